This design comes from an exercise in tuning for small area and a short achievable clock period on the open sky130 flow, not from production work.
At most, simulation tests tie the RTL to the original design; equivalence was not proved.
Order is by start time. A run may have started before the one above it ended, and the first run may already hold edits.
Some runs may be left out. An edit can pass the tests and still lose a function that they never use.
No functional check of the RTL was part of runs 1 and 2.
No activity file was given, so power comes from the tool's default toggle rates.

## flow/config.mk

```make
export PLATFORM = sky130hd
export DESIGN_NAME = rope_sim_top
export DESIGN_NICKNAME = rope_sim_top
export VERILOG_FILES = /design/flow/design.v
export SDC_FILE = /design/flow/constraint.sdc
export NUM_CORES = 4
export LEC_CHECK = 0
export CAP_MARGIN = 20
export CORE_MARGIN = 2
export CORE_UTILIZATION = 40
export SLEW_MARGIN = 20
```

## flow/constraint.sdc

```tcl
create_clock -name core_clock -period 24.0 [get_ports {clk}]
set_input_delay 4.8000 -clock core_clock [delete_from_list [all_inputs] [get_ports {clk}]]
set_output_delay 4.8000 -clock core_clock [all_outputs]
set_load 0.01 [all_outputs]
```

## flow/design.v

```verilog
`default_nettype none
package rope_sim_pkg;
    localparam int FRAC_BITS = 16;
    typedef logic signed [31:0] coord_t;
    localparam int NUM_NODES = 4;
    typedef logic [$clog2(NUM_NODES)-1:0] node_sel_t;
    localparam coord_t GRAVITY = coord_t'((3 * (1 << FRAC_BITS) + 5) / 10);
    localparam coord_t REST_LEN = coord_t'(10 << FRAC_BITS);
    localparam coord_t BASE_X = coord_t'(200 << FRAC_BITS);
    localparam coord_t NODE_SPACING = coord_t'(10 << FRAC_BITS);
    localparam int PH_VERLET  = 0;
    localparam int PH_FIX     = 1;
    localparam int PH_DONE    = 2;
    localparam int NUM_PHASES = 3;
endpackage
`default_nettype wire
`timescale 1ns/10ps
`default_nettype none
module step_sequencer (
    input  wire logic clk,
    input  wire logic reset,
    input  wire logic step,
    output logic      verlet_state,
    output logic      fix_constraint_state,
    output logic      step_done,
    output logic      busy
);
    logic [rope_sim_pkg::NUM_PHASES-1:0] phase;
    logic accept;
    assign accept = step && !busy;
    always_ff @(posedge clk) begin
        if (reset) begin
            phase <= '0;
        end else begin
            phase <= {phase[rope_sim_pkg::NUM_PHASES-2:0], accept};
        end
    end
    assign verlet_state = phase[rope_sim_pkg::PH_VERLET];
    assign fix_constraint_state = phase[rope_sim_pkg::PH_FIX];
    assign step_done = phase[rope_sim_pkg::PH_DONE];
    assign busy = |phase;
endmodule
`default_nettype wire
`timescale 1ns/10ps
`default_nettype none
module verlet_node #(
    parameter int node_id = 0
) (
    input  wire logic                 clk,
    input  wire logic                 reset,
    input  wire logic                 verlet_state,
    input  wire logic                 fix_constraint_state,
    input  wire rope_sim_pkg::coord_t x_fix_constraint,
    input  wire rope_sim_pkg::coord_t y_fix_constraint,
    output rope_sim_pkg::coord_t      x_pos,
    output rope_sim_pkg::coord_t      y_pos
);
    rope_sim_pkg::coord_t x;
    rope_sim_pkg::coord_t y;
    rope_sim_pkg::coord_t px;
    rope_sim_pkg::coord_t py;
    always_ff @(posedge clk) begin
        if (reset) begin
            x  <= rope_sim_pkg::BASE_X;
            y  <= rope_sim_pkg::coord_t'(node_id) * rope_sim_pkg::NODE_SPACING;
            px <= rope_sim_pkg::BASE_X;
            py <= rope_sim_pkg::coord_t'(node_id) * rope_sim_pkg::NODE_SPACING;
        end else if (verlet_state) begin
            x  <= (x <<< 1) - px;
            y  <= (y <<< 1) - py + rope_sim_pkg::GRAVITY;
            px <= x;
            py <= y;
        end else if (fix_constraint_state) begin
            x <= x_fix_constraint;
            y <= y_fix_constraint;
        end
    end
    assign x_pos = x;
    assign y_pos = y;
endmodule
`default_nettype wire
`timescale 1ns/10ps
`default_nettype none
module rope_constraint (
    input  wire rope_sim_pkg::coord_t anchor_x,
    input  wire rope_sim_pkg::coord_t anchor_y,
    input  wire logic [rope_sim_pkg::NUM_NODES-1:0][31:0] x_in,
    input  wire logic [rope_sim_pkg::NUM_NODES-1:0][31:0] y_in,
    output logic [rope_sim_pkg::NUM_NODES-1:0][31:0]      x_fix,
    output logic [rope_sim_pkg::NUM_NODES-1:0][31:0]      y_fix
);
    function automatic rope_sim_pkg::coord_t clamp_axis(
        input rope_sim_pkg::coord_t pos,
        input rope_sim_pkg::coord_t pred
    );
        rope_sim_pkg::coord_t offset;
        rope_sim_pkg::coord_t result;
        offset = pos - pred;
        if (offset > rope_sim_pkg::REST_LEN) begin
            result = pred + rope_sim_pkg::REST_LEN;
        end else if (offset < -rope_sim_pkg::REST_LEN) begin
            result = pred - rope_sim_pkg::REST_LEN;
        end else begin
            result = pos;
        end
        clamp_axis = result;
    endfunction
    assign x_fix[0] = anchor_x;
    assign y_fix[0] = anchor_y;
    for (genvar i = 1; i < rope_sim_pkg::NUM_NODES; i++) begin : g_clamp
        assign x_fix[i] = clamp_axis(x_in[i], x_fix[i-1]);
        assign y_fix[i] = clamp_axis(y_in[i], y_fix[i-1]);
    end
endmodule
`default_nettype wire
`timescale 1ns/10ps
`default_nettype none
module position_readout (
    input  wire logic                    clk,
    input  wire logic                    reset,
    input  wire rope_sim_pkg::node_sel_t node_sel,
    input  wire logic [rope_sim_pkg::NUM_NODES-1:0][31:0]    x_in,
    input  wire logic [rope_sim_pkg::NUM_NODES-1:0][31:0]    y_in,
    output rope_sim_pkg::coord_t         sel_x,
    output rope_sim_pkg::coord_t         sel_y
);
    always_ff @(posedge clk) begin
        if (reset) begin
            sel_x <= rope_sim_pkg::BASE_X;
            sel_y <= '0;
        end else begin
            sel_x <= x_in[node_sel];
            sel_y <= y_in[node_sel];
        end
    end
endmodule
`default_nettype wire
`timescale 1ns/10ps
`default_nettype none
module rope_sim_top (
    input  wire logic                    clk,
    input  wire logic                    reset,
    input  wire logic                    step,
    input  wire rope_sim_pkg::coord_t    anchor_x,
    input  wire rope_sim_pkg::coord_t    anchor_y,
    input  wire rope_sim_pkg::node_sel_t node_sel,
    output logic                         step_done,
    output logic                         busy,
    output rope_sim_pkg::coord_t         sel_x,
    output rope_sim_pkg::coord_t         sel_y
);
    logic verlet_state;
    logic fix_constraint_state;
    logic [rope_sim_pkg::NUM_NODES-1:0][31:0] x_pos;
    logic [rope_sim_pkg::NUM_NODES-1:0][31:0] y_pos;
    logic [rope_sim_pkg::NUM_NODES-1:0][31:0] x_fix;
    logic [rope_sim_pkg::NUM_NODES-1:0][31:0] y_fix;
    step_sequencer step_sequencer_inst (
        .clk                  (clk),
        .reset                (reset),
        .step                 (step),
        .verlet_state         (verlet_state),
        .fix_constraint_state (fix_constraint_state),
        .step_done            (step_done),
        .busy                 (busy)
    );
    for (genvar i = 0; i < rope_sim_pkg::NUM_NODES; i++) begin : g_node
        verlet_node #(
            .node_id (i)
        ) verlet_node_inst (
            .clk                  (clk),
            .reset                (reset),
            .verlet_state         (verlet_state),
            .fix_constraint_state (fix_constraint_state),
            .x_fix_constraint     (x_fix[i]),
            .y_fix_constraint     (y_fix[i]),
            .x_pos                (x_pos[i]),
            .y_pos                (y_pos[i])
        );
    end
    rope_constraint rope_constraint_inst (
        .anchor_x (anchor_x),
        .anchor_y (anchor_y),
        .x_in     (x_pos),
        .y_in     (y_pos),
        .x_fix    (x_fix),
        .y_fix    (y_fix)
    );
    position_readout position_readout_inst (
        .clk      (clk),
        .reset    (reset),
        .node_sel (node_sel),
        .x_in     (x_pos),
        .y_in     (y_pos),
        .sel_x    (sel_x),
        .sel_y    (sel_y)
    );
endmodule
`default_nettype wire
```

## flow/run.sh

```bash
#!/bin/bash
# synth_recipe.tcl (not shown) runs the flow's synth.tcl, then flattens the netlist and writes it again
# the make line also repeats each setting of config.mk as NAME=value (left out here)
make -C /OpenROAD-flow-scripts/flow DESIGN_CONFIG=/design/flow/config.mk WORK_HOME=/design/flow/orfs CLKGATE_MAP_FILE= SYNTH_SCRIPT=/design/flow/synth_recipe.tcl finish
```

==> notes.md, run 1 <==
Setup Skew=approximately 35 ps; clk slew on worst S/H paths=around 50 ps; DR iter-0 viols=about 4,200; first-pass GRT wire length=307,000 um; Crit path required time=approximately 25,000 ps; initial antenna violation count=6; Rows=between 100 and 150; vias in the first global route=~52,000; Final ANT Viol Nets=0; Pleak=around 25 nW; minimum clock period after layout=22,300 ps; dominant synthesized flop cell=dfxtp_1; drt drc=0; clock latency on the worst-skew pair=~720 ps; CTS buffer count=76; total global routing overflow=0; Setup violations, final=0; Post-CTS Resized=0; Layout Utilization=0.443; CP endpoint kind=flip-flop; type of the tightest min-delay check=flip-flop to flip-flop; core area=140,000 sq um; power per standard cell area=roughly 84 nW/um^2; DR vias/cell=just under 6; Seq/Total Area, Yosys=0.206; fmax=roughly 45 MHz; final net count=~8,000; Final Hold Fails=0; Synth area leader=dfxtp_1; Slew Limit Fails=0; status=complete, no violations; Max FO, Critical Path=31; detailed-route wire length per cell=21.7 um; H-Tree Depth=3; WP data arrival=approximately 23,000 ps; crit path kind=primary input to flip-flop; RSZ-0062 raised after global routing=no; DR pass1 iterations=6; Final WS setup=1700 ps; dpl ws=~1300 ps; Final Cell Area=61,900 sq um; worst slew pin tran=1170 ps; share of the synthesized area in the top cell type=0.206; syn_area_per_cell=7.65 sq um; WHS=434 ps; Synth async-reset ratio=0; I/O Pins=about 140; Die Span Y=about 380 um; PortBufs=approximately 130; worst path buffer plus inverter count=6; Top delay family on crit path=compound AO/OA/AOI/OAI gates; Slew HR=0.222; hold buffers post-CTS=0; clk sink count=slightly below 600; most used cell along the critical path=o21ai_0; Post-Route Setup TNS=0 ps; Slowest cell on crit path=nor4_1; Tcrit/Tclk final=0.929; CTS tree=done; count leader, synth=nor2_1; syn nets=7,980; Setup crit start kind=primary input; HPWL after DPL=between 150,000 and 200,000 um; share of cells above drive strength 1=0.0601; initial core utilization=0.403; top cells by area, synth=dfxtp_1 (21%), ha_1 (12%), mux2i_1 (6.4%); Detailed Route WL=approximately 200,000 um; die width=about 380 um; number of flops mapped to enable cells by yosys=0; Die Area=between 100,000 and 150,000 sq um; n_diodes=0; Routability Congestion=1.01; Unique masters post-synth=approximately 130; commonest cells in the netlist=nor2_1 (810), inv_1 (729), dfxtp_1 (579), ha_1 (542); postcts setup bufs=0; Cells after Synth=about 7,400; Total GRT Usage=0.273; clk buf depth=3; synthesis warning total=7; Area growth syn-to-layout=9.99%; Worst path max stage delay=900 ps; VDD IR max=roughly 0.000053 V; flops & latches, synth=between 500 and 600; DP Area=59,300 sq um; fillers=roughly 14,000; Synth Cell Area=56,300 sq um; max-cap viol count=0; largest net degree at the start of global routing=210; vias after detailed routing=about 54,000; CTS root buffer=clkbuf_16
-- layout make-up --
cell class	instances	area, sq um	share of cell area
multi-input cells	5667	40400	0.654
flip-flops and latches	579	11600	0.187
inverters	735	2770	0.0447
well taps	1876	2350	0.0379
clock buffers	108	2190	0.0354
repair buffers	234	2120	0.0342
clock inverters	32	404	0.00653
-- per-layer routing --
| layer | global-route usage | share of wire |
|---|---|---|
| met1 | 0.322 | 0.41 |
| met3 | 0.0330 | 0.047 |
| met5 | 0 | 0.00018 |
| met4 | 0.166 | 0.070 |
| met2 | 0.470 | 0.47 |
-- stage by stage --
step,cells,power (mW)
after floorplan,7353,3.21
after global placement,9091,3.95
after detailed placement,9091,3.96
after CTS,9231,5.20
after global routing,9231,5.58
final,9231,5.21
-- registers in the layout (all words and copies together), names as in the netlist --
signal	flops
g_node.verlet_node_inst.y	128
g_node.verlet_node_inst.x	128
position_readout_inst.sel_x	32
g_node.verlet_node_inst.py	128
step_sequencer_inst.phase	3
position_readout_inst.sel_y	32
g_node.verlet_node_inst.px	128
-- path summary, 6_finish.rpt --
check	from	to	slack, ps	cells past startpoint
max	anchor_y[6]	g_node[3].verlet_node_inst.y[31]	1700	68
min	g_node[0].verlet_node_inst.py[0]	g_node[0].verlet_node_inst.y[0]	430	1
max reg2reg	g_node[1].verlet_node_inst.y[0]	g_node[3].verlet_node_inst.y[31]	5910	74
min reg2reg	g_node[0].verlet_node_inst.py[0]	g_node[0].verlet_node_inst.y[0]	430	1
-- kinds of logic (layout without fill, tap and decap cells) --
kind of cell	after synthesis	after routing	share of synthesized area
adders and majority gates	574	574	0.129
DFF	579	579	0.206
and+or+nand+nor	2250	2250	0.194
AOI/OAI and AO/OA	2065	2065	0.248
buffers and inverters	1107	1109	0.0757
muxes	449	449	0.0953
xor gates and xnor gates	329	329	0.0522
-- power by group --
part | switching [mW] | internal (mW)
clock | 0.505 | 0.707
combinational | 1.64 | 1.15
sequential | 0.166 | 1.04
-- cell usage in the layout (no fill, tap or decap), types with 29 or more instances in the layout --
cell,count
nor4_1,31
xor2_1,74
a21oi_1,430
o31ai_1,29
o211ai_1,88
o21ai_1,31
and3_1,65
and2_1,119
or3_1,48
buf_4,100
nand3_1,151
inv_1,727
a31oi_1,43
nand2_1,423
a21boi_0,99
o21ai_0,430
nor2_1,807
clkdlybuf4s50_1,131
nor3_1,175
nand2b_1,76
a211oi_1,272
dfxtp_1,577
o22ai_1,36
a221oi_1,31
ha_1,542
xnor2_1,249
mux2i_1,356
nand4_1,79
o21bai_1,38
a21o_1,141
clkbuf_16,77
mux4_2,65
o21a_1,65
nor2b_1,107
-- worst register-to-register path: cells and delay by family (launching register included) --
family	cells	cell delay [ps]
buffers and inverters	5	850
AND/OR/NAND/NOR	23	5810
flip-flops	1	350
multiplexers	1	160
XOR/XNOR	1	170
adder cells (fa/ha/maj)	5	1850
AO/OA/AOI/OAI	39	8810
==> inputs of run 2 (changes only) <==
--- a/flow/design.v
+++ b/flow/design.v
@@ -50,7 +50,7 @@
     input  wire logic                 reset,
     input  wire logic                 verlet_state,
-    input  wire logic                 fix_constraint_state,
-    input  wire rope_sim_pkg::coord_t x_fix_constraint,
-    input  wire rope_sim_pkg::coord_t y_fix_constraint,
+    input  wire logic                 load,
+    input  wire rope_sim_pkg::coord_t x_load,
+    input  wire rope_sim_pkg::coord_t y_load,
     output rope_sim_pkg::coord_t      x_pos,
     output rope_sim_pkg::coord_t      y_pos
@@ -71,7 +71,7 @@
             px <= x;
             py <= y;
-        end else if (fix_constraint_state) begin
-            x <= x_fix_constraint;
-            y <= y_fix_constraint;
+        end else if (load) begin
+            x <= x_load;
+            y <= y_load;
         end
     end
@@ -83,6 +83,5 @@
 `default_nettype none
 module rope_constraint (
-    input  wire rope_sim_pkg::coord_t anchor_x,
-    input  wire rope_sim_pkg::coord_t anchor_y,
+    input  wire logic                                     active,
     input  wire logic [rope_sim_pkg::NUM_NODES-1:0][31:0] x_in,
     input  wire logic [rope_sim_pkg::NUM_NODES-1:0][31:0] y_in,
@@ -91,4 +90,5 @@
 );
     function automatic rope_sim_pkg::coord_t clamp_axis(
+        input logic                 en,
         input rope_sim_pkg::coord_t pos,
         input rope_sim_pkg::coord_t pred
@@ -97,7 +97,7 @@
         rope_sim_pkg::coord_t result;
         offset = pos - pred;
-        if (offset > rope_sim_pkg::REST_LEN) begin
+        if (en && offset > rope_sim_pkg::REST_LEN) begin
             result = pred + rope_sim_pkg::REST_LEN;
-        end else if (offset < -rope_sim_pkg::REST_LEN) begin
+        end else if (en && offset < -rope_sim_pkg::REST_LEN) begin
             result = pred - rope_sim_pkg::REST_LEN;
         end else begin
@@ -106,9 +106,9 @@
         clamp_axis = result;
     endfunction
-    assign x_fix[0] = anchor_x;
-    assign y_fix[0] = anchor_y;
+    assign x_fix[0] = x_in[0];
+    assign y_fix[0] = y_in[0];
     for (genvar i = 1; i < rope_sim_pkg::NUM_NODES; i++) begin : g_clamp
-        assign x_fix[i] = clamp_axis(x_in[i], x_fix[i-1]);
-        assign y_fix[i] = clamp_axis(y_in[i], y_fix[i-1]);
+        assign x_fix[i] = clamp_axis(active, x_in[i], x_fix[i-1]);
+        assign y_fix[i] = clamp_axis(active, y_in[i], y_fix[i-1]);
     end
 endmodule
@@ -154,6 +154,6 @@
     logic [rope_sim_pkg::NUM_NODES-1:0][31:0] x_pos;
     logic [rope_sim_pkg::NUM_NODES-1:0][31:0] y_pos;
-    logic [rope_sim_pkg::NUM_NODES-1:0][31:0] x_fix;
-    logic [rope_sim_pkg::NUM_NODES-1:0][31:0] y_fix;
+    logic [rope_sim_pkg::NUM_NODES-1:0][31:0] x_cur;
+    logic [rope_sim_pkg::NUM_NODES-1:0][31:0] y_cur;
     step_sequencer step_sequencer_inst (
         .clk                  (clk),
@@ -165,25 +165,36 @@
         .busy                 (busy)
     );
-    for (genvar i = 0; i < rope_sim_pkg::NUM_NODES; i++) begin : g_node
+    verlet_node #(
+        .node_id (0)
+    ) node0_inst (
+        .clk          (clk),
+        .reset        (reset),
+        .verlet_state (verlet_state),
+        .load         (fix_constraint_state),
+        .x_load       (anchor_x),
+        .y_load       (anchor_y),
+        .x_pos        (x_pos[0]),
+        .y_pos        (y_pos[0])
+    );
+    for (genvar i = 1; i < rope_sim_pkg::NUM_NODES; i++) begin : g_node
         verlet_node #(
             .node_id (i)
         ) verlet_node_inst (
-            .clk                  (clk),
-            .reset                (reset),
-            .verlet_state         (verlet_state),
-            .fix_constraint_state (fix_constraint_state),
-            .x_fix_constraint     (x_fix[i]),
-            .y_fix_constraint     (y_fix[i]),
-            .x_pos                (x_pos[i]),
-            .y_pos                (y_pos[i])
+            .clk          (clk),
+            .reset        (reset),
+            .verlet_state (verlet_state),
+            .load         (1'b1),
+            .x_load       (x_cur[i]),
+            .y_load       (y_cur[i]),
+            .x_pos        (x_pos[i]),
+            .y_pos        (y_pos[i])
         );
     end
     rope_constraint rope_constraint_inst (
-        .anchor_x (anchor_x),
-        .anchor_y (anchor_y),
-        .x_in     (x_pos),
-        .y_in     (y_pos),
-        .x_fix    (x_fix),
-        .y_fix    (y_fix)
+        .active (step_done),
+        .x_in   (x_pos),
+        .y_in   (y_pos),
+        .x_fix  (x_cur),
+        .y_fix  (y_cur)
     );
     position_readout position_readout_inst (
@@ -191,6 +202,6 @@
         .reset    (reset),
         .node_sel (node_sel),
-        .x_in     (x_pos),
-        .y_in     (y_pos),
+        .x_in     (x_cur),
+        .y_in     (y_cur),
         .sel_x    (sel_x),
         .sel_y    (sel_y)
==> notes.md, run 2 <==
minimum clock period after layout=17,260 ps (-5040 ps); max-cap viol count=0 (unchanged); Layout Utilization=0.448 (+0.00422); flops & latches, synth=579 (unchanged); Post-CTS Resized=0 (unchanged); syn_area_per_cell=7.54 sq um (-1.5%); clk sink count=579 (unchanged); Die Area=134,000 sq um (-6.9%); most used cell along the critical path=a21oi_1; synthesis warning total=7 (unchanged); CTS root buffer=clkbuf_16; total global routing overflow=0 (unchanged); vias in the first global route=48,600 (-6.4%); Cells after Synth=6,948 (-5.5%); drt drc=0 (unchanged); Max FO, Critical Path=40 (+29%); top cells by area, synth=dfxtp_1 (22%), ha_1 (13%), mux2i_1 (6.1%); type of the tightest min-delay check=flip-flop to flip-flop; core area=130,000 sq um (-7.1%); status=complete, no violations; commonest cells in the netlist=nor2_1 (845), inv_1 (643), dfxtp_1 (579), ha_1 (548), a21oi_1 (508); die width=366 um (-3.5%); Post-Route Setup TNS=0 ps (unchanged); PortBufs=134 (unchanged); share of the synthesized area in the top cell type=0.221 (+0.0153); detailed-route wire length per cell=21.4 um (-1.1%); WP data arrival=17,840 ps (-5040 ps); Synth async-reset ratio=0 (unchanged); initial core utilization=0.404 (+0.000667); Worst R2R Setup Slack=6740 ps (+830 ps); Slew Limit Fails=0 (unchanged); Critical Path End=position_readout_inst.sel_y[1]; reg-to-reg critical path endpoint=position_readout_inst.sel_y[1]; vias after detailed routing=51,300 (-5.8%); commonest non-fill, non-tap cells in the layout=nor2_1 (844), inv_1 (642), dfxtp_1 (577); clk buf depth=3 (unchanged); Die Span Y=366 um (-3.5%); final net count=7,572 (-4.4%); share of cells above drive strength 1=0.0480 (-0.0121); CTS tree=done; dominant synthesized flop cell=dfxtp_1; Area growth syn-to-layout=10.9%; reg2reg start=node0_inst.y[20]; CP endpoint kind=flip-flop; Final ANT Viol Nets=0 (unchanged); number of flops mapped to enable cells by yosys=0 (unchanged); Pleak=23.3 nW (-8.1%); power per standard cell area=118 nW/um^2 (+40%); Tcrit/Tclk final=0.719 (-0.210); r2r worst-path depth=57 (-23%); clock latency on the worst-skew pair=710 ps (about the same); Synth area leader=dfxtp_1; crit path kind=flip-flop to flip-flop; I/O Pins=135 (unchanged); Crit path required time=24,580 ps (about the same); initial antenna violation count=4 (-2); VDD IR max=0.0000674 V (+28%); n_diodes=0 (unchanged); Worst path max stage delay=650 ps (-250 ps); DR vias/cell=5.86 (-0.51%); Detailed Route WL=187,000 um (-6.3%); Setup Skew=42.6 ps (+7.58 ps); DR iter-0 viols=4,500 (+8.0%); crit path from=node0_inst.y[20]; Final Hold Fails=0 (unchanged); largest net degree at the start of global routing=87 (-59%); Rows=132 (-3.6%); fillers=13,300 (-6.7%); worst slew pin tran=1150 ps (-12.5 ps); fmax=57.9 MHz (+29%); DR pass1 iterations=8 (+2); Unique masters post-synth=118 (-7.1%); Setup crit start kind=flip-flop; most common cell after layout, fill and taps aside=nor2_1; first-pass GRT wire length=288,000 um (-6.2%); Slowest cell on crit path=o31ai_1; postcts setup bufs=0 (unchanged); clk slew on worst S/H paths=60 ps (about the same); CTS buffer count=77 (+1.3%); H-Tree Depth=3 (unchanged); Synth Cell Area=52,400 sq um (-6.9%); RSZ-0062 raised after global routing=no; Setup violations, final=0 (unchanged); count leader, synth=nor2_1; HPWL after DPL=143,000 um (-6.4%); syn nets=7,579 (-5.0%); hold buffers post-CTS=0 (unchanged); Total GRT Usage=0.270 (-0.00283); Slew HR=0.223 (about the same); Routability Congestion=0.952 (-5.4%); Seq/Total Area, Yosys=0.221 (+0.0153)
run 2: layout make-up:
type	instances	area (sq um)	share of cell area
multi-input combinational	5394	37100	0.639
sequential	579	11600	0.200
inverter	655	2470	0.0425
clock buffer	116	2310	0.0399
tap	1742	2180	0.0376
timing repair buffer	234	2090	0.0360
clock inverter	23	304	0.00524
run 2: logic make-up after synthesis:
| group | count (synthesis) | share of synthesized area |
|---|---|---|
| and+or+nand+nor | 2139 | 0.189 |
| AOI/OAI and AO/OA | 2027 | 0.261 |
| buffers and inverters | 975 | 0.0709 |
| DFF | 579 | 0.221 |
| adders and majority gates | 564 | 0.137 |
| muxes | 342 | 0.0670 |
| xor gates and xnor gates | 322 | 0.0539 |
run 2: power breakdown:
group / switching [mW] / total [mW] / internal, mW / leakage, nW
sequential: 0.177 / 1.25 / 1.08 / 4.72
clock: 0.493 / 1.21 / 0.713 / 1.28
combinational: 2.65 / 4.39 / 1.75 / 17.3
total: 3.32 / 6.85 / 3.54 / 23.3
run 2: worst min path at each step:
stage / slack [ps] / to / cells after the start / from
floorplan: 410 / node0_inst.y[0] / 1 / node0_inst.py[0]
global placement: 430 / g_node[3].verlet_node_inst.y[0] / 1 / g_node[3].verlet_node_inst.py[0]
detailed placement: 430 / g_node[1].verlet_node_inst.y[0] / 1 / g_node[1].verlet_node_inst.py[0]
CTS: 450 / g_node[1].verlet_node_inst.y[0] / 1 / g_node[1].verlet_node_inst.py[0]
global route: 470 / g_node[3].verlet_node_inst.y[0] / 1 / g_node[3].verlet_node_inst.py[0]
finish: 450 / g_node[1].verlet_node_inst.y[0] / 1 / g_node[1].verlet_node_inst.py[0]
run 2: worst max-delay path, delay by kind of cell, from the launching register on:
kind            cells  cell delay, ps
simple gates       18            6140
buf+inv             5            1150
fa+ha+maj           4            1470
compound gates     25            6510
mux                 3             670
xor+xnor            2             590
flops               1             560
run 2: stage by stage:
step / hold slack [ps] / std cells / worst slack (ps) / power [mW] / cell area (sq um)
final: 448 / 8743 / 6740 / 6.85 / 58000
after CTS: 445 / 8743 / 6910 / 6.81 / 58000
after floorplan: 412 / 6948 / 9630 / 4.44 / 52400
after global routing: 473 / 8743 / 5350 / 7.38 / 58000
after detailed placement: 432 / 8604 / 6990 / 5.56 / 55400
after global placement: 433 / 8604 / 7270 / 5.54 / 55400
run 2: routing by layer:
layer / track usage / vias to the layer above / part of all wire
met5: 0 / - / 0.000059
met3: 0.0370 / 360 / 0.056
met4: 0.126 / 2 / 0.050
met1: 0.343 / 24400 / 0.44
met2: 0.450 / 1528 / 0.46
li1: - / 25000 / -
==> inputs of run 3 (changes only) <==
--- a/flow/design.v
+++ b/flow/design.v
@@ -15,4 +15,42 @@
 endpackage
 `default_nettype wire
+`default_nettype none
+module rs_add #(
+    parameter int W = 32
+) (
+    input  wire logic [W-1:0] a,
+    input  wire logic [W-1:0] b,
+    input  wire logic         cin,
+    output logic [W-1:0]      s,
+    output logic              cout
+);
+    localparam int N = W + 1;
+    logic [W-1:0] hp;
+    logic [N-1:0] gg, pp;
+    assign hp = a ^ b;
+    always_comb begin
+        gg[0] = cin;
+        pp[0] = 1'b0;
+        for (int i = 0; i < W; i++) begin
+            gg[i+1] = a[i] & b[i];
+            pp[i+1] = hp[i];
+        end
+        for (int d = 1; d < N; d = d * 2) begin
+            for (int i = 2 * d - 1; i < N; i += 2 * d) begin
+                gg[i] = gg[i] | (pp[i] & gg[i-d]);
+                pp[i] = pp[i] & pp[i-d];
+            end
+        end
+        for (int d = 2 ** ($clog2(N) - 1); d >= 1; d = d / 2) begin
+            for (int i = 3 * d - 1; i < N; i += 2 * d) begin
+                gg[i] = gg[i] | (pp[i] & gg[i-d]);
+                pp[i] = pp[i] & pp[i-d];
+            end
+        end
+    end
+    assign s    = hp ^ gg[W-1:0];
+    assign cout = gg[W];
+endmodule
+`default_nettype wire
 `timescale 1ns/10ps
 `default_nettype none
@@ -60,4 +98,25 @@
     rope_sim_pkg::coord_t px;
     rope_sim_pkg::coord_t py;
+    rope_sim_pkg::coord_t x_int, y_int;
+    rs_add #(.W(32)) u_xint (
+        .a    ({x[30:0], 1'b0}),
+        .b    (~px),
+        .cin  (1'b1),
+        .s    (x_int),
+        .cout ()
+    );
+    localparam logic [31:0] YK = rope_sim_pkg::GRAVITY + 32'd1;
+    logic [31:0] ya, yb, ys, ym;
+    assign ya = {y[30:0], 1'b0};
+    assign yb = ~py;
+    assign ys = ya ^ yb ^ YK;
+    assign ym = (ya & yb) | (ya & YK) | (yb & YK);
+    rs_add #(.W(32)) u_yint (
+        .a    (ys),
+        .b    ({ym[30:0], 1'b0}),
+        .cin  (1'b0),
+        .s    (y_int),
+        .cout ()
+    );
     always_ff @(posedge clk) begin
         if (reset) begin
@@ -67,6 +126,6 @@
             py <= rope_sim_pkg::coord_t'(node_id) * rope_sim_pkg::NODE_SPACING;
         end else if (verlet_state) begin
-            x  <= (x <<< 1) - px;
-            y  <= (y <<< 1) - py + rope_sim_pkg::GRAVITY;
+            x  <= x_int;
+            y  <= y_int;
             px <= x;
             py <= y;
@@ -89,27 +148,131 @@
     output logic [rope_sim_pkg::NUM_NODES-1:0][31:0]      y_fix
 );
-    function automatic rope_sim_pkg::coord_t clamp_axis(
-        input logic                 en,
-        input rope_sim_pkg::coord_t pos,
-        input rope_sim_pkg::coord_t pred
-    );
-        rope_sim_pkg::coord_t offset;
-        rope_sim_pkg::coord_t result;
-        offset = pos - pred;
-        if (en && offset > rope_sim_pkg::REST_LEN) begin
-            result = pred + rope_sim_pkg::REST_LEN;
-        end else if (en && offset < -rope_sim_pkg::REST_LEN) begin
-            result = pred - rope_sim_pkg::REST_LEN;
+    rope_axis_clamp u_x (
+        .active (active),
+        .c_in   (x_in),
+        .c_fix  (x_fix)
+    );
+    rope_axis_clamp u_y (
+        .active (active),
+        .c_in   (y_in),
+        .c_fix  (y_fix)
+    );
+endmodule
+module rope_diff (
+    input  wire logic [31:0] q,
+    input  wire logic [31:0] p,
+    output logic [14:0]      hi,
+    output logic             nz
+);
+    logic [31:0] d;
+    rs_add #(.W(32)) u_sub (
+        .a    (q),
+        .b    (~p),
+        .cin  (1'b1),
+        .s    (d),
+        .cout ()
+    );
+    assign hi = d[31:17];
+    assign nz = |(q[16:0] ^ p[16:0]);
+endmodule
+module rope_range #(
+    parameter int K = 0
+) (
+    input  wire logic [14:0] hi,
+    input  wire logic        nz,
+    output logic             gt,
+    output logic             lt
+);
+    localparam int GLO = (5 + 5 * K) & 32'h7fff;
+    localparam int GHI = (16383 + 5 * K) & 32'h7fff;
+    localparam int LLO = (16384 + 5 * K) & 32'h7fff;
+    localparam int LHI = (32762 + 5 * K) & 32'h7fff;
+    logic g_in, l_in;
+    if (GLO <= GHI) begin : g_gn
+        assign g_in = (hi >= 15'(GLO)) && (hi <= 15'(GHI));
+    end else begin : g_gw
+        assign g_in = (hi >= 15'(GLO)) || (hi <= 15'(GHI));
+    end
+    if (LLO <= LHI) begin : g_ln
+        assign l_in = (hi >= 15'(LLO)) && (hi <= 15'(LHI));
+    end else begin : g_lw
+        assign l_in = (hi >= 15'(LLO)) || (hi <= 15'(LHI));
+    end
+    assign gt = g_in && (nz || hi != 15'(GLO));
+    assign lt = l_in;
+endmodule
+module rope_axis_clamp (
+    input  wire logic                                     active,
+    input  wire logic [rope_sim_pkg::NUM_NODES-1:0][31:0] c_in,
+    output logic [rope_sim_pkg::NUM_NODES-1:0][31:0]      c_fix
+);
+    logic [31:0] a, q1, q2, q3;
+    assign a  = c_in[0];
+    assign q1 = c_in[1];
+    assign q2 = c_in[2];
+    assign q3 = c_in[3];
+    logic [14:0] e1_h, e2_h, e3_h, f21_h, f31_h, f32_h;
+    logic        e1_z, e2_z, e3_z, f21_z, f31_z, f32_z;
+    rope_diff u_e1  (.q(q1), .p(a),  .hi(e1_h),  .nz(e1_z));
+    rope_diff u_e2  (.q(q2), .p(a),  .hi(e2_h),  .nz(e2_z));
+    rope_diff u_e3  (.q(q3), .p(a),  .hi(e3_h),  .nz(e3_z));
+    rope_diff u_f21 (.q(q2), .p(q1), .hi(f21_h), .nz(f21_z));
+    rope_diff u_f31 (.q(q3), .p(q1), .hi(f31_h), .nz(f31_z));
+    rope_diff u_f32 (.q(q3), .p(q2), .hi(f32_h), .nz(f32_z));
+    logic g_e1,  l_e1;
+    logic g_e2p, l_e2p, g_e2m, l_e2m, g_f21, l_f21;
+    logic g_e3p, l_e3p, g_e30, l_e30, g_e3m, l_e3m;
+    logic g_f31p, l_f31p, g_f31m, l_f31m, g_f32, l_f32;
+    rope_range #(.K( 0)) r_e1   (.hi(e1_h),  .nz(e1_z),  .gt(g_e1),   .lt(l_e1));
+    rope_range #(.K( 1)) r_e2p  (.hi(e2_h),  .nz(e2_z),  .gt(g_e2p),  .lt(l_e2p));
+    rope_range #(.K(-1)) r_e2m  (.hi(e2_h),  .nz(e2_z),  .gt(g_e2m),  .lt(l_e2m));
+    rope_range #(.K( 0)) r_f21  (.hi(f21_h), .nz(f21_z), .gt(g_f21),  .lt(l_f21));
+    rope_range #(.K( 2)) r_e3p  (.hi(e3_h),  .nz(e3_z),  .gt(g_e3p),  .lt(l_e3p));
+    rope_range #(.K( 0)) r_e30  (.hi(e3_h),  .nz(e3_z),  .gt(g_e30),  .lt(l_e30));
+    rope_range #(.K(-2)) r_e3m  (.hi(e3_h),  .nz(e3_z),  .gt(g_e3m),  .lt(l_e3m));
+    rope_range #(.K( 1)) r_f31p (.hi(f31_h), .nz(f31_z), .gt(g_f31p), .lt(l_f31p));
+    rope_range #(.K(-1)) r_f31m (.hi(f31_h), .nz(f31_z), .gt(g_f31m), .lt(l_f31m));
+    rope_range #(.K( 0)) r_f32  (.hi(f32_h), .nz(f32_z), .gt(g_f32),  .lt(l_f32));
+    logic up1, dn1;
+    assign up1 = active && g_e1;
+    assign dn1 = active && l_e1;
+    logic g2, l2;
+    always_comb begin
+        if (up1)      begin g2 = g_e2p; l2 = l_e2p; end
+        else if (dn1) begin g2 = g_e2m; l2 = l_e2m; end
+        else          begin g2 = g_f21; l2 = l_f21; end
+    end
+    logic up2, dn2;
+    assign up2 = active && g2;
+    assign dn2 = active && l2;
+    logic g3, l3;
+    always_comb begin
+        if (up2 || dn2) begin
+            if (up1 || dn1) begin
+                if (up1 && up2)      begin g3 = g_e3p; l3 = l_e3p; end
+                else if (dn1 && dn2) begin g3 = g_e3m; l3 = l_e3m; end
+                else                 begin g3 = g_e30; l3 = l_e30; end
+            end else begin
+                if (up2) begin g3 = g_f31p; l3 = l_f31p; end
+                else     begin g3 = g_f31m; l3 = l_f31m; end
+            end
         end else begin
-            result = pos;
-        end
-        clamp_axis = result;
-    endfunction
-    assign x_fix[0] = x_in[0];
-    assign y_fix[0] = y_in[0];
-    for (genvar i = 1; i < rope_sim_pkg::NUM_NODES; i++) begin : g_clamp
-        assign x_fix[i] = clamp_axis(active, x_in[i], x_fix[i-1]);
-        assign y_fix[i] = clamp_axis(active, y_in[i], y_fix[i-1]);
-    end
+            g3 = g_f32; l3 = l_f32;
+        end
+    end
+    logic up3, dn3;
+    assign up3 = active && g3;
+    assign dn3 = active && l3;
+    logic [31:0] p1, p2, p3;
+    assign p1 = up1 ? {a[31:17] + 15'd5, a[16:0]}
+              : dn1 ? {a[31:17] - 15'd5, a[16:0]} : q1;
+    assign p2 = up2 ? {p1[31:17] + 15'd5, p1[16:0]}
+              : dn2 ? {p1[31:17] - 15'd5, p1[16:0]} : q2;
+    assign p3 = up3 ? {p2[31:17] + 15'd5, p2[16:0]}
+              : dn3 ? {p2[31:17] - 15'd5, p2[16:0]} : q3;
+    assign c_fix[0] = a;
+    assign c_fix[1] = p1;
+    assign c_fix[2] = p2;
+    assign c_fix[3] = p3;
 endmodule
 `default_nettype wire
--- a/flow/config.mk
+++ b/flow/config.mk
@@ -6,4 +6,5 @@
 export NUM_CORES = 4
 export LEC_CHECK = 0
+export ABC_AREA = 1
 export CAP_MARGIN = 20
 export CORE_MARGIN = 2
==> notes.md, run 3 <==
clk sink count=579 (unchanged); share of cells above drive strength 1=0.0514 (+0.00342); critical path depth in cells=35 (-39%); CTS buffer count=76 (-1.3%); VDD IR max=0.000105 V (+55%); number of flops mapped to enable cells by yosys=0 (unchanged); clock latency on the worst-skew pair=700 ps (about the same); count leader, synth=nand2_1; DR pass1 iterations=8 (unchanged); Worst path max stage delay=710 ps (+60 ps); Area growth syn-to-layout=10.7%; Setup Skew=24.2 ps (-18.4 ps); first-pass GRT wire length=301,000 um (+4.6%); share of the synthesized area in the top cell type=0.219 (-0.00241); dominant synthesized flop cell=dfxtp_1; Worst R2R Setup Slack=15,620 ps (+8880 ps); Hold Path Cell Cnt=1 (unchanged); Max FO, Critical Path=30 (-25%); max-cap viol count=0 (unchanged); Final Cell Area=58,600 sq um (+0.92%); H-Tree Depth=3 (unchanged); fillers=13,500 (+1.9%); HPWL after DPL=153,000 um (+7.3%); synthesis warning total=8 (+1); status=complete, no violations; r2r worst-path depth=35 (-39%); hold endpoint=g_node[2].verlet_node_inst.y[0]; detailed-route wire length per cell=22.0 um (+2.8%); total global routing overflow=0 (unchanged); Setup violations, final=0 (unchanged); syn_area_per_cell=7.32 sq um (-2.8%); Unique masters post-synth=70 (-41%); flops & latches, synth=579 (unchanged); Detailed Route WL=200,000 um (+6.6%); type of the tightest min-delay check=flip-flop to flip-flop; reg-to-reg critical path endpoint=g_node[3].verlet_node_inst.y[25]; Synth area leader=dfxtp_1; Post-CTS Resized=0 (unchanged); fmax=119 MHz (+110%); vias after detailed routing=50,900 (-0.75%); most used cell along the critical path=nand2_1; clk slew on worst S/H paths=60 ps (about the same); Slowest cell on crit path=dfxtp_1; Top delay family on crit path=simple AND/OR/NAND/NOR gates; Post-Route Setup TNS=0 ps (unchanged); clk buf depth=3 (unchanged); Cells after Synth=7,229 (+4.0%); initial antenna violation count=1 (-3); largest net degree at the start of global routing=121 (+39%); Final ANT Viol Nets=0 (unchanged); WP data arrival=8960 ps (-8880 ps); top cells by area, synth=dfxtp_1 (22%), ha_1 (17%), nand2_1 (10%); minimum clock period after layout=8380 ps (-8880 ps); hold buffers post-CTS=0 (unchanged); RSZ-0062 raised after global routing=no; reg2reg start=node0_inst.y[21]; DP Area=55,800 sq um (+0.75%); sequential cell area=11,600 sq um (about the same); commonest cells in the netlist=nand2_1 (1,427), inv_1 (1,104), ha_1 (740), dfxtp_1 (579), o21ai_0 (441); Total GRT Usage=0.289 (+0.0194); Final Hold Fails=0 (unchanged); DR iter-0 viols=4,565 (+1.4%); Seq/Total Area, Yosys=0.219 (-0.00241); syn nets=8,238 (+8.7%); most common cell after layout, fill and taps aside=nand2_1; power per standard cell area=171 nW/um^2 (+45%); final net count=8,262 (+9.1%); Tcrit/Tclk final=0.349 (-0.370); Synth async-reset ratio=0 (unchanged); commonest non-fill, non-tap cells in the layout=nand2_1 (1,426), inv_1 (1,101), ha_1 (740); CTS tree=done; hold path start=g_node[2].verlet_node_inst.py[0]; core area=131,000 sq um (+1.4%); Slew HR=0.238 (+0.0158); PortBufs=134 (unchanged); Die Area=135,000 sq um (+1.1%); Rows=133 (+0.76%); Die Span Y=368 um (+0.54%); postcts setup bufs=0 (unchanged); Synth Cell Area=52,900 sq um (+1.1%); area of the multi-input gates=36,100 sq um (-2.6%); Pleak=27.0 nW (+16%); Slew Limit Fails=0 (unchanged); Setup crit start kind=flip-flop; DR vias/cell=5.61 (-4.3%); worst slew pin tran=1130 ps (-21.9 ps); CTS root buffer=clkbuf_16; drt drc=0 (unchanged); I/O Pins=135 (unchanged); vias in the first global route=48,500 (-0.11%); CP endpoint kind=flip-flop; worst path buffer plus inverter count=5 (unchanged); initial core utilization=0.403 (-0.00119); crit path kind=flip-flop to flip-flop; Routability Congestion=0.993 (+4.4%); die width=368 um (+0.54%); Crit path required time=24,580 ps (about the same)
==> run 3: cell type report <==
type	instances	share of cell area
Antenna cell	2	0.0000854
Clock buffer	103	0.0377
Clock inverter	36	0.00859
Inverter	1143	0.0737
Multi-Input combinational cell	5280	0.616
Sequential cell	579	0.198
Tap cell	1755	0.0375
Timing Repair Buffer	173	0.0281
==> run 3: cell families (layout without fill, tap and decap cells) <==
| family | after synthesis | in the layout | share of synthesized area |
|---|---|---|---|
| fa+ha+maj | 940 | 940 | 0.251 |
| xor+xnor | 275 | 275 | 0.0455 |
| simple gates | 2526 | 2526 | 0.212 |
| other cells | 0 | 2 | 0 |
| buf+inv | 1370 | 1455 | 0.0994 |
| compound gates | 1539 | 1539 | 0.173 |
| flops | 579 | 579 | 0.219 |
==> run 3: stage by stage <==
stage               hold WS (ps)  utilization  worst slack [ps]  total power, mW  instances
global placement             440        0.425             15070             8.48       8929
CTS                          455        0.445             15580             9.90       9068
detailed placement           446        0.425             15100             8.59       8929
finish                       453        0.446             15620             10.0       9071
global route                 469        0.446             15070             10.9       9069
floorplan                    429            -             17590             6.46       7229
==> run 3: worst max-delay path by stage <==
| stage | start | to | slack, ps |
|---|---|---|---|
| floorplan | reset | g_node[1].verlet_node_inst.x[0] | 17590 |
| global placement | reset | g_node[3].verlet_node_inst.y[22] | 15070 |
| detailed placement | reset | g_node[3].verlet_node_inst.y[22] | 15100 |
| CTS | node0_inst.y[21] | position_readout_inst.sel_y[6] | 15580 |
| global route | node0_inst.x[21] | position_readout_inst.sel_x[20] | 15070 |
| finish | node0_inst.y[21] | g_node[3].verlet_node_inst.y[25] | 15620 |
==> run 3: metal layers <==
metal / vias up / track usage / part of all wire
met4: 0 / 0.0971 / 0.035
met2: 1860 / 0.462 / 0.44
li1: 24400 / - / -
met1: 24300 / 0.398 / 0.45
met5: - / 0 / 0
met3: 346 / 0.0415 / 0.074
==> run 3: power breakdown <==
group | switching [mW] | internal [mW] | total (mW)
clock | 0.506 | 0.756 | 1.26
sequential | 0.307 | 1.12 | 1.43
combinational | 4.72 | 2.59 | 7.31
==> inputs of run 4 (changes only) <==
--- a/flow/config.mk
+++ b/flow/config.mk
@@ -7,6 +7,6 @@
 export LEC_CHECK = 0
 export ABC_AREA = 1
-export CAP_MARGIN = 20
+export CAP_MARGIN = 60
 export CORE_MARGIN = 2
 export CORE_UTILIZATION = 40
-export SLEW_MARGIN = 20
+export SLEW_MARGIN = 60
==> notes.md, run 4 <==
hold buffers post-CTS=0 (unchanged); DR iter-0 viols=4,755 (+4.2%); postcts setup bufs=0 (unchanged); core area=131,000 sq um (unchanged); type of the tightest min-delay check=flip-flop to flip-flop; first-pass GRT wire length=301,000 um (about the same); Routability Congestion=0.993 (unchanged); reg-to-reg critical path endpoint=position_readout_inst.sel_x[20]; top cells by area, synth=dfxtp_1 (22%), ha_1 (17%), nand2_1 (10%); power per standard cell area=170 nW/um^2 (-0.51%); Synth area leader=dfxtp_1; dominant synthesized flop cell=dfxtp_1; Worst R2R Setup Slack=15,830 ps (+210 ps); vias after detailed routing=51,000 (+0.31%); clk sink count=579 (unchanged); Final Cell Area=58,900 sq um (+0.61%); detailed-route wire length per cell=22.0 um (about the same); initial core utilization=0.403 (unchanged); flops & latches, synth=579 (unchanged); DP Area=56,200 sq um (+0.65%); Tcrit/Tclk final=0.341 (-0.00864); most used cell along the critical path=nand2_1; PortBufs=134 (unchanged); initial antenna violation count=6 (+5); die width=368 um (unchanged); crit path kind=flip-flop to flip-flop; vias in the first global route=48,600 (+0.11%); worst slew pin tran=614 ps (-518 ps); Die Area=135,000 sq um (unchanged); worst path buffer plus inverter count=9 (+4); Total GRT Usage=0.289 (-0.000324); DR pass1 iterations=6 (-2); area of the multi-input gates=36,200 sq um (+0.39%); WP data arrival=8760 ps (-200 ps); largest net degree at the start of global routing=107 (-12%); clk buf depth=3 (unchanged); Final ANT Viol Nets=0 (unchanged); syn nets=8,238 (unchanged); CTS tree=done; hold path start=g_node[2].verlet_node_inst.py[0]; status=complete, no violations; Final Hold Fails=0 (unchanged); Setup violations, final=0 (unchanged); CTS root buffer=clkbuf_16; fillers=13,400 (-0.65%); minimum clock period after layout=8170 ps (-207 ps); final net count=8,278 (+0.19%); Top delay family on crit path=simple AND/OR/NAND/NOR gates; share of the synthesized area in the top cell type=0.219 (unchanged); Die Span Y=368 um (unchanged); VDD IR max=0.0000908 V (-13%); Slew HR=0.590 (+0.352); clk slew on worst S/H paths=60 ps (about the same); Detailed Route WL=200,000 um (+0.14%); HPWL after DPL=154,000 um (+0.41%); r2r worst-path depth=36 (+2.9%); syn_area_per_cell=7.32 sq um (unchanged); Post-Route Setup TNS=0 ps (unchanged); Pleak=27.1 nW (+0.38%); Max FO, Critical Path=42 (+40%); CTS buffer count=76 (unchanged); DR vias/cell=5.62 (+0.17%); Synth async-reset ratio=0 (unchanged); Worst path max stage delay=630 ps (-80 ps); Post-CTS Resized=0 (unchanged); drt drc=0 (unchanged); crit path from=node0_inst.x[21]; synthesis warning total=8 (unchanged); I/O Pins=135 (unchanged); reg2reg start=node0_inst.x[21]; max-cap viol count=0 (unchanged); most common cell after layout, fill and taps aside=nand2_1; Cells after Synth=7,229 (unchanged); CP endpoint kind=flip-flop; Slew Limit Fails=0 (unchanged); RSZ-0062 raised after global routing=no; share of cells above drive strength 1=0.0583 (+0.00687); sequential cell area=11,600 sq um (+0.13%); Setup crit start kind=flip-flop; critical path depth in cells=36 (+2.9%); Unique masters post-synth=70 (unchanged); clock latency on the worst-skew pair=710 ps (about the same); Slowest cell on crit path=dfxtp_1; Rows=133 (unchanged); Area growth syn-to-layout=11.3%; Synth Cell Area=52,900 sq um (unchanged); total global routing overflow=0 (unchanged); H-Tree Depth=3 (unchanged); number of flops mapped to enable cells by yosys=0 (unchanged); count leader, synth=nand2_1; Seq/Total Area, Yosys=0.219 (unchanged); commonest cells in the netlist=nand2_1 (1,427), inv_1 (1,104), ha_1 (740), dfxtp_1 (579), o21ai_0 (441); Crit path required time=24,590 ps (about the same); Critical Path End=position_readout_inst.sel_x[20]; commonest non-fill, non-tap cells in the layout=nand2_1 (1,425), inv_1 (1,095), ha_1 (740); Setup Skew=26.9 ps (+2.67 ps); fmax=122 MHz (+2.5%)
==> run 4: cell counts after synthesis <==
Identical to the previous run, type by type.
==> run 4: metrics by stage <==
stage / setup slack, ps / power (mW) / hold slack (ps) / instances / utilization
floorplan: 17590 / 6.46 / 429 / 7229 / -
global placement: 15070 / 8.48 / 440 / 8929 / 0.425
detailed placement: 15970 / 8.62 / 446 / 8941 / 0.427
CTS: 16070 / 9.88 / 454 / 9077 / 0.447
global route: 15300 / 10.9 / 483 / 9083 / 0.448
finish: 15830 / 10.0 / 455 / 9084 / 0.448
==> run 4: worst min path at each step <==
stage	to	slack, ps	cells after the start
5_1_grt	g_node[1].verlet_node_inst.py[6]	480	2
6_report	g_node[2].verlet_node_inst.y[0]	460	1
3_3_place_gp	node0_inst.py[0]	440	2
4_1_cts	g_node[2].verlet_node_inst.y[0]	450	1
2_1_floorplan	g_node[1].verlet_node_inst.py[0]	430	2
3_5_place_dp	g_node[2].verlet_node_inst.y[0]	450	1
==> run 4: layer usage <==
metal,global-route usage,share of wire
met4,0.100,0.035
met1,0.400,0.45
met5,0,0.000060
met3,0.0369,0.073
met2,0.461,0.44
==> run 4: report_power, final <==
| part | switching [mW] | internal [mW] | total (mW) |
|---|---|---|---|
| combinational | 4.76 | 2.61 | 7.37 |
| clock | 0.507 | 0.702 | 1.21 |
| sequential | 0.307 | 1.12 | 1.43 |
| total | 5.57 | 4.44 | 10.0 |
==> run 4: cell type report <==
| cell class | instances | share of cell area |
|---|---|---|
| timing repair buffer | 189 | 0.0331 |
| antenna | 2 | 0.0000849 |
| inverter | 1143 | 0.0737 |
| tap | 1755 | 0.0373 |
| clock inverter | 32 | 0.00707 |
| clock buffer | 104 | 0.0368 |
| sequential | 579 | 0.197 |
| multi-input combinational | 5280 | 0.615 |
==> run 4: logic make-up after synthesis <==
group,share of synthesized area
adders and majority gates,0.251
DFF,0.219
AOI/OAI and AO/OA,0.173
buffers and inverters,0.0994
and+or+nand+nor,0.212
xor gates and xnor gates,0.0455
==> inputs of run 5 (changes only) <==
==> flow/flow/run.sh (new file) <==
#!/bin/bash
# Standard layout with a larger setup target for repair_timing (the SDC
# and clock period are the design's; only the optimisation aims for more
# slack). Gate cloning is off so no register is ever duplicated.
set -euo pipefail
cd "$(dirname "$0")/.."
bash standard.sh SETUP_SLACK_MARGIN=17 SKIP_GATE_CLONING=1 finish > flow_make.log 2>&1
==> flow/standard.sh (new file) <==
#!/bin/bash
# synth_recipe.tcl (not shown) runs the flow's synth.tcl, then flattens the netlist and writes it again
# the make line also repeats each setting of config.mk as NAME=value (left out here)
make -C /OpenROAD-flow-scripts/flow DESIGN_CONFIG=/design/flow/config.mk WORK_HOME=/design/flow/orfs CLKGATE_MAP_FILE= SYNTH_SCRIPT=/design/flow/synth_recipe.tcl "${@:-finish}"
--- a/flow/config.mk
+++ b/flow/config.mk
@@ -7,6 +7,6 @@
 export LEC_CHECK = 0
 export ABC_AREA = 1
-export CAP_MARGIN = 60
+export CAP_MARGIN = 20
 export CORE_MARGIN = 2
 export CORE_UTILIZATION = 40
-export SLEW_MARGIN = 60
+export SLEW_MARGIN = 20
removed: flow/run.sh
==> notes.md, run 5 <==
Setup violations, final=0 (unchanged); initial antenna violation count=2 (-4); Crit path required time=24,560 ps (-30 ps); Die Area=135,000 sq um (unchanged); Rows=133 (unchanged); core area=131,000 sq um (unchanged); xor-xnor portion of the synthesized cell area=0.0455 (unchanged); Worst path max stage delay=410 ps (-220 ps); DR pass1 iterations=6 (unchanged); flops & latches, synth=579 (unchanged); fmax=144 MHz (+17%); Final WS setup=17,040 ps (+1220 ps); Die Span Y=368 um (unchanged); Compound-Gate Fraction of Synth Area=0.173 (unchanged); overall power=10.2 mW (+1.5%); metal2 WL=90,000 um (+1.2%); Setup crit start kind=primary input; Placed Cells=8,929 (-0.13%); sequential cell area=11,600 sq um (about the same); Tcrit/Tclk final=0.290 (-0.0507); WP data arrival=7520 ps (-1240 ps); CP endpoint kind=flip-flop; number of flops mapped to enable cells by yosys=0 (unchanged); adder-cell share of the synthesized area=0.251 (unchanged); vias in the first global route=48,800 (+0.39%); Clock Power Share=0.124 (+0.003); Final ANT Viol Nets=0 (unchanged); VDD IR max=0.000105 V (+16%); top sig layer=met4; most common cell after layout, fill and taps aside=nand2_1; I/O Pins=135 (unchanged); detailed-route wire length per cell=22.2 um (+0.57%); CTS buffer count=76 (unchanged); Unique masters post-synth=70 (unchanged); Synth async-reset ratio=0 (unchanged); total net switching power=5.63 mW (+1.1%); power share of the combinational group=0.735 (about the same); initial core utilization=0.403 (unchanged); Total GRT Usage=0.291 (+0.00225); metal3 WL=15,300 um (+4.2%); share of cells above drive strength 1=0.0703 (+0.0120); dominant synthesized flop cell=dfxtp_1; total global routing overflow=0 (unchanged); n_diodes=0 (-2); Sw Ratio=0.555 (-0.00198); synthesis warning total=8 (unchanged); count leader, synth=nand2_1; Synth area leader=dfxtp_1; Area growth syn-to-layout=12.8%; Final Hold Fails=0 (unchanged); CTS root buffer=clkbuf_16; clock latency on the worst-skew pair=710 ps (about the same); worst slew pin tran=1100 ps (+488 ps); Routability Congestion=0.993 (unchanged); clk sink count=579 (unchanged); first-pass GRT wire length=303,000 um (+0.64%); RSZ-0062 raised after global routing=no; crit path kind=primary input to flip-flop; post-synthesis mux area share=0 (unchanged); Pleak=27.4 nW (+1.1%); fillers=13,400 (-0.0075%); vias after detailed routing=51,500 (+0.96%); drt drc=0 (unchanged); critical path cell sequence=buf_6 -> buf_8 -> nor2_4 -> buf_4 -> inv_16 -> buf_12 -> buf_12 -> a21oi_1 -> o21ai_0 -> o21ai_0; Layout Cells excl Fill=9,139 (+0.61%); HPWL after DPL=153,000 um (-0.41%); H-Tree Depth=3 (unchanged); dpl ws=15,100 ps (-863 ps); Worst R2R Setup Slack=17,300 ps (+1470 ps); power per standard cell area=170 nW/um^2 (+0.19%); Synth Cell Area=52,900 sq um (unchanged); max-cap viol count=0 (unchanged); die width=368 um (unchanged); hold buffers post-CTS=0 (unchanged); Layout Utilization=0.454 (+0.00576); status=complete, no violations; Slew Limit Fails=0 (unchanged); share of the synthesized area in the top cell type=0.219 (unchanged); Setup Skew=24.6 ps (-2.30 ps); Seq/Total Area, Yosys=0.219 (unchanged); internal power=4.52 mW (+1.9%); Slew HR=0.258 (-0.332); syn nets=8,238 (unchanged); final net count=8,332 (+0.65%); part of the power in registers=0.141 (-0.002); DR iter-0 viols=4,903 (+3.1%); area share of and/or/nand/nor cells after synthesis=0.212 (unchanged); Post-Route Setup TNS=0 ps (unchanged); Slowest cell on crit path=buf_8; Detailed Route WL=203,000 um (+1.2%); minimum clock period after layout=6960 ps (-1220 ps); largest net degree at the start of global routing=121 (+13%); Max FO, Critical Path=106 (+150%); commonest non-fill, non-tap cells in the layout=nand2_1 (1,417), inv_1 (1,082), ha_1 (739); PortBufs=134 (unchanged); met1 wire length=89,600 um (about the same); syn_area_per_cell=7.32 sq um (unchanged); type of the tightest min-delay check=flip-flop to flip-flop; DR vias/cell=5.64 (+0.35%); Cells after Synth=7,229 (unchanged); area of the multi-input gates=36,400 sq um (+0.55%); top cells by area, synth=dfxtp_1 (22%), ha_1 (17%), nand2_1 (10%); commonest cells in the netlist=nand2_1 (1,427), inv_1 (1,104), ha_1 (740), dfxtp_1 (579), o21ai_0 (441); clk slew on worst S/H paths=60 ps (about the same); largest family of logic cells by synthesized area=adder cells; clk buf depth=3 (unchanged); CTS tree=done
run 5: cell counts after synthesis:
No cell type changed its count.
run 5: critical path: cells and delay by family:
kind	cells	cell delay [ps]
compound gates	3	260
buf+inv	6	2050
simple gates	1	60
run 5: through the flow:
| step | area, sq um | hold WS, ps |
|---|---|---|
| final | 59700 | 452 |
| after global routing | 59700 | 469 |
| after CTS | 59000 | 455 |
| after detailed placement | 55800 | 446 |
| after global placement | 55800 | 440 |
| after floorplan | 52900 | 429 |
run 5: per-layer routing:
metal | up-vias | GRT usage
li1 | 24500 | -
met1 | 24600 | 0.400
met2 | 1989 | 0.465
met3 | 391 | 0.0438
met4 | 0 | 0.0992
met5 | - | 0
run 5: cells by family (layout without fill, tap and decap cells):
family,after synthesis,after routing
fa+ha+maj,940,940
simple gates,2526,2526
xor+xnor,275,275
buf+inv,1370,1525
flops,579,579
compound gates,1539,1539
run 5: path summary, 6_finish.rpt:
| kind | from | depth (start not counted) | endpoint |
|---|---|---|---|
| max | reset | 10 | g_node[3].verlet_node_inst.y[22] |
| min | g_node[2].verlet_node_inst.py[0] | 1 | g_node[2].verlet_node_inst.y[0] |
| max reg2reg | node0_inst.y[23] | 34 | g_node[3].verlet_node_inst.y[27] |
| min reg2reg | g_node[2].verlet_node_inst.py[0] | 1 | g_node[2].verlet_node_inst.y[0] |
run 5: what timing repair did:
action	in CTS	in global routing
setup buffers	22	49
endpoints found under the setup margin	415	262
pin swaps	4	14
gates resized for setup	56	88
run 5: area by class of cell:
type / instances / area share
Multi-Input combinational cell: 5280 / 0.611
Clock buffer: 103 / 0.0370
Clock inverter: 36 / 0.00843
Timing Repair Buffer: 243 / 0.0393
Inverter: 1143 / 0.0735
Tap cell: 1755 / 0.0368
Sequential cell: 579 / 0.194
run 5: power groups by stage:
stage	clock, mW	combinational, mW	sequential [mW]
6_report	1.26	7.46	1.43
4_1_cts	1.28	7.24	1.42
5_1_grt	1.31	8.30	1.44
2_1_floorplan	0	5.17	1.29
3_3_place_gp	0	7.04	1.44
3_5_place_dp	0	7.15	1.44
==> inputs of run 6 (changes only) <==
--- a/flow/design.v
+++ b/flow/design.v
@@ -65,10 +65,13 @@
 );
     logic [rope_sim_pkg::NUM_PHASES-1:0] phase;
+    logic busy_q;
     logic accept;
-    assign accept = step && !busy;
+    assign accept = step && !busy_q;
     always_ff @(posedge clk) begin
         if (reset) begin
-            phase <= '0;
+            phase  <= '0;
+            busy_q <= 1'b0;
         end else begin
+            busy_q <= accept || (|phase[rope_sim_pkg::NUM_PHASES-2:0]);
             phase <= {phase[rope_sim_pkg::NUM_PHASES-2:0], accept};
         end
@@ -77,5 +80,5 @@
     assign fix_constraint_state = phase[rope_sim_pkg::PH_FIX];
     assign step_done = phase[rope_sim_pkg::PH_DONE];
-    assign busy = |phase;
+    assign busy = busy_q;
 endmodule
 `default_nettype wire
@@ -142,5 +145,7 @@
 `default_nettype none
 module rope_constraint (
+    input  wire logic                                     clk,
     input  wire logic                                     active,
+    input  wire logic                                     load_next,
     input  wire logic [rope_sim_pkg::NUM_NODES-1:0][31:0] x_in,
     input  wire logic [rope_sim_pkg::NUM_NODES-1:0][31:0] y_in,
@@ -148,5 +153,11 @@
     output logic [rope_sim_pkg::NUM_NODES-1:0][31:0]      y_fix
 );
+    logic use_a;
+    always_ff @(posedge clk) begin
+        use_a <= load_next;
+    end
     rope_axis_clamp u_x (
+        .clk    (clk),
+        .use_a  (use_a),
         .active (active),
         .c_in   (x_in),
@@ -154,4 +165,6 @@
     );
     rope_axis_clamp u_y (
+        .clk    (clk),
+        .use_a  (use_a),
         .active (active),
         .c_in   (y_in),
@@ -177,5 +190,6 @@
 endmodule
 module rope_range #(
-    parameter int K = 0
+    parameter int K   = 0,
+    parameter bit NEG = 1'b0
 ) (
     input  wire logic [14:0] hi,
@@ -184,24 +198,39 @@
     output logic             lt
 );
-    localparam int GLO = (5 + 5 * K) & 32'h7fff;
-    localparam int GHI = (16383 + 5 * K) & 32'h7fff;
-    localparam int LLO = (16384 + 5 * K) & 32'h7fff;
-    localparam int LHI = (32762 + 5 * K) & 32'h7fff;
-    logic g_in, l_in;
-    if (GLO <= GHI) begin : g_gn
-        assign g_in = (hi >= 15'(GLO)) && (hi <= 15'(GHI));
-    end else begin : g_gw
-        assign g_in = (hi >= 15'(GLO)) || (hi <= 15'(GHI));
-    end
-    if (LLO <= LHI) begin : g_ln
-        assign l_in = (hi >= 15'(LLO)) && (hi <= 15'(LHI));
-    end else begin : g_lw
-        assign l_in = (hi >= 15'(LLO)) || (hi <= 15'(LHI));
-    end
-    assign gt = g_in && (nz || hi != 15'(GLO));
-    assign lt = l_in;
+    localparam longint M  = 64'h1_0000_0000;
+    localparam longint R  = 64'h000A_0000;
+    localparam longint H  = 64'h8000_0000;
+    localparam longint KR = K * R;
+    localparam longint GL = NEG ? H + 1 - KR : R + 1 + KR;
+    localparam longint GU = NEG ? M - R - 1 - KR : H - 1 + KR;
+    localparam longint LL = NEG ? R + 1 - KR : H + KR;
+    localparam longint LU = NEG ? H - KR : M - R - 1 + KR;
+    function automatic longint md(input longint v);
+        md = ((v % M) + M) % M;
+    endfunction
+    function automatic logic ge(input logic [14:0] h, input logic z, input longint lo);
+        longint lh, ll;
+        lh = lo >> 17;
+        ll = lo & 64'h1FFFF;
+        ge = (h > 15'(lh)) || (h == 15'(lh) && (ll == 0 || z));
+    endfunction
+    function automatic logic le(input logic [14:0] h, input logic z, input longint up);
+        longint uh, ul;
+        uh = up >> 17;
+        ul = up & 64'h1FFFF;
+        le = (h < 15'(uh)) || (h == 15'(uh) && (ul == 64'h1FFFF || !z));
+    endfunction
+    function automatic logic in_iv(input logic [14:0] h, input logic z,
+                                    input longint lo, input longint up);
+        if (md(lo) <= md(up)) in_iv = ge(h, z, md(lo)) && le(h, z, md(up));
+        else                  in_iv = ge(h, z, md(lo)) || le(h, z, md(up));
+    endfunction
+    assign gt = in_iv(hi, nz, GL, GU);
+    assign lt = in_iv(hi, nz, LL, LU);
 endmodule
 module rope_axis_clamp (
+    input  wire logic                                     clk,
     input  wire logic                                     active,
+    input  wire logic                                     use_a,
     input  wire logic [rope_sim_pkg::NUM_NODES-1:0][31:0] c_in,
     output logic [rope_sim_pkg::NUM_NODES-1:0][31:0]      c_fix
@@ -212,26 +241,33 @@
     assign q2 = c_in[2];
     assign q3 = c_in[3];
-    logic [14:0] e1_h, e2_h, e3_h, f21_h, f31_h, f32_h;
-    logic        e1_z, e2_z, e3_z, f21_z, f31_z, f32_z;
-    rope_diff u_e1  (.q(q1), .p(a),  .hi(e1_h),  .nz(e1_z));
-    rope_diff u_e2  (.q(q2), .p(a),  .hi(e2_h),  .nz(e2_z));
-    rope_diff u_e3  (.q(q3), .p(a),  .hi(e3_h),  .nz(e3_z));
-    rope_diff u_f21 (.q(q2), .p(q1), .hi(f21_h), .nz(f21_z));
-    rope_diff u_f31 (.q(q3), .p(q1), .hi(f31_h), .nz(f31_z));
-    rope_diff u_f32 (.q(q3), .p(q2), .hi(f32_h), .nz(f32_z));
-    logic g_e1,  l_e1;
-    logic g_e2p, l_e2p, g_e2m, l_e2m, g_f21, l_f21;
+    logic [14:0] u1_h, u2_h, u3_h;
+    logic        u1_z, u2_z, u3_z;
+    rope_diff u_d1 (.q(q1), .p(use_a ? a : q2), .hi(u1_h), .nz(u1_z));
+    rope_diff u_d2 (.q(q2), .p(use_a ? a : q3), .hi(u2_h), .nz(u2_z));
+    rope_diff u_d3 (.q(q3), .p(use_a ? a : q1), .hi(u3_h), .nz(u3_z));
+    logic g_f21_d, l_f21_d, g_f31p_d, l_f31p_d, g_f31m_d, l_f31m_d, g_f32_d, l_f32_d;
+    rope_range #(.K( 0), .NEG(1'b1)) r_f21  (.hi(u1_h), .nz(u1_z), .gt(g_f21_d),  .lt(l_f21_d));
+    rope_range #(.K( 0), .NEG(1'b1)) r_f32  (.hi(u2_h), .nz(u2_z), .gt(g_f32_d),  .lt(l_f32_d));
+    rope_range #(.K( 1), .NEG(1'b0)) r_f31p (.hi(u3_h), .nz(u3_z), .gt(g_f31p_d), .lt(l_f31p_d));
+    rope_range #(.K(-1), .NEG(1'b0)) r_f31m (.hi(u3_h), .nz(u3_z), .gt(g_f31m_d), .lt(l_f31m_d));
+    logic g_f21, l_f21, g_f31p, l_f31p, g_f31m, l_f31m, g_f32, l_f32;
+    always_ff @(posedge clk) begin
+        g_f21  <= g_f21_d;
+        l_f21  <= l_f21_d;
+        g_f31p <= g_f31p_d;
+        l_f31p <= l_f31p_d;
+        g_f31m <= g_f31m_d;
+        l_f31m <= l_f31m_d;
+        g_f32  <= g_f32_d;
+        l_f32  <= l_f32_d;
+    end
+    logic g_e1, l_e1, g_e2p, l_e2p, g_e2m, l_e2m;
     logic g_e3p, l_e3p, g_e30, l_e30, g_e3m, l_e3m;
-    logic g_f31p, l_f31p, g_f31m, l_f31m, g_f32, l_f32;
-    rope_range #(.K( 0)) r_e1   (.hi(e1_h),  .nz(e1_z),  .gt(g_e1),   .lt(l_e1));
-    rope_range #(.K( 1)) r_e2p  (.hi(e2_h),  .nz(e2_z),  .gt(g_e2p),  .lt(l_e2p));
-    rope_range #(.K(-1)) r_e2m  (.hi(e2_h),  .nz(e2_z),  .gt(g_e2m),  .lt(l_e2m));
-    rope_range #(.K( 0)) r_f21  (.hi(f21_h), .nz(f21_z), .gt(g_f21),  .lt(l_f21));
-    rope_range #(.K( 2)) r_e3p  (.hi(e3_h),  .nz(e3_z),  .gt(g_e3p),  .lt(l_e3p));
-    rope_range #(.K( 0)) r_e30  (.hi(e3_h),  .nz(e3_z),  .gt(g_e30),  .lt(l_e30));
-    rope_range #(.K(-2)) r_e3m  (.hi(e3_h),  .nz(e3_z),  .gt(g_e3m),  .lt(l_e3m));
-    rope_range #(.K( 1)) r_f31p (.hi(f31_h), .nz(f31_z), .gt(g_f31p), .lt(l_f31p));
-    rope_range #(.K(-1)) r_f31m (.hi(f31_h), .nz(f31_z), .gt(g_f31m), .lt(l_f31m));
-    rope_range #(.K( 0)) r_f32  (.hi(f32_h), .nz(f32_z), .gt(g_f32),  .lt(l_f32));
+    rope_range #(.K( 0)) r_e1  (.hi(u1_h), .nz(u1_z), .gt(g_e1),  .lt(l_e1));
+    rope_range #(.K( 1)) r_e2p (.hi(u2_h), .nz(u2_z), .gt(g_e2p), .lt(l_e2p));
+    rope_range #(.K(-1)) r_e2m (.hi(u2_h), .nz(u2_z), .gt(g_e2m), .lt(l_e2m));
+    rope_range #(.K( 2)) r_e3p (.hi(u3_h), .nz(u3_z), .gt(g_e3p), .lt(l_e3p));
+    rope_range #(.K( 0)) r_e30 (.hi(u3_h), .nz(u3_z), .gt(g_e30), .lt(l_e30));
+    rope_range #(.K(-2)) r_e3m (.hi(u3_h), .nz(u3_z), .gt(g_e3m), .lt(l_e3m));
     logic up1, dn1;
     assign up1 = active && g_e1;
@@ -355,5 +391,7 @@
     end
     rope_constraint rope_constraint_inst (
-        .active (step_done),
+        .clk    (clk),
+        .active    (step_done),
+        .load_next (fix_constraint_state),
         .x_in   (x_pos),
         .y_in   (y_pos),
==> flow/run.sh (new file) <==
#!/bin/bash
# synth_recipe.tcl (not shown) runs the flow's synth.tcl, then flattens the netlist and writes it again
# the make line also repeats each setting of config.mk as NAME=value (left out here)
make -C /OpenROAD-flow-scripts/flow DESIGN_CONFIG=/design/flow/config.mk WORK_HOME=/design/flow/orfs CLKGATE_MAP_FILE= SYNTH_SCRIPT=/design/flow/synth_recipe.tcl finish
removed: flow/flow/run.sh
removed: flow/standard.sh
==> notes.md, run 6 <==
largest net degree at the start of global routing=172 (+42%); number of flops mapped to enable cells by yosys=0 (unchanged); vias in the first global route=45,300 (-7.2%); commonest cells in the netlist=nand2_1 (1,415), inv_1 (1,025), dfxtp_1 (597), ha_1 (574), a21oi_1 (478); top cells by area, synth=dfxtp_1 (24%), ha_1 (15%), nand2_1 (11%); power share of the combinational group=0.620 (-0.115); Unique masters post-synth=73 (+4.3%); Clock Power Share=0.181 (+0.057); postcts setup bufs=0 (-100%); Crit path required time=24,510 ps (-50 ps); initial antenna violation count=6 (+4); Slew HR=0.247 (-0.0112); crit path kind=flip-flop to flip-flop; RSZ-0062 raised after global routing=no; clk sink count=597 (+3.1%); most common cell after layout, fill and taps aside=nand2_1; Area growth syn-to-layout=10.3%; Synth area leader=dfxtp_1; Setup crit start kind=flip-flop; WP data arrival=9350 ps (+1830 ps); Setup Skew=31.7 ps (+7.17 ps); Detailed Route WL=176,000 um (-13%); Die Area=127,000 sq um (-6.4%); CTS root buffer=clkbuf_16; power per standard cell area=123 nW/um^2 (-28%); dominant synthesized flop cell=dfxtp_1; drt drc=0 (unchanged); syn nets=7,708 (-6.4%); syn_area_per_cell=7.17 sq um (-2.1%); first-pass GRT wire length=270,000 um (-11%); fmax=113 MHz (-21%); Worst path max stage delay=620 ps (+210 ps); Worst R2R Setup Slack=15,160 ps (-2140 ps); overall power=6.72 mW (-34%); final net count=7,683 (-7.8%); Post-Route Setup TNS=0 ps (unchanged); VDD IR max=0.0000716 V (-32%); HPWL after DPL=132,000 um (-14%); H-Tree Depth=3 (unchanged); Setup violations, final=0 (unchanged); most used cell along the critical path=nand2_1; count leader, synth=nand2_1; Final ANT Viol Nets=0 (unchanged); initial core utilization=0.401 (-0.00124); Max FO, Critical Path=65 (-39%); clk slew on worst S/H paths=70 ps (about the same); Slew Limit Fails=0 (unchanged); Routability Congestion=0.984 (-0.97%); total global routing overflow=0 (unchanged); hold path start=g_node[3].verlet_node_inst.py[0]; WHS=456 ps (+3.93 ps); clk buf depth=3 (unchanged); Die Span Y=356 um (-3.3%); max-cap viol count=0 (unchanged); crit path from=rope_constraint_inst.use_a; clock latency on the worst-skew pair=700 ps (about the same); worst slew pin tran=1130 ps (+24.5 ps); worst path buffer plus inverter count=6 (unchanged); flops & latches, synth=597 (+3.1%); Synth async-reset ratio=0 (unchanged); Rows=129 (-3.0%); Slowest cell on crit path=nor2_4; part of the power in registers=0.199 (+0.058); CP endpoint kind=flip-flop; Tcrit/Tclk final=0.368 (+0.0784); Final Hold Fails=0 (unchanged); DR pass1 iterations=6 (unchanged); hold endpoint=g_node[3].verlet_node_inst.y[0]; synthesis warning total=17 (+9); die width=356 um (-3.3%); Sw Ratio=0.510 (-0.0449); DR vias/cell=5.51 (-2.3%); critical path depth in cells=40 (+30); share of cells above drive strength 1=0.0582 (-0.0121); core area=123,000 sq um (-6.2%); CTS buffer count=75 (-1.3%); status=complete, no violations; Seq/Total Area, Yosys=0.241 (+0.0225); detailed-route wire length per cell=20.5 um (-7.5%); DR iter-0 viols=4,465 (-8.9%); Cells after Synth=6,907 (-4.5%); hold buffers post-CTS=0 (unchanged); I/O Pins=135 (unchanged); CTS tree=done; total net switching power=3.43 mW (-39%); reg-to-reg critical path endpoint=position_readout_inst.sel_x[20]; Synth Cell Area=49,500 sq um (-6.5%); Total GRT Usage=0.273 (-0.0177); vias after detailed routing=47,300 (-8.3%); commonest non-fill, non-tap cells in the layout=nand2_1 (1,414), inv_1 (1,020), dfxtp_1 (595); share of the synthesized area in the top cell type=0.241 (+0.0225); reg2reg start=rope_constraint_inst.use_a; internal power=3.30 mW (-27%); Hold Path Cell Cnt=1 (unchanged); Top delay family on crit path=simple AND/OR/NAND/NOR gates; Post-CTS Resized=0 (-100%); Pleak=25.1 nW (-8.6%); type of the tightest min-delay check=flip-flop to flip-flop; r2r worst-path depth=40 (+18%); minimum clock period after layout=8840 ps (+1880 ps); PortBufs=134 (unchanged); fillers=12,700 (-5.4%)
==> run 6: power by group through the flow <==
stage                     combinational [mW]  clock, mW  sequential (mW)
after floorplan                         3.04          0             1.25
after global placement                  4.07          0             1.35
after detailed placement                4.11          0             1.35
after CTS                               4.14       1.23             1.33
after global routing                    4.70       1.27             1.35
final                                   4.17       1.21             1.34
==> run 6: logic make-up after synthesis <==
kind of cell	Yosys count	share of synthesized area
buffers and inverters	1340	0.105
xor gates and xnor gates	227	0.0402
adders and majority gates	732	0.209
DFF	597	0.241
and+or+nand+nor	2493	0.225
AOI/OAI and AO/OA	1518	0.179
==> run 6: final cells by class <==
type / count / area, sq um / area share
Sequential cell: 597 / 12000 / 0.219
Multi-Input combinational cell: 4970 / 32400 / 0.593
Inverter: 1075 / 4060 / 0.0744
Clock buffer: 107 / 2190 / 0.0400
Clock inverter: 29 / 407 / 0.00744
Tap cell: 1637 / 2050 / 0.0375
Timing Repair Buffer: 163 / 1560 / 0.0286
Antenna cell: 1 / 2.50 / 0.0000458
==> run 6: through the flow <==
step                setup slack (ps)  instances  instance area [sq um]   util
finish                         15160       8579                  54600  0.443
floorplan                      17880       6907                  49500      -
CTS                            15310       8578                  54600  0.443
global route                   14520       8579                  54600  0.443
global placement               15150       8442                  52000  0.422
detailed placement             15370       8442                  52000  0.422
==> run 6: per-layer routing <==
layer,vias up,track usage,wire length [um]
li1,23000,-,-
met1,22400,0.378,79600
met2,1626,0.436,78000
met3,297,0.0354,11600
met4,0,0.0973,6630
met5,-,0,0
==> run 6: how the worst max path moves through the flow <==
| stage | endpoint | slack (ps) |
|---|---|---|
| 2_1_floorplan | position_readout_inst.sel_y[25] | 17880 |
| 3_3_place_gp | position_readout_inst.sel_x[20] | 15150 |
| 3_5_place_dp | position_readout_inst.sel_x[20] | 15370 |
| 4_1_cts | position_readout_inst.sel_x[20] | 15310 |
| 5_1_grt | position_readout_inst.sel_y[11] | 14520 |
| 6_report | position_readout_inst.sel_x[20] | 15160 |
==> inputs of run 7 (changes only) <==
==> flow/design.v: back to that of run 3 <==
==> flow/flow/run.sh (new file) <==
#!/bin/bash
# Standard layout with a larger setup target for repair_timing (the SDC
# and clock period are the design's; only the optimisation aims for more
# slack). Gate cloning is off so no register is ever duplicated.
set -euo pipefail
cd "$(dirname "$0")/.."
bash standard.sh SETUP_SLACK_MARGIN=17.7 SKIP_GATE_CLONING=1 finish > flow_make.log 2>&1
==> flow/standard.sh (new file) <==
#!/bin/bash
# synth_recipe.tcl (not shown) runs the flow's synth.tcl, then flattens the netlist and writes it again
# the make line also repeats each setting of config.mk as NAME=value (left out here)
make -C /OpenROAD-flow-scripts/flow DESIGN_CONFIG=/design/flow/config.mk WORK_HOME=/design/flow/orfs CLKGATE_MAP_FILE= SYNTH_SCRIPT=/design/flow/synth_recipe.tcl "${@:-finish}"
removed: flow/run.sh
==> notes.md, run 7 <==
Rows=133 (+3.1%); max-cap viol count=0 (unchanged); power per standard cell area=168 nW/um^2 (+37%); clk sink count=579 (-3.0%); CTS buffer count=74 (-1.3%); Detailed Route WL=205,000 um (+17%); dominant synthesized flop cell=dfxtp_1; worst slew pin tran=1110 ps (-19.0 ps); DP Area=55,900 sq um (+7.4%); DR pass1 iterations=6 (unchanged); Tcrit/Tclk final=0.265 (-0.103); Synth area leader=dfxtp_1; HPWL after DPL=150,000 um (+13%); Layout Utilization=0.471 (+0.0283); flops & latches, synth=579 (-3.0%); Setup violations, final=0 (unchanged); total global routing overflow=0 (unchanged); Die Span Y=368 um (+3.4%); clock latency on the worst-skew pair=710 ps (about the same); CP endpoint kind=flip-flop; count leader, synth=nand2_1; Placed Cells=8,932 (+5.8%); largest net degree at the start of global routing=95 (-45%); Synth async-reset ratio=0 (unchanged); DR vias/cell=5.68 (+3.1%); Cells after Synth=7,229 (+4.7%); Pleak=28.5 nW (+14%); Slew HR=0.254 (+0.00749); Synth Cell Area=52,900 sq um (+6.9%); clk buf depth=3 (unchanged); Area growth syn-to-layout=17.0%; share of cells above drive strength 1=0.116 (+0.0580); CTS tree=done; H-Tree Depth=3 (unchanged); Final Hold Fails=0 (unchanged); critical path cell sequence=buf_4 -> buf_12 -> nor2_4 -> inv_16 -> buf_8 -> buf_16 -> o21ai_0; RSZ-0062 raised after global routing=yes; drt drc=0 (unchanged); Final ANT Viol Nets=0 (unchanged); Max FO, Critical Path=88 (+35%); synthesis warning total=8 (-9); Post-Route Setup TNS=0 ps (unchanged); Final Cell Area=62,000 sq um (+13%); status=complete, no violations; VDD IR max=0.000105 V (+47%); hold buffers post-CTS=0 (unchanged); Final WS setup=17,640 ps (+2480 ps); Layout Cells excl Fill=9,260 (+7.9%); core area=131,000 sq um (+6.6%); Total GRT Usage=0.292 (+0.0185); Top delay family on crit path=buffers and inverters; fillers=13,300 (+4.6%); Seq/Total Area, Yosys=0.219 (-0.0225); WHS=466 ps (+10.3 ps); fmax=157 MHz (+39%); Die Area=135,000 sq um (+6.9%); dpl ws=15,560 ps (+196 ps); worst path buffer plus inverter count=5 (-1); PortBufs=134 (unchanged); syn nets=8,238 (+6.9%); share of the synthesized area in the top cell type=0.219 (-0.0225); overall power=10.4 mW (+55%); type of the tightest min-delay check=flip-flop to flip-flop; Unique masters post-synth=70 (-4.1%); Setup crit start kind=primary input; detailed-route wire length per cell=22.1 um (+8.0%); commonest cells in the netlist=nand2_1 (1,427), inv_1 (1,104), ha_1 (740), dfxtp_1 (579), o21ai_0 (441); commonest non-fill, non-tap cells in the layout=nand2_1 (1,361), inv_1 (1,048), ha_1 (723); number of flops mapped to enable cells by yosys=0 (unchanged); WP data arrival=6890 ps (-2460 ps); most common cell after layout, fill and taps aside=nand2_1; vias in the first global route=48,900 (+8.1%); initial core utilization=0.403 (+0.00124); minimum clock period after layout=6360 ps (-2480 ps); initial antenna violation count=11 (+5); Worst path max stage delay=360 ps (-260 ps); die width=368 um (+3.4%); top cells by area, synth=dfxtp_1 (22%), ha_1 (17%), nand2_1 (10%); Slowest cell on crit path=buf_8; Routability Congestion=1.01 (+2.9%); Setup Skew=27.6 ps (-4.13 ps); final net count=8,452 (+10%); clk slew on worst S/H paths=60 ps (about the same); I/O Pins=135 (unchanged); Crit path required time=24,540 ps (+30 ps); syn_area_per_cell=7.32 sq um (+2.2%); first-pass GRT wire length=303,000 um (+12%); DR iter-0 viols=5,164 (+16%); Slew Limit Fails=0 (unchanged); crit path kind=primary input to flip-flop; vias after detailed routing=52,600 (+11%); CTS root buffer=clkbuf_16
-- run 7: cell types whose count changed after synthesis, moves of 26 or more --
cell	before	now
ha_1	574	740
a21oi_1	478	355
inv_1	1025	1104
o22ai_1	259	324
o21ai_0	386	441
xor2_1	163	210
fa_1	158	200
nand4_1	84	118
clkbuf_1	201	175
-- run 7: cell families after synthesis --
family | after synthesis | share of synthesized area
DFF | 579 | 0.219
and+or+nand+nor | 2526 | 0.212
AOI/OAI and AO/OA | 1539 | 0.173
buffers and inverters | 1370 | 0.0994
adders and majority gates | 940 | 0.251
xor gates and xnor gates | 275 | 0.0455
-- run 7: timing repair --
item,4_1_cts,5_1_grt
setup buffers,65,125
gates resized for setup,281,321
pin swaps,21,100
setup endpoints to repair,580,202
-- run 7: worst min-delay path: stages (launching register included) --
cell and delay (ps):
dfxtp_1 300, inv_1 60, a21oi_1 60
-- run 7: final timing paths --
kind,from,end,slack [ps],depth (start not counted)
worst max-delay path,reset,node0_inst.x[6],17640,7
worst min register to register,g_node[3].verlet_node_inst.py[18],g_node[3].verlet_node_inst.py[18],470,2
worst min-delay path,g_node[3].verlet_node_inst.py[18],g_node[3].verlet_node_inst.py[18],470,2
worst max register to register,g_node[1].verlet_node_inst.y[13],position_readout_inst.sel_y[24],17770,34
-- run 7: per-layer routing --
metal,global-route usage,routed length [um],up-vias,share of wire
met3,0.0438,16800,431,0.082
met5,0,26,-,0.00013
met1,0.407,90300,25100,0.44
li1,-,-,24800,-
met2,0.457,89300,2155,0.44
met4,0.102,8460,4,0.041
-- run 7: layout make-up --
class	instances	area, sq um	area share
Multi-Input combinational cell	5280	37500	0.605
Sequential cell	579	11700	0.188
Inverter	1143	4490	0.0724
Timing Repair Buffer	365	3480	0.0562
Tap cell	1755	2200	0.0354
Clock buffer	107	2170	0.0350
Clock inverter	29	493	0.00796
Antenna cell	2	5.00	0.0000808
-- run 7: report_power, final --
part | switching (mW) | internal (mW)
combinational | 4.91 | 2.83
clock | 0.495 | 0.761
sequential | 0.309 | 1.12
==> inputs of run 8 (changes only) <==
==> flow/design.v: back to that of run 6 <==
==> notes.md, run 8 <==
Setup crit start kind=flip-flop; worst path buffer plus inverter count=9 (+4); Post-Route Setup TNS=0 ps (unchanged); core area=123,000 sq um (-6.2%); hold path start=g_node[3].verlet_node_inst.py[0]; CP endpoint kind=flip-flop; Tcrit/Tclk final=0.266 (+0.00147); Seq/Total Area, Yosys=0.241 (+0.0225); reg2reg start=rope_constraint_inst.use_a; CTS buffer count=75 (+1.4%); clk buf depth=3 (unchanged); Die Span Y=356 um (-3.3%); number of flops mapped to enable cells by yosys=0 (unchanged); drt drc=0 (unchanged); power per standard cell area=124 nW/um^2 (-27%); Cells after Synth=6,907 (-4.5%); commonest non-fill, non-tap cells in the layout=nand2_1 (1,322), inv_1 (976), dfxtp_1 (584); vias in the first global route=46,900 (-4.0%); Slowest cell on crit path=fa_1; DR pass1 iterations=6 (unchanged); Pleak=27.3 nW (-4.2%); syn_area_per_cell=7.17 sq um (-2.1%); crit path kind=flip-flop to flip-flop; first-pass GRT wire length=282,000 um (-7.0%); clock latency on the worst-skew pair=700 ps (about the same); dpl ws=15,370 ps (-196 ps); metal2 WL=84,100 um (-5.8%); commonest cells in the netlist=nand2_1 (1,415), inv_1 (1,025), dfxtp_1 (597), ha_1 (574), a21oi_1 (478); VDD IR max=0.0000725 V (-31%); top cells by area, synth=dfxtp_1 (24%), ha_1 (15%), nand2_1 (11%); Top delay family on crit path=simple AND/OR/NAND/NOR gates; clk slew on worst S/H paths=70 ps (about the same); I/O Pins=135 (unchanged); Final Cell Area=59,500 sq um (-3.9%); flops & latches, synth=597 (+3.1%); fmax=156 MHz (-0.55%); CTS root buffer=clkbuf_16; DR iter-0 viols=4,832 (-6.4%); Slew HR=0.232 (-0.0222); largest net degree at the start of global routing=172 (+81%); worst slew pin tran=1150 ps (+41.0 ps); Final ANT Viol Nets=0 (unchanged); Max FO, Critical Path=6 (-93%); Synth Cell Area=49,500 sq um (-6.5%); minimum clock period after layout=6390 ps (+35.3 ps); initial core utilization=0.401 (-0.00124); final net count=7,942 (-6.0%); count leader, synth=nand2_1; area of the multi-input gates=34,600 sq um (-7.6%); share of the synthesized area in the top cell type=0.241 (+0.0225); crit path from=rope_constraint_inst.use_a; DR vias/cell=5.61 (-1.3%); synthesis warning total=17 (+9); met1 wire length=81,100 um (-10%); top sig layer=met5; DP Area=52,000 sq um (-6.9%); Setup Skew=28.0 ps (+0.429 ps); Area growth syn-to-layout=20.3%; WHS=459 ps (-6.90 ps); fillers=12,200 (-7.8%); vias after detailed routing=49,600 (-5.7%); share of cells above drive strength 1=0.149 (+0.0324); Die Area=127,000 sq um (-6.4%); Rows=129 (-3.0%); die width=356 um (-3.3%); total global routing overflow=0 (unchanged); WP data arrival=6920 ps (+30 ps); H-Tree Depth=3 (unchanged); max-cap viol count=0 (unchanged); syn nets=7,708 (-6.4%); initial antenna violation count=7 (-4); Total GRT Usage=0.287 (-0.00498); RSZ-0062 raised after global routing=yes; Unique masters post-synth=73 (+4.3%); Synth area leader=dfxtp_1; Setup violations, final=0 (unchanged); status=complete, no violations; most common cell after layout, fill and taps aside=nand2_1; Detailed Route WL=188,000 um (-8.2%); Final WS setup=17,610 ps (-35.3 ps); HPWL after DPL=132,000 um (-12%); clk sink count=597 (+3.1%); most used cell along the critical path=nand2_1; Synth async-reset ratio=0 (unchanged); Routability Congestion=0.984 (-2.8%); Crit path required time=24,520 ps (-20 ps); type of the tightest min-delay check=flip-flop to flip-flop; sequential cell area=12,000 sq um (+2.7%); PortBufs=134 (unchanged); dominant synthesized flop cell=dfxtp_1; detailed-route wire length per cell=21.3 um (-3.8%); Worst path max stage delay=500 ps (+140 ps); metal3 WL=14,100 um (-16%); Slew Limit Fails=0 (unchanged); CTS tree=done; Final Hold Fails=0 (unchanged)
==> run 8: metal layers <==
metal,global-route usage,vias to the layer above
met3,0.0432,425
met4,0.117,2
met5,0,-
li1,-,23500
met2,0.458,1936
met1,0.387,23700
==> run 8: area by class of cell <==
class	instances	share of cell area
multi-input combinational	4970	0.581
sequential	597	0.201
inverter	1075	0.0704
timing repair buffer	422	0.0692
clock buffer	107	0.0367
tap	1637	0.0344
clock inverter	29	0.00683
antenna	2	0.0000841
==> run 8: cell families after synthesis <==
kind of cell    Yosys count  synth area share
simple gates           2493             0.225
flops                   597             0.241
xor+xnor                227            0.0402
buf+inv                1340             0.105
compound gates         1518             0.179
fa+ha+maj               732             0.209
==> run 8: through the flow <==
| step | instances | power, mW | utilization |
|---|---|---|---|
| global route | 8838 | 7.95 | 0.483 |
| global placement | 8442 | 5.42 | 0.422 |
| detailed placement | 8442 | 5.46 | 0.422 |
| finish | 8839 | 7.36 | 0.483 |
| CTS | 8732 | 6.95 | 0.462 |
| floorplan | 6907 | 4.29 | - |
==> run 8: worst register-to-register path, delay by kind of cell (launching register included) <==
kind	cells	cell delay, ps
AOI/OAI and AO/OA	4	510
buffers and inverters	9	840
and+or+nand+nor	33	3580
DFF	1	360
adders and majority gates	3	910
==> run 8: final timing paths <==
kind                                                   endpoint  cells after the start  slack (ps)
worst max register to register  position_readout_inst.sel_y[30]                     49       17610
worst min-delay path            g_node[3].verlet_node_inst.y[0]                      1         460
worst min register to register  g_node[3].verlet_node_inst.y[0]                      1         460
worst max-delay path            position_readout_inst.sel_y[30]                     49       17610
==> run 8: timing repair <==
action                                  4_1_cts  5_1_grt
endpoints found under the setup margin      354      232
setup buffers                               154      105
cloned                                        0        0
pin swaps                                   110      187
hold buffers                                  0        0
endpoints found under the hold margin         0        0
gates resized for setup                     341      436
==> run 8: where the power goes <==
group	switching [mW]	leakage [nW]	internal [mW]	total, mW
clock	0.517	1.26	0.699	1.22
sequential	0.218	4.86	1.13	1.35
combinational	3.02	21.2	1.79	4.80
==> inputs of run 9 (changes only) <==
==> flow/flow/run.sh (replaced) <==
#!/bin/bash
# The standard layout (standard.sh: the standard synthesis script, floorplan,
# placement, CTS, routing) with two changes, both in how the layout is made:
#  - ADDER_MAP_FILE is empty, so synthesis maps the adders with ABC instead of
#    extracting full/half-adder cells (registers and their names are unchanged);
#  - repair_timing aims for more setup slack than zero. The SDC, clock period
#    and I/O constraints are the design's.
# Gate cloning is off so no register is ever duplicated.
set -euo pipefail
cd "$(dirname "$0")/.."
bash standard.sh ADDER_MAP_FILE= SETUP_SLACK_MARGIN=17.7 SKIP_GATE_CLONING=1 finish > flow_make.log 2>&1
==> notes.md, run 9 <==
status=complete, no violations; syn nets=8,520 (+11%); crit path kind=primary input to flip-flop; top cells by area, synth=dfxtp_1 (25%), nand2_1 (20%), inv_1 (9.7%); Tcrit/Tclk final=0.262 (-0.00449); share of the synthesized area in the top cell type=0.252 (+0.0103); Area growth syn-to-layout=14.2%; synthesis warning total=17 (unchanged); commonest non-fill, non-tap cells in the layout=nand2_1 (2,568), inv_1 (1,217), nor2_1 (1,028); Seq/Total Area, Yosys=0.252 (+0.0103); DR iter-0 viols=5,462 (+13%); core area=118,000 sq um (-4.4%); VDD IR max=0.0000623 V (-14%); most common cell after layout, fill and taps aside=nand2_1; first-pass GRT wire length=292,000 um (+3.8%); Detailed Route WL=196,000 um (+4.1%); Routability Congestion=0.961 (-2.3%); Slew HR=0.276 (+0.0439); clk buf depth=3 (unchanged); power per standard cell area=107 nW/um^2 (-14%); initial antenna violation count=5 (-2); commonest cells in the netlist=nand2_1 (2,588), inv_1 (1,226), nor2_1 (1,055), dfxtp_1 (597), o21ai_0 (561); critical path cell sequence=buf_6 -> buf_12 -> nor2_4 -> buf_6 -> buf_12 -> a22oi_1; Rows=126 (-2.3%); fillers=12,700 (+3.7%); type of the tightest min-delay check=flip-flop to flip-flop; final net count=8,568 (+7.9%); RSZ-0062 raised after global routing=yes; CTS tree=done; Max FO, Critical Path=62 (+56); clock latency on the worst-skew pair=690 ps (about the same); Pleak=26.0 nW (-4.8%); Unique masters post-synth=73 (unchanged); largest net degree at the start of global routing=139 (-19%); worst slew pin tran=1080 ps (-65.9 ps); DR vias/cell=5.49 (-2.1%); Layout Utilization=0.460 (-0.0229); Crit path required time=24,490 ps (-30 ps); Total GRT Usage=0.308 (+0.0208); Cells after Synth=8,451 (+22%); vias after detailed routing=55,400 (+12%); dominant synthesized flop cell=dfxtp_1; WP data arrival=6770 ps (-150 ps); CP endpoint kind=flip-flop; Synth area leader=dfxtp_1; PortBufs=134 (unchanged); CTS buffer count=79 (+5.3%); max-cap viol count=0 (unchanged); CTS root buffer=clkbuf_16; Die Span Y=348 um (-2.0%); Setup crit start kind=primary input; Setup violations, final=0 (unchanged); clk sink count=597 (unchanged); Die Area=121,000 sq um (-4.1%); Setup Skew=27.2 ps (-0.874 ps); flops & latches, synth=597 (unchanged); minimum clock period after layout=6280 ps (-108 ps); total global routing overflow=0 (unchanged); syn_area_per_cell=5.62 sq um (-22%); H-Tree Depth=3 (unchanged); hold buffers post-CTS=0 (unchanged); detailed-route wire length per cell=19.4 um (-8.9%); fmax=159 MHz (+1.7%); clk slew on worst S/H paths=60 ps (about the same); initial core utilization=0.403 (+0.00113); vias in the first global route=50,200 (+7.0%); Slowest cell on crit path=buf_6; Final ANT Viol Nets=0 (unchanged); Slew Limit Fails=0 (unchanged); Synth Cell Area=47,500 sq um (-4.1%); Synth async-reset ratio=0 (unchanged); die width=348 um (-2.0%); Worst path max stage delay=520 ps (+20 ps); drt drc=0 (unchanged); share of cells above drive strength 1=0.0653 (-0.0833); I/O Pins=135 (unchanged); Post-Route Setup TNS=0 ps (unchanged); count leader, synth=nand2_1; Final Hold Fails=0 (unchanged); DR pass1 iterations=7 (+1); HPWL after DPL=137,000 um (+3.2%); number of flops mapped to enable cells by yosys=0 (unchanged)
==> run 9: worst max-delay path: cells and delay by family <==
| family | cells | cell delay (ps) |
|---|---|---|
| AO/OA/AOI/OAI | 1 | 160 |
| buffers and inverters | 4 | 1400 |
| AND/OR/NAND/NOR | 1 | 260 |
==> run 9: through the flow <==
stage	power (mW)	hold slack, ps	setup slack [ps]	instances	area (sq um)
2_1_floorplan	3.44	364	17820	8451	47500
3_5_place_dp	4.27	442	14700	9892	49700
3_3_place_gp	4.26	434	14790	9892	49700
6_report	5.78	448	17720	10100	54200
4_1_cts	5.65	448	17700	10100	53200
5_1_grt	6.22	464	17650	10100	54200
==> run 9: cell families after synthesis <==
group	synth area share
buffers and inverters	0.128
and+or+nand+nor	0.400
DFF	0.252
AOI/OAI and AO/OA	0.196
xor gates and xnor gates	0.0243
==> run 9: what timing repair did <==
action	4_1_cts	5_1_grt
setup buffers	22	40
pin swaps	7	23
endpoints found under the setup margin	623	155
resized for setup	163	143
endpoints found under the hold margin	0	0
==> run 9: final timing paths <==
check	startpoint	endpoint	slack, ps	depth (start not counted)
max reg2reg	rope_constraint_inst.use_a	position_readout_inst.sel_y[30]	18010	41
min	g_node[2].verlet_node_inst.py[0]	g_node[2].verlet_node_inst.y[0]	450	1
min reg2reg	g_node[2].verlet_node_inst.py[0]	g_node[2].verlet_node_inst.y[0]	450	1
max	reset	g_node[2].verlet_node_inst.py[18]	17720	6
==> run 9: area by class of cell <==
| type | count | area, sq um | area share |
|---|---|---|---|
| Tap cell | 1536 | 1920 | 0.0354 |
| Sequential cell | 597 | 12000 | 0.221 |
| Timing Repair Buffer | 227 | 2470 | 0.0456 |
| Clock inverter | 34 | 623 | 0.0115 |
| Multi-Input combinational cell | 6319 | 30100 | 0.555 |
| Clock buffer | 111 | 2260 | 0.0416 |
| Inverter | 1275 | 4900 | 0.0904 |
| Antenna cell | 2 | 5.00 | 0.0000923 |
==> run 9: per-layer routing <==
| metal | routed length, um | vias to the layer above | global-route usage | share of wire |
|---|---|---|---|---|
| met5 | 13 | - | 0 | 0.000066 |
| met1 | 86900 | 25500 | 0.425 | 0.44 |
| met4 | 7940 | 2 | 0.115 | 0.040 |
| met3 | 16900 | 372 | 0.0418 | 0.086 |
| met2 | 84200 | 2307 | 0.487 | 0.43 |
| li1 | - | 27300 | - | - |
==> run 9: power by group <==
part	switching (mW)	internal, mW
combinational	2.25	0.947
clock	0.525	0.823
sequential	0.130	1.11
total	2.90	2.88
==> inputs of run 10 (changes only) <==
--- a/flow/design.v
+++ b/flow/design.v
@@ -17,5 +17,6 @@
 `default_nettype none
 module rs_add #(
-    parameter int W = 32
+    parameter int W = 32,
+    parameter int G = 1
 ) (
     input  wire logic [W-1:0] a,
@@ -25,30 +26,51 @@
     output logic              cout
 );
-    localparam int N = W + 1;
-    logic [W-1:0] hp;
-    logic [N-1:0] gg, pp;
+    localparam int N  = W + 1;
+    localparam int NG = (N + G - 1) / G;
+    logic [W-1:0]  hp;
+    logic [N-1:0]  g, p;      
+    logic [N-1:0]  gl, pl;    
+    logic [NG-1:0] gg, pg;    
+    logic [N-1:0]  c;         
     assign hp = a ^ b;
     always_comb begin
-        gg[0] = cin;
-        pp[0] = 1'b0;
+        g[0] = cin;
+        p[0] = 1'b0;
         for (int i = 0; i < W; i++) begin
-            gg[i+1] = a[i] & b[i];
-            pp[i+1] = hp[i];
+            g[i+1] = a[i] & b[i];
+            p[i+1] = hp[i];
         end
-        for (int d = 1; d < N; d = d * 2) begin
-            for (int i = 2 * d - 1; i < N; i += 2 * d) begin
-                gg[i] = gg[i] | (pp[i] & gg[i-d]);
-                pp[i] = pp[i] & pp[i-d];
+        for (int i = 0; i < N; i++) begin
+            if (i % G == 0) begin
+                gl[i] = g[i];
+                pl[i] = p[i];
+            end else begin
+                gl[i] = g[i] | (p[i] & gl[i-1]);
+                pl[i] = p[i] & pl[i-1];
             end
         end
-        for (int d = 2 ** ($clog2(N) - 1); d >= 1; d = d / 2) begin
-            for (int i = 3 * d - 1; i < N; i += 2 * d) begin
-                gg[i] = gg[i] | (pp[i] & gg[i-d]);
-                pp[i] = pp[i] & pp[i-d];
+        for (int j = 0; j < NG; j++) begin
+            gg[j] = gl[(j * G + G - 1 < N) ? j * G + G - 1 : N - 1];
+            pg[j] = pl[(j * G + G - 1 < N) ? j * G + G - 1 : N - 1];
+        end
+        for (int d = 1; d < NG; d = d * 2) begin
+            for (int j = 2 * d - 1; j < NG; j += 2 * d) begin
+                gg[j] = gg[j] | (pg[j] & gg[j-d]);
+                pg[j] = pg[j] & pg[j-d];
+            end
+        end
+        for (int d = (NG > 1) ? 2 ** ($clog2(NG) - 1) : 0; d >= 1; d = d / 2) begin
+            for (int j = 3 * d - 1; j < NG; j += 2 * d) begin
+                gg[j] = gg[j] | (pg[j] & gg[j-d]);
+                pg[j] = pg[j] & pg[j-d];
             end
         end
+        for (int i = 0; i < N; i++) begin
+            if (i < G) c[i] = gl[i];
+            else       c[i] = gl[i] | (pl[i] & gg[i / G - 1]);
+        end
     end
-    assign s    = hp ^ gg[W-1:0];
-    assign cout = gg[W];
+    assign s    = hp ^ c[W-1:0];
+    assign cout = c[W];
 endmodule
 `default_nettype wire
@@ -102,5 +124,5 @@
     rope_sim_pkg::coord_t py;
     rope_sim_pkg::coord_t x_int, y_int;
-    rs_add #(.W(32)) u_xint (
+    rs_add #(.W(32), .G(2)) u_xint (
         .a    ({x[30:0], 1'b0}),
         .b    (~px),
@@ -115,5 +137,5 @@
     assign ys = ya ^ yb ^ YK;
     assign ym = (ya & yb) | (ya & YK) | (yb & YK);
-    rs_add #(.W(32)) u_yint (
+    rs_add #(.W(32), .G(2)) u_yint (
         .a    (ys),
         .b    ({ym[30:0], 1'b0}),
--- a/flow/config.mk
+++ b/flow/config.mk
@@ -9,4 +9,6 @@
 export CAP_MARGIN = 20
 export CORE_MARGIN = 2
-export CORE_UTILIZATION = 40
+export CORE_UTILIZATION = 65
+export CTS_CLUSTER_DIAMETER = 100
+export CTS_CLUSTER_SIZE = 20
 export SLEW_MARGIN = 20
==> notes.md, run 10 <==
status=complete, no violations; commonest non-fill, non-tap cells in the layout=nand2_1 (2,629), inv_1 (1,204), nor2_1 (950); Layout Utilization=0.717 (+0.257); H-Tree Depth=2 (-1); Total GRT Usage=0.451 (+0.143); dominant synthesized flop cell=dfxtp_1; minimum clock period after layout=6300 ps (+19.8 ps); max-cap viol count=0 (unchanged); PortBufs=134 (unchanged); post-synthesis mux area share=0 (unchanged); Pleak=24.7 nW (-5.0%); commonest cells in the netlist=nand2_1 (2,653), inv_1 (1,209), nor2_1 (971), dfxtp_1 (597), nand3_1 (549); share of cells above drive strength 1=0.0583 (-0.00698); Worst path max stage delay=800 ps (+280 ps); most common cell after layout, fill and taps aside=nand2_1; synthesis warning total=18 (+1); initial core utilization=0.657 (+0.255); Final ANT Viol Nets=0 (unchanged); RSZ-0062 raised after global routing=yes; reg-to-reg critical path endpoint=position_readout_inst.sel_y[20]; CP endpoint kind=flip-flop; Final Hold Fails=0 (unchanged); Worst R2R Setup Slack=17,820 ps (-190 ps); vias in the first global route=49,800 (-0.90%); Placed Cells=9,215 (-6.8%); clk sink count=597 (unchanged); Compound-Gate Fraction of Synth Area=0.190 (-0.00656); fmax=159 MHz (-0.32%); Setup crit start kind=primary input; xor-xnor portion of the synthesized cell area=0.0236 (-0.000693); most used cell along the critical path=buf_4; adder-cell share of the synthesized area=0.000239 (+0.000239); Synth area leader=dfxtp_1; Setup violations, final=0 (unchanged); CTS tree=done; power per standard cell area=103 nW/um^2 (-3.2%); Slew HR=0.356 (+0.0798); syn_area_per_cell=5.63 sq um (+0.22%); WP data arrival=6810 ps (+40 ps); Die Span Y=273 um (-22%); Tcrit/Tclk final=0.263 (+0.000825); Clock Power Share=0.129 (-0.104); HPWL after DPL=122,000 um (-11%); core area=71,600 sq um (-39%); total net switching power=2.91 mW (+0.27%); overall power=5.30 mW (-8.3%); largest net degree at the start of global routing=152 (+9.4%); Seq/Total Area, Yosys=0.254 (+0.00219); hold buffers post-CTS=0 (unchanged); count leader, synth=nand2_1; I/O Pins=135 (unchanged); type of the tightest min-delay check=flip-flop to flip-flop; share of the synthesized area in the top cell type=0.254 (+0.00219); first-pass GRT wire length=268,000 um (-8.2%); die width=273 um (-22%); hold path start=step_sequencer_inst.phase[1]; VDD IR max=0.0000880 V (+41%); Die Area=74,600 sq um (-39%); Layout Cells excl Fill=9,339 (-7.5%); hold endpoint=rope_constraint_inst.use_a; area share of and/or/nand/nor cells after synthesis=0.404 (+0.00417); Unique masters post-synth=77 (+5.5%); detailed-route wire length per cell=19.1 um (-1.5%); DR vias/cell=5.99 (+9.2%); final net count=8,450 (-1.4%); CTS root buffer=clkbuf_16; part of the power in registers=0.230 (+0.016); Rows=98 (-22%); clk buf depth=3 (unchanged); Routability Congestion=1.01 (+5.4%); Slowest cell on crit path=buf_4; Hold Path Cell Cnt=0 (-1); number of flops mapped to enable cells by yosys=0 (unchanged); total global routing overflow=0 (unchanged); worst slew pin tran=966 ps (-117 ps); top cells by area, synth=dfxtp_1 (25%), nand2_1 (21%), inv_1 (9.6%); Synth Cell Area=47,100 sq um (-0.86%); Detailed Route WL=179,000 um (-8.9%); drt drc=0 (unchanged); flops & latches, synth=597 (unchanged); Slew Limit Fails=0 (unchanged); DR pass1 iterations=7 (unchanged); clock latency on the worst-skew pair=640 ps (-50 ps); vias after detailed routing=56,000 (+0.93%); Cells after Synth=8,360 (-1.1%); Crit path required time=24,500 ps (about the same); Area growth syn-to-layout=9.13%; Sw Ratio=0.549 (+0.0470); clk slew on worst S/H paths=100 ps (+40 ps); syn nets=8,429 (-1.1%); r2r worst-path depth=30 (-27%); power share of the combinational group=0.640 (+0.087); reg2reg start=rope_constraint_inst.use_a; Max FO, Critical Path=67 (+8.1%); initial antenna violation count=4 (-1); Setup Skew=51.4 ps (+24.2 ps); CTS buffer count=37 (-53%); DR iter-0 viols=7,360 (+35%); crit path kind=primary input to flip-flop; largest family of logic cells by synthesized area=simple AND/OR/NAND/NOR gates; Synth async-reset ratio=0 (unchanged); critical path cell sequence=buf_4 -> buf_4 -> o21ai_0 -> o21bai_1 -> a21oi_1; WHS=394 ps (-54.9 ps); internal power=2.39 mW (-17%); Post-Route Setup TNS=0 ps (unchanged)
run 10: area by class of cell:
class | count | area (sq um)
Clock buffer | 39 | 955
Antenna cell | 1 | 2.50
Sequential cell | 597 | 12000
Multi-Input combinational cell | 6247 | 29600
Fill cell | 6446 | 20300
Tap cell | 950 | 1190
Timing Repair Buffer | 237 | 2650
Clock inverter | 7 | 92.6
Inverter | 1261 | 4860
run 10: metrics by stage:
step / area, sq um / setup slack, ps
2_1_floorplan: 47100 / 17860
3_5_place_dp: 48500 / 15700
3_3_place_gp: 48500 / 15770
5_1_grt: 51400 / 17560
4_1_cts: 50300 / 17700
6_report: 51400 / 17700
run 10: logic make-up after synthesis:
group           Yosys count
simple gates           4560
compound gates         1560
buf+inv                1516
flops                   597
xor+xnor                126
fa+ha+maj                 1
run 10: power groups by stage:
| stage | Sequential, mW | Clock (mW) | Combinational [mW] |
|---|---|---|---|
| final | 1.22 | 0.686 | 3.39 |
| after global routing | 1.23 | 0.707 | 3.74 |
| after CTS | 1.21 | 0.677 | 3.14 |
| after detailed placement | 1.23 | 0 | 3.09 |
| after global placement | 1.23 | 0 | 3.04 |
| after floorplan | 1.20 | 0 | 2.32 |
run 10: repair_timing:
item | CTS | global route
endpoints found under the setup margin | 488 | 186
setup buffers | 25 | 52
pin swaps | 4 | 28
hold endpoints to repair | 0 | 0
resized for setup | 113 | 137
run 10: layer usage:
| layer | vias up | wire length, um | track usage | part of all wire |
|---|---|---|---|---|
| met5 | - | 16 | 0 | 0.000090 |
| met3 | 726 | 23100 | 0.0851 | 0.13 |
| met2 | 3357 | 72900 | 0.679 | 0.41 |
| met4 | 2 | 13000 | 0.283 | 0.073 |
| met1 | 25000 | 69500 | 0.596 | 0.39 |
| li1 | 26900 | - | - | - |
run 10: how the worst max path moves through the flow:
stage	from	endpoint	slack, ps	cells past startpoint
global placement	reset	g_node[1].verlet_node_inst.x[9]	15770	8
finish	node_sel[0]	position_readout_inst.sel_y[14]	17700	5
floorplan	reset	g_node[1].verlet_node_inst.px[19]	17860	5
detailed placement	reset	g_node[1].verlet_node_inst.x[3]	15700	8
global route	rope_constraint_inst.use_a	position_readout_inst.sel_y[28]	17560	42
CTS	position_readout_inst.sel_y[25]	sel_y[25]	17700	1
run 10: critical path: cells and delay by family:
kind / cells / cell delay [ps]
buf+inv: 2 / 1160
compound gates: 3 / 790
==> inputs of run 11 (changes only) <==
--- a/flow/flow/run.sh
+++ b/flow/flow/run.sh
@@ -9,3 +9,3 @@
 set -euo pipefail
 cd "$(dirname "$0")/.."
-bash standard.sh ADDER_MAP_FILE= SETUP_SLACK_MARGIN=17.7 SKIP_GATE_CLONING=1 finish > flow_make.log 2>&1
+bash standard.sh ADDER_MAP_FILE= SETUP_SLACK_MARGIN=17.95 SKIP_GATE_CLONING=1 finish > flow_make.log 2>&1
--- a/flow/config.mk
+++ b/flow/config.mk
@@ -9,5 +9,5 @@
 export CAP_MARGIN = 20
 export CORE_MARGIN = 2
-export CORE_UTILIZATION = 65
+export CORE_UTILIZATION = 70
 export CTS_CLUSTER_DIAMETER = 100
 export CTS_CLUSTER_SIZE = 20
==> notes.md, run 11 <==
status=complete, no violations; Total GRT Usage=0.497 (+0.0460); fmax=164 MHz (+3.5%); DR vias/cell=6.26 (+4.5%); vias in the first global route=52,300 (+5.1%); CP endpoint kind=flip-flop; Die Area=69,300 sq um (-7.0%); Tcrit/Tclk final=0.254 (-0.00881); Setup Skew=29.1 ps (-22.3 ps); Pleak=25.0 nW (+1.0%); number of flops mapped to enable cells by yosys=0 (unchanged); DR pass1 iterations=11 (+4); I/O Pins=135 (unchanged); type of the tightest min-delay check=flip-flop to flip-flop; sequential cell area=12,000 sq um (about the same); Die Span Y=263 um (-3.6%); area of the multi-input gates=29,800 sq um (+0.46%); Cells after Synth=8,360 (unchanged); die width=263 um (-3.6%); clk sink count=597 (unchanged); first-pass GRT wire length=277,000 um (+3.1%); Final Hold Fails=0 (unchanged); dominant synthesized flop cell=dfxtp_1; crit path kind=primary input to flip-flop; H-Tree Depth=2 (unchanged); Placed Cells=9,140 (-0.81%); detailed-route wire length per cell=20.1 um (+4.9%); top cells by area, synth=dfxtp_1 (25%), nand2_1 (21%), inv_1 (9.6%); drt drc=0 (unchanged); Slew HR=0.224 (-0.132); most common cell after layout, fill and taps aside=nand2_1; total global routing overflow=0 (unchanged); commonest cells in the netlist=nand2_1 (2,653), inv_1 (1,209), nor2_1 (971), dfxtp_1 (597), nand3_1 (549); count leader, synth=nand2_1; share of cells above drive strength 1=0.0674 (+0.00908); VDD IR max=0.0000754 V (-14%); crit path from=node_sel[0]; syn_area_per_cell=5.63 sq um (unchanged); Setup crit start kind=primary input; Post-Route Setup TNS=0 ps (unchanged); minimum clock period after layout=6090 ps (-211 ps); CTS buffer count=37 (unchanged); Unique masters post-synth=77 (unchanged); CTS root buffer=clkbuf_16; Synth area leader=dfxtp_1; clk slew on worst S/H paths=100 ps (about the same); PortBufs=134 (unchanged); RSZ-0062 raised after global routing=yes; clock latency on the worst-skew pair=620 ps (-20 ps); Layout Cells excl Fill=9,299 (-0.43%); Area growth syn-to-layout=9.94%; final net count=8,474 (+0.28%); clk buf depth=3 (unchanged); syn nets=8,429 (unchanged); Synth Cell Area=47,100 sq um (unchanged); WP data arrival=6550 ps (-260 ps); Seq/Total Area, Yosys=0.254 (unchanged); hold path start=step_sequencer_inst.phase[1]; commonest non-fill, non-tap cells in the layout=nand2_1 (2,622), inv_1 (1,203), nor2_1 (936); largest net degree at the start of global routing=165 (+8.6%); vias after detailed routing=58,200 (+4.1%); Setup violations, final=0 (unchanged); Max FO, Critical Path=63 (-6.0%); CTS tree=done; Crit path required time=24,460 ps (-40 ps); reg2reg start=rope_constraint_inst.use_a; fillers=5,573 (-14%); hold buffers post-CTS=0 (unchanged); Rows=95 (-3.1%); Slew Limit Fails=0 (unchanged); flops & latches, synth=597 (unchanged); share of the synthesized area in the top cell type=0.254 (unchanged); Detailed Route WL=187,000 um (+4.4%); initial core utilization=0.703 (+0.0460); Final ANT Viol Nets=0 (unchanged); DR iter-0 viols=8,495 (+15%); core area=66,900 sq um (-6.5%); synthesis warning total=18 (unchanged); power per standard cell area=104 nW/um^2 (+0.67%); initial antenna violation count=7 (+3); Synth async-reset ratio=0 (unchanged); HPWL after DPL=122,000 um (+0.12%); worst slew pin tran=1150 ps (+188 ps); Routability Congestion=1.06 (+4.4%); max-cap viol count=0 (unchanged)
[run 11: cell types whose count changed in the layout (fill, tap and decap cells not counted), moves of 6 or more]
cell | previous run | this run
clkdlybuf4s50_1 | 103 | 65
diode_2 | 1 | 11
dfxtp_1 | 590 | 584
dlygate4sd2_1 | 25 | 52
o21ai_2 | 9 | 18
nor2_1 | 950 | 936
buf_4 | 61 | 74
nor2_2 | 28 | 38
nand2_2 | 49 | 57
o21ai_0 | 505 | 494
nand2_1 | 2629 | 2622
[run 11: timing repair]
item	CTS	global route
pin swaps	6	31
resized for setup	177	213
endpoints found under the hold margin	0	0
setup buffers	27	72
setup endpoints to repair	553	207
[run 11: final timing paths]
kind	to	slack [ps]	depth (start not counted)
setup / recovery	position_readout_inst.sel_y[26]	17910	7
hold / removal	rope_constraint_inst.use_a	400	0
setup reg to reg	position_readout_inst.sel_y[28]	18000	46
hold reg to reg	rope_constraint_inst.use_a	400	0
[run 11: layer usage]
layer	wire, um	vias up	GRT usage	share of wire
li1	-	26900	-	-
met1	66900	25800	0.635	0.36
met2	73800	4461	0.724	0.40
met3	29300	1125	0.134	0.16
met4	16400	6	0.356	0.088
met5	46	-	0	0.00025
[run 11: stage by stage]
| stage | hold WS [ps] | setup slack [ps] | util | total power [mW] | instance area [sq um] |
|---|---|---|---|---|---|
| floorplan | 351 | 17960 | - | 3.52 | 47100 |
| global placement | 380 | 16100 | 0.724 | 4.25 | 48500 |
| detailed placement | 384 | 15830 | 0.724 | 4.32 | 48500 |
| CTS | 411 | 17950 | 0.752 | 5.03 | 50300 |
| global route | 413 | 17760 | 0.773 | 5.71 | 51700 |
| finish | 399 | 17910 | 0.773 | 5.37 | 51700 |
[run 11: kinds of logic (layout without fill, tap and decap cells)]
| group | count (synthesis) | count (layout) | share of synthesized area |
|---|---|---|---|
| buffers and inverters | 1516 | 1571 | 0.129 |
| adder cells (fa/ha/maj) | 1 | 1 | 0.000239 |
| XOR/XNOR | 126 | 126 | 0.0236 |
| other | 0 | 11 | 0 |
| AND/OR/NAND/NOR | 4560 | 4560 | 0.404 |
| flip-flops | 597 | 597 | 0.254 |
| AO/OA/AOI/OAI | 1560 | 1560 | 0.190 |
[run 11: cell type report]
type / count / area share
multi-input cells: 6247 / 0.576
well taps: 873 / 0.0211
inverters: 1261 / 0.0945
diodes: 11 / 0.000532
repair buffers: 261 / 0.0561
clock buffers: 40 / 0.0187
flip-flops and latches: 597 / 0.231
clock inverters: 9 / 0.00191
[run 11: power by group]
part	total, mW	internal (mW)	switching (mW)
logic	3.45	0.995	2.45
registers	1.23	1.11	0.121
clock network	0.696	0.304	0.392
total	5.37	2.40	2.97
[run 11: worst max-delay path, cell delays in order]
cell     delay [ps]
buf_4           250
inv_16          250
buf_16          340
buf_12          300
a21oi_1         110
o21ai_1         230
a21oi_1         170

-- separate check: timing with driven ports --
The results above use ideal ports. As a check the final layouts listed here were re-extracted and re-timed, cells and wires unchanged.
Step 1 (the two cells are an assumption about what drives the block):
set clk [get_ports {clk}]
set_driving_cell -lib_cell sky130_fd_sc_hd__clkbuf_16 $clk
set_driving_cell -lib_cell sky130_fd_sc_hd__buf_2 [delete_from_list [all_inputs] $clk]
Step 2 adds t to the input delays and takes it off the output delays; t is the mean of the earliest and latest rising clock arrival at the registers after step 1. Input paths then give back, and output paths get back, about the clock's delay inside the block.
Three values: ideal ports, drivers, drivers and shift; two values: the first two.
run | t, ns | setup WS [ns] | worst data-port slew with drivers (ns)
run 1 | 0.771 | 1.697 / 1.747 / 0.976 | 0.15
run 2 | 0.766 | 6.735 / 6.735 / 6.735 | 0.07
run 3 | 0.766 | 15.619 / 15.619 / 15.107 | 0.09
run 4 | 0.768 | 15.827 / 15.827 / 15.827 | 0.09
run 5 | 0.772 | 17.042 / 17.017 / 16.310 | 0.09
run 6 | 0.758 | 15.161 / 15.161 / 15.161 | 0.09
run 7 | 0.766 | 17.644 / 17.620 / 16.922 | 0.09
run 8 | 0.767 | 17.608 / 17.608 / 16.879 | 0.09
run 9 | 0.750 | 17.716 / 17.696 / 17.012 | 0.07
run 10 | 0.685 | 17.696 / 17.636 / 17.037 | 0.12
run 11 | 0.679 | 17.908 / 17.869 / 17.253 | 0.09
After both steps every run listed still meets setup and hold. The setup slack of run 5, which loses most, moves by -0.025 ns with the drivers and by -0.732 ns with both steps.
